This design comes from an exercise in tuning for small area, a short achievable clock period and few clock cycles per item on the open sky130 flow, not from production work. Only simulation tests tie the RTL to the original design; equivalence was not proved. Runs are listed by start time; runs that overlapped did not see each other's results, and the first one shown may already differ from the original design. Not every run is shown, and edits may drop behaviour that the tests do not exercise. Power figures rest on the tool's default switching activity, not on a simulated workload.

==> design/flow/design.v <==
`timescale 1ns / 1ps
package htlp_pkg;
  localparam int SLOT_COUNT = 16;
  localparam int SLOT_W     = $clog2(SLOT_COUNT);
  localparam int KEY_BYTES  = 8;
  localparam int BYTE_W     = (KEY_BYTES > 1) ? $clog2(KEY_BYTES) : 1;
  localparam int KEY_W      = 64;
  localparam int VAL_W      = 32;
  localparam int ENTRY_W    = 5;
  localparam logic [63:0] FNV_BASIS = 64'hCBF2_9CE4_8422_2325;
  localparam logic [63:0] FNV_MULT  = 64'h0000_0100_0000_01B3;
  localparam logic [SLOT_W-1:0] FNV_BASIS_LO = FNV_BASIS[SLOT_W-1:0];
  localparam logic [SLOT_W-1:0] FNV_MULT_LO  = FNV_MULT[SLOT_W-1:0];
  localparam logic [ENTRY_W-1:0] LOAD_LIMIT_RST = 5'd8;
  typedef enum logic [1:0] {
    FUNC_GET  = 2'd0,
    FUNC_SET  = 2'd1,
    FUNC_NEXT = 2'd2
  } func_e;
  typedef enum logic [2:0] {
    STAT_HIT      = 3'd0,
    STAT_INSERTED = 3'd1,
    STAT_MISS     = 3'd2,
    STAT_ZERO     = 3'd3,
    STAT_FULL     = 3'd4
  } status_e;
  typedef enum logic [2:0] {
    ST_IDLE,
    ST_HASH,
    ST_PROBE,
    ST_CMP,
    ST_SCAN,
    ST_FETCH,
    ST_RESP
  } state_e;
endpackage
`timescale 1ns / 1ps
module hash_table_linear_probe_top (
  input  logic               clk_i,
  input  logic               rst_ni,
  input  logic               cfg_valid_i,
  output logic               cfg_ready_o,
  input  logic [htlp_pkg::ENTRY_W-1:0] cfg_load_limit_i,
  input  logic               in_valid_i,
  output logic               in_stall_o,
  input  logic [1:0]         func_i,
  input  logic [htlp_pkg::KEY_W-1:0]   key_i,
  input  logic [htlp_pkg::VAL_W-1:0]   value_i,
  input  logic [htlp_pkg::SLOT_W-1:0]  start_slot_i,
  output logic               out_valid_o,
  input  logic               out_stall_i,
  output logic [2:0]         status_o,
  output logic [htlp_pkg::VAL_W-1:0]   found_value_o,
  output logic [htlp_pkg::KEY_W-1:0]   found_key_o,
  output logic [htlp_pkg::SLOT_W-1:0]  slot_index_o,
  output logic [htlp_pkg::ENTRY_W-1:0] entry_total_o
);
  htlp_pkg::state_e              state_q, state_d;
  htlp_pkg::func_e               func_q, func_d;
  logic [htlp_pkg::KEY_W-1:0]    nk_q, nk_d;
  logic [htlp_pkg::VAL_W-1:0]    val_q, val_d;
  logic [htlp_pkg::SLOT_W-1:0]   hash_q, hash_d;
  logic [htlp_pkg::BYTE_W-1:0]   byte_q, byte_d;
  logic [htlp_pkg::SLOT_W-1:0]   idx_q, idx_d;
  logic [htlp_pkg::SLOT_W-1:0]   n_q, n_d;
  logic [htlp_pkg::SLOT_COUNT-1:0] used_q, used_d;
  logic [htlp_pkg::ENTRY_W-1:0]  count_q, count_d;
  logic [htlp_pkg::ENTRY_W-1:0]  limit_q;
  htlp_pkg::status_e             res_status_q, res_status_d;
  logic [htlp_pkg::VAL_W-1:0]    res_val_q, res_val_d;
  logic [htlp_pkg::KEY_W-1:0]    res_key_q, res_key_d;
  logic [htlp_pkg::SLOT_W-1:0]   res_idx_q, res_idx_d;
  logic                out_valid_q, out_valid_d;
  logic [2:0]          out_status_q;
  logic [htlp_pkg::VAL_W-1:0]    out_val_q;
  logic [htlp_pkg::KEY_W-1:0]    out_key_q;
  logic [htlp_pkg::SLOT_W-1:0]   out_idx_q;
  logic [htlp_pkg::ENTRY_W-1:0]  out_total_q;
  logic                out_load;
  logic [htlp_pkg::KEY_W-1:0]    key_mem [htlp_pkg::SLOT_COUNT];
  logic [htlp_pkg::VAL_W-1:0]    val_mem [htlp_pkg::SLOT_COUNT];
  logic [htlp_pkg::KEY_W-1:0]    rd_key_q;
  logic [htlp_pkg::VAL_W-1:0]    rd_val_q;
  logic                mem_we, mem_re;
  logic                in_fire, out_free, keep;
  logic [htlp_pkg::KEY_W-1:0]    norm_key;
  logic [7:0]          cur_byte;
  logic [htlp_pkg::SLOT_W-1:0]   hx, hstep;
  logic [2*htlp_pkg::SLOT_W-1:0] hprod;
  logic                cur_used, key_match, last_probe, last_slot, room, zero_set;
  assign cfg_ready_o = 1'b1;
  assign in_stall_o  = (state_q != htlp_pkg::ST_IDLE);
  assign in_fire     = in_valid_i && !in_stall_o;
  assign out_free    = !out_valid_q || !out_stall_i;
  assign zero_set    = (func_i == htlp_pkg::FUNC_SET) && (value_i == '0);
  always_comb begin
    keep = 1'b1;
    for (int i = 0; i < 8; i++) begin
      keep = keep && (key_i[8*i +: 8] != 8'h00) && (i < htlp_pkg::KEY_BYTES);
      norm_key[8*i +: 8] = keep ? key_i[8*i +: 8] : 8'h00;
    end
  end
  assign cur_byte   = nk_q[8*byte_q +: 8];
  assign hx         = hash_q ^ htlp_pkg::SLOT_W'(cur_byte);
  assign hprod      = (2*htlp_pkg::SLOT_W)'(hx) * (2*htlp_pkg::SLOT_W)'(htlp_pkg::FNV_MULT_LO);
  assign hstep      = hprod[htlp_pkg::SLOT_W-1:0];
  assign cur_used   = used_q[idx_q];
  assign key_match  = (rd_key_q == nk_q);
  assign last_probe = (n_q == htlp_pkg::SLOT_W'(htlp_pkg::SLOT_COUNT - 1));
  assign last_slot  = (idx_q == htlp_pkg::SLOT_W'(htlp_pkg::SLOT_COUNT - 1));
  assign room       = (count_q < limit_q);
  always_comb begin
    state_d = state_q;
    unique case (state_q)
      htlp_pkg::ST_IDLE: begin
        if (in_fire) begin
          unique case (func_i)
            htlp_pkg::FUNC_GET:  state_d = htlp_pkg::ST_HASH;
            htlp_pkg::FUNC_SET:  state_d = zero_set ? htlp_pkg::ST_RESP : htlp_pkg::ST_HASH;
            htlp_pkg::FUNC_NEXT: state_d = htlp_pkg::ST_SCAN;
            default:   state_d = htlp_pkg::ST_RESP;
          endcase
        end
      end
      htlp_pkg::ST_HASH: begin
        if (cur_byte == 8'h00 || byte_q == htlp_pkg::BYTE_W'(htlp_pkg::KEY_BYTES - 1)) begin
          state_d = htlp_pkg::ST_PROBE;
        end
      end
      htlp_pkg::ST_PROBE: state_d = cur_used ? htlp_pkg::ST_CMP : htlp_pkg::ST_RESP;
      htlp_pkg::ST_CMP: begin
        state_d = (key_match || last_probe) ? htlp_pkg::ST_RESP : htlp_pkg::ST_PROBE;
      end
      htlp_pkg::ST_SCAN: begin
        if (cur_used) begin
          state_d = htlp_pkg::ST_FETCH;
        end else if (last_slot) begin
          state_d = htlp_pkg::ST_RESP;
        end
      end
      htlp_pkg::ST_FETCH: state_d = htlp_pkg::ST_RESP;
      htlp_pkg::ST_RESP: begin
        if (out_free) begin
          state_d = htlp_pkg::ST_IDLE;
        end
      end
      default: state_d = htlp_pkg::ST_IDLE;
    endcase
  end
  always_comb begin
    func_d       = func_q;
    nk_d         = nk_q;
    val_d        = val_q;
    hash_d       = hash_q;
    byte_d       = byte_q;
    idx_d        = idx_q;
    n_d          = n_q;
    used_d       = used_q;
    count_d      = count_q;
    res_status_d = res_status_q;
    res_val_d    = res_val_q;
    res_key_d    = res_key_q;
    res_idx_d    = res_idx_q;
    mem_we       = 1'b0;
    mem_re       = 1'b0;
    out_load     = 1'b0;
    unique case (state_q)
      htlp_pkg::ST_IDLE: begin
        if (in_fire) begin
          func_d       = htlp_pkg::func_e'(func_i);
          nk_d         = norm_key;
          val_d        = value_i;
          hash_d       = htlp_pkg::FNV_BASIS_LO;
          byte_d       = '0;
          n_d          = '0;
          idx_d        = start_slot_i;
          res_status_d = zero_set ? htlp_pkg::STAT_ZERO : htlp_pkg::STAT_MISS;
          res_val_d    = '0;
          res_key_d    = '0;
          res_idx_d    = '0;
        end
      end
      htlp_pkg::ST_HASH: begin
        if (cur_byte != 8'h00) begin
          hash_d = hstep;
          byte_d = byte_q + htlp_pkg::BYTE_W'(1);
          idx_d  = hstep;
        end else begin
          idx_d  = hash_q;
        end
      end
      htlp_pkg::ST_PROBE: begin
        if (!cur_used) begin
          if (func_q == htlp_pkg::FUNC_SET) begin
            if (room) begin
              mem_we        = 1'b1;
              used_d[idx_q] = 1'b1;
              count_d       = count_q + htlp_pkg::ENTRY_W'(1);
              res_status_d  = htlp_pkg::STAT_INSERTED;
              res_val_d     = val_q;
              res_idx_d     = idx_q;
            end else begin
              res_status_d  = htlp_pkg::STAT_FULL;
            end
          end
        end else begin
          mem_re = 1'b1;
        end
      end
      htlp_pkg::ST_CMP: begin
        if (key_match) begin
          res_status_d = htlp_pkg::STAT_HIT;
          res_idx_d    = idx_q;
          if (func_q == htlp_pkg::FUNC_SET) begin
            mem_we    = 1'b1;
            res_val_d = val_q;
          end else begin
            res_val_d = rd_val_q;
          end
        end else if (last_probe) begin
          if (func_q == htlp_pkg::FUNC_SET) begin
            res_status_d = htlp_pkg::STAT_FULL;
          end
        end else begin
          idx_d = idx_q + htlp_pkg::SLOT_W'(1);
          n_d   = n_q + htlp_pkg::SLOT_W'(1);
        end
      end
      htlp_pkg::ST_SCAN: begin
        if (cur_used) begin
          mem_re = 1'b1;
        end else if (!last_slot) begin
          idx_d = idx_q + htlp_pkg::SLOT_W'(1);
        end
      end
      htlp_pkg::ST_FETCH: begin
        res_status_d = htlp_pkg::STAT_HIT;
        res_val_d    = rd_val_q;
        res_key_d    = rd_key_q;
        res_idx_d    = idx_q;
      end
      htlp_pkg::ST_RESP: out_load = out_free;
      default: ;
    endcase
  end
  assign out_valid_d = out_load || (out_valid_q && out_stall_i);
  always_ff @(posedge clk_i or negedge rst_ni) begin
    if (!rst_ni) begin
      state_q     <= htlp_pkg::ST_IDLE;
      used_q      <= '0;
      count_q     <= '0;
      limit_q     <= htlp_pkg::LOAD_LIMIT_RST;
      out_valid_q <= 1'b0;
    end else begin
      state_q     <= state_d;
      used_q      <= used_d;
      count_q     <= count_d;
      out_valid_q <= out_valid_d;
      if (cfg_valid_i && cfg_ready_o) begin
        limit_q <= cfg_load_limit_i;
      end
    end
  end
  always_ff @(posedge clk_i) begin
    func_q       <= func_d;
    nk_q         <= nk_d;
    val_q        <= val_d;
    hash_q       <= hash_d;
    byte_q       <= byte_d;
    idx_q        <= idx_d;
    n_q          <= n_d;
    res_status_q <= res_status_d;
    res_val_q    <= res_val_d;
    res_key_q    <= res_key_d;
    res_idx_q    <= res_idx_d;
    if (out_load) begin
      out_status_q <= res_status_q;
      out_val_q    <= res_val_q;
      out_key_q    <= res_key_q;
      out_idx_q    <= res_idx_q;
      out_total_q  <= count_q;
    end
  end
  always_ff @(posedge clk_i) begin
    if (mem_we) begin
      key_mem[idx_q] <= nk_q;
      val_mem[idx_q] <= val_q;
    end
    if (mem_re) begin
      rd_key_q <= key_mem[idx_q];
      rd_val_q <= val_mem[idx_q];
    end
  end
  assign out_valid_o   = out_valid_q;
  assign status_o      = out_status_q;
  assign found_value_o = out_val_q;
  assign found_key_o   = out_key_q;
  assign slot_index_o  = out_idx_q;
  assign entry_total_o = out_total_q;
endmodule
==> design/flow/run.sh <==
#!/bin/bash
# synth_recipe.tcl (not shown) runs the flow's synth.tcl, then flattens the netlist and writes it again
# the make line also repeats each setting of config.mk as NAME=value (left out here)
make -C /OpenROAD-flow-scripts/flow DESIGN_CONFIG=/design/flow/config.mk WORK_HOME=/design/flow/orfs CLKGATE_MAP_FILE= SYNTH_SCRIPT=/design/flow/synth_recipe.tcl finish
==> design/flow/config.mk <==
export PLATFORM = sky130hd
export DESIGN_NAME = hash_table_linear_probe_top
export DESIGN_NICKNAME = hash_table_linear_probe_top
export VERILOG_FILES = /design/flow/design.v
export SDC_FILE = /design/flow/constraint.sdc
export NUM_CORES = 4
export LEC_CHECK = 0
export CAP_MARGIN = 20
export CORE_MARGIN = 2
export CORE_UTILIZATION = 40
export SLEW_MARGIN = 20
==> design/flow/constraint.sdc <==
create_clock -name core_clock -period 6.0 [get_ports {clk_i}]
set_input_delay 1.2000 -clock core_clock [delete_from_list [all_inputs] [get_ports {clk_i}]]
set_output_delay 1.2000 -clock core_clock [all_outputs]
set_load 0.01 [all_outputs]
==> flow_summary.json, run 1 <==
{
  "irDropWorstVdd_mv": 0.588,
  "p_switching_mw": 11.5,
  "htreeDepth": 4,
  "ctsResizeCount": 0,
  "wl_per_cell_um": 30.5,
  "leakage_nw": 27.4,
  "yosys.area.top_type": "edfxtp_1",
  "drc": 0,
  "synth.distinct_cells": 66,
  "path_delay_family": "simple AND/OR/NAND/NOR gates",
  "cp_cell_sequence": "xnor2_1, nand4_1, nor4_1, buf_4, nand4_1, or3_2, buf_4, a2111oi_4, buf_4",
  "grt_pass1_wl_um": 270000,
  "clkTransAtPathRegs_ps": 60,
  "fmax_mhz": 188,
  "slew_headroom_pct": 22.9,
  "ff2ff_path_depth": 9,
  "maxCapViolCount": 0,
  "root_buffer": "clkbuf_16",
  "cts_buffers": 199,
  "cts_setup_buffers": 0,
  "p_per_area_mw_per_mm2": 456,
  "setup_viol": 0,
  "grt_pass1_vias": 35700,
  "finalCriticalPeriod_ps": 5320,
  "routed_via_density": 5.65,
  "drt-total-wl_um": 190000,
  "finClkSkew_ps": 52.7,
  "drt_pass1_iterations": 6,
  "port_buffers": 221,
  "r2r_slack_ps": 680,
  "clk_latency_ps": 850,
  "die_y_um": 437,
  "grt_usage_pct": 19.8,
  "p_int_mw": 28.5,
  "crit_arrival_ps": 5780,
  "cts_tree": "done",
  "tightest_slew_ps": 1160,
  "power_frac_comb_pct": 24.4,
  "syn2layout_area_growth_pct": 17.0,
  "utilization_pct": 47.2,
  "synth_common_cells": "edfxtp_1, mux4_2, clkbuf_1",
  "drv_slew": 0,
  "worst_path_most_repeated_cell": "buf_4",
  "dieArea_sq_mm": 0.191,
  "place_congestion": 0.783,
  "startpoint": "nk_q[39]",
  "synth_edf_count": 1956,
  "p_seq_share_pct": 45.7,
  "endpoint": "val_mem[3][27]",
  "cp.depth": 9,
  "fin_cells": 6222,
  "synthArstFlopShare_pct": 1.51,
  "rsz0062_at_grt": "no",
  "syn-num-nets": 3320,
  "syn_inst": 3192,
  "yosys_warnings": 1,
  "p_sw_share_pct": 28.9,
  "synth_area_sq_mm": 0.0750,
  "critPathBufInv": 3,
  "hpwl_um": 110000,
  "synth-main-ff-cell": "edfxtp_1",
  "synth_top_area_share_pct": 78.3,
  "finalHoldViolations": 0,
  "ys_ff_latch": 1986,
  "die_w_um": 437,
  "layout-drive-gt1-share_pct": 24.9,
  "hold_buffers": 0,
  "antenna_found_initial": 12,
  "postSynthAreaPerCell_sq_um": 23.5,
  "nNetsFinal": 3699,
  "cpPeakStageDelay_ps": 870,
  "drtAntennaViolNets": 0,
  "reg2reg_from": "nk_q[39]",
  "clkPwrFrac_pct": 29.9,
  "vias": 35100,
  "ioPinCount": 223,
  "worst_r2r_endpoint": "val_mem[3][27]",
  "drtIter0Drc": 4010,
  "yosysSeqAreaShare_pct": 79.3,
  "overflow": 0,
  "placedCellCount": 5849,
  "yosysMostFrequentCell": "edfxtp_1",
  "num_rows": 158,
  "initial_core_util_pct": 40.4,
  "hold_class": "flip-flop to flip-flop",
  "worstSetupPathType": "flip-flop to flip-flop",
  "crit_slowest_cell": "or3_2",
  "grt_max_degree": 142,
  "final.period_utilization_pct": 88.6,
  "cts_max_path_buffers": 3,
  "synthTopCellsByArea": "edfxtp_1, mux4_2, dfrtp_1",
  "coreArea_sq_mm": 0.186,
  "status": "timing/DRC/antenna clean",
  "min-delay-start": "res_key_q[46]",
  "cp-start-kind": "flip-flop",
  "cts.sinks": 1986,
  "cp_max_fo": 23,
  "cp_data_required_time_ps": 6460,
  "cp-end-kind": "flip-flop"
}
==> layout make-up <==
| class | count | area, sq um |
|---|---|---|
| tap | 2480 | 3100 |
| multi-input combinational | 1019 | 15100 |
| sequential | 1986 | 59500 |
| clock buffer | 261 | 5280 |
| timing repair buffer | 341 | 3720 |
| clock inverter | 107 | 996 |
| fill | 15200 | 98100 |
| inverter | 24 | 95.1 |
| antenna | 4 | 10.0 |
==> sequential cells by signal (all words and copies together), names as in the netlist, 16 cells and up <==
name / count
key_mem: 1024
nk_q: 64
out_key_q: 64
out_val_q: 32
rd_key_q: 64
rd_val_q: 32
res_key_q: 64
res_val_q: 32
used_q: 16
val_mem: 512
val_q: 32
==> cells by family (layout without fill, tap and decap cells) <==
family,count (synthesis),count (layout),share of synthesized area [%]
AO/OA/AOI/OAI,136,136,1.48
XOR/XNOR,77,77,0.899
adder cells (fa/ha/maj),16,16,0.277
buffers and inverters,187,733,0.961
flip-flops,1986,1986,79.3
multiplexers,504,504,15.0
other,1,5,0.00500
AND/OR/NAND/NOR,285,285,2.13
==> per-layer routing <==
layer / share of wire (%) / GRT usage [%] / vias to the layer above
met2: 49 / 32.2 / 1414
met1: 42 / 28.3 / 19200
met4: 1.9 / 4.59 / 0
met5: 0 / 0 / -
li1: - / - / 14300
met3: 6.4 / 3.12 / 235
==> per-stage QoR <==
stage | TNS (ps) | cell area [sq um] | setup WS [ps] | total power, mW | hold WS [ps]
2_1_floorplan | -1380370 | 75100 | -2430 | 24.7 | 400
3_3_place_gp | 0 | 81400 | 711 | 28.5 | 404
3_5_place_dp | 0 | 81400 | 637 | 28.5 | 405
4_1_cts | 0 | 87700 | 598 | 40.4 | 408
5_1_grt | 0 | 87800 | 573 | 41.5 | 426
6_report | 0 | 87800 | 682 | 40.0 | 416
==> cell usage in the layout, fill, tap and decap left out, types with 12 or more instances in the layout <==
master,n
edfxtp_1,1956
mux4_2,493
clkdlybuf4s50_1,221
clkbuf_16,201
and3_1,75
buf_4,72
xnor2_1,69
clkbuf_1,58
clkinv_1,47
buf_12,47
and2_1,40
nand2_1,36
a22o_1,34
nor2_1,33
nor4_1,28
dfrtp_1,28
clkinv_2,26
inv_1,23
nand4_1,21
ha_1,15
a31o_2,14
a21oi_1,13
a211oi_4,13
o21ai_0,13
nor2b_1,12
==> power by group through the flow <==
| stage | logic [mW] | clock network (mW) | registers [mW] |
|---|---|---|---|
| final | 9.75 | 12.0 | 18.3 |
| after global routing | 10.4 | 12.7 | 18.4 |
| after CTS | 9.92 | 12.2 | 18.3 |
| after detailed placement | 9.88 | 0 | 18.6 |
| after global placement | 9.89 | 0 | 18.6 |
| after floorplan | 6.39 | 0 | 18.3 |
==> worst reg2reg max path, delay by kind of cell, from the launching register on <==
family | cells | cell delay [ps]
DFF | 1 | 690
buffers and inverters | 3 | 930
and+or+nand+nor | 4 | 1880
xor gates and xnor gates | 1 | 870
AOI/OAI and AO/OA | 1 | 550
==> worst min path at each step <==
stage	to	slack, ps	depth (start not counted)
after global placement	out_idx_q[2]	400	0
after CTS	out_val_q[16]	410	0
after global routing	out_val_q[29]	430	0
after floorplan	out_idx_q[0]	400	0
after detailed placement	out_key_q[20]	400	0
final	out_key_q[46]	420	0
Testbench counts, summed over its fixed seeds: cycles 43,901, ops 3,520.
==> run 2: changes to the inputs <==
==> design/flow/design.v (replaced) <==
`timescale 1ns / 1ps
package htlp_pkg;
  localparam int SLOT_COUNT = 16;
  localparam int SLOT_W     = 4;
  localparam int KEY_W      = 64;
  localparam int VAL_W      = 32;
  localparam int ENTRY_W    = 5;
  localparam logic [3:0] FNV_BASIS_LO = 4'h5;
  localparam logic [ENTRY_W-1:0] LOAD_LIMIT_RST = 5'd8;
  localparam logic [2:0] STAT_HIT      = 3'd0;
  localparam logic [2:0] STAT_INSERTED = 3'd1;
  localparam logic [2:0] STAT_MISS     = 3'd2;
  localparam logic [2:0] STAT_ZERO     = 3'd3;
  localparam logic [2:0] STAT_FULL     = 3'd4;
endpackage
`timescale 1ns / 1ps
module hash_table_linear_probe_top (
  input  logic               clk_i,
  input  logic               rst_ni,
  input  logic               cfg_valid_i,
  output logic               cfg_ready_o,
  input  logic [htlp_pkg::ENTRY_W-1:0] cfg_load_limit_i,
  input  logic               in_valid_i,
  output logic               in_stall_o,
  input  logic [1:0]         func_i,
  input  logic [htlp_pkg::KEY_W-1:0]   key_i,
  input  logic [htlp_pkg::VAL_W-1:0]   value_i,
  input  logic [htlp_pkg::SLOT_W-1:0]  start_slot_i,
  output logic               out_valid_o,
  input  logic               out_stall_i,
  output logic [2:0]         status_o,
  output logic [htlp_pkg::VAL_W-1:0]   found_value_o,
  output logic [htlp_pkg::KEY_W-1:0]   found_key_o,
  output logic [htlp_pkg::SLOT_W-1:0]  slot_index_o,
  output logic [htlp_pkg::ENTRY_W-1:0] entry_total_o
);
  localparam int N = 16;
  function automatic logic [N-1:0] lowest1(logic [N-1:0] x);
    logic seen;
    seen = 1'b0;
    for (int i = 0; i < N; i++) begin
      lowest1[i] = x[i] && !seen;
      seen = seen || x[i];
    end
  endfunction
  function automatic logic [3:0] enc(logic [N-1:0] x);
    enc = '0;
    for (int i = 0; i < N; i++) enc = enc | (x[i] ? 4'(i) : 4'd0);
  endfunction
  logic [63:0] key_mem [N];
  logic [31:0] val_mem [N];
  logic [N-1:0] used_q;
  logic [4:0]   count_q;
  logic [4:0]   limit_q;
  logic         can_ins_q;    
  logic adv_q, stall_q;    
  assign in_stall_o  = stall_q;
  assign cfg_ready_o = 1'b1;
  logic [7:0] in_en, in_x0, in_y1, in_p, in_q;
  always_comb begin
    logic keep;
    keep = 1'b1;
    for (int j = 0; j < 8; j++) begin
      keep = keep && (key_i[8*j +: 8] != 8'h00);
      in_en[j] = keep;
    end
    for (int j = 0; j < 8; j++) begin
      logic a, b;
      a = 1'b1;
      b = 1'(j & 1);
      for (int i = 0; i <= j; i++) begin
        a = a ^ key_i[8*i];
        b = b ^ key_i[8*i + 1];
        if (i < j && ((j - i) % 2) == 1) b = b ^ key_i[8*i];
      end
      in_x0[j] = a;
      in_y1[j] = a ^ b;
      in_p[j]  = b & ~a;
      in_q[j]  = b & a;
    end
  end
  logic        r0_v;
  logic [1:0]  r0_func;
  logic [63:0] r0_key;
  logic [31:0] r0_val;
  logic [3:0]  r0_start;
  logic [7:0]  r0_en, r0_x0, r0_y1, r0_p, r0_q;
  always_ff @(posedge clk_i or negedge rst_ni) begin
    if (!rst_ni) r0_v <= 1'b0;
    else if (adv_q) r0_v <= in_valid_i;
  end
  always_ff @(posedge clk_i) begin
    if (adv_q) begin
      r0_func  <= func_i;
      r0_key   <= key_i;
      r0_val   <= value_i;
      r0_start <= start_slot_i;
      r0_en    <= in_en;
      r0_x0    <= in_x0;
      r0_y1    <= in_y1;
      r0_p     <= in_p;
      r0_q     <= in_q;
    end
  end
  logic [63:0] sa_nkey;
  logic [3:0]  sa_home;
  always_comb begin
    logic h2, h3, d, pp;
    logic [7:0] last;
    for (int j = 0; j < 8; j++) sa_nkey[8*j +: 8] = r0_en[j] ? r0_key[8*j +: 8] : 8'h00;
    h2 = 1'b1;
    h3 = 1'b0;
    d  = 1'b1;
    pp = 1'b0;
    for (int j = 0; j < 8; j++) begin
      d  = d ^ r0_key[8*j + 2];
      h2 = h2 ^ (r0_en[j] & (r0_key[8*j + 2] ^ r0_p[j]));
      h3 = h3 ^ (r0_en[j] & (r0_key[8*j + 3] ^ r0_q[j] ^ ((d ^ pp) & ~r0_p[j])));
      pp = pp ^ r0_p[j];
    end
    for (int j = 0; j < 8; j++) last[j] = r0_en[j] && (j == 7 || !r0_en[(j + 1) % 8]);
    sa_home[0] = !r0_en[0] || (|(last & r0_x0));
    sa_home[1] = |(last & r0_y1);
    sa_home[2] = h2;
    sa_home[3] = h3;
  end
  logic        ra_v;
  logic [1:0]  ra_func;
  logic [63:0] ra_nkey;
  logic [31:0] ra_val;
  logic [3:0]  ra_start, ra_home;
  logic        ra_vnz;
  always_ff @(posedge clk_i or negedge rst_ni) begin
    if (!rst_ni) ra_v <= 1'b0;
    else if (adv_q) ra_v <= r0_v;
  end
  always_ff @(posedge clk_i) begin
    if (adv_q) begin
      ra_func  <= r0_func;
      ra_nkey  <= sa_nkey;
      ra_val   <= r0_val;
      ra_start <= r0_start;
      ra_vnz   <= (r0_val != '0);
      ra_home  <= sa_home;
    end
  end
  logic [N-1:0] s1_match;
  always_comb begin
    for (int k = 0; k < N; k++) s1_match[k] = used_q[k] && (key_mem[k] == ra_nkey);
  end
  logic        r1_v;
  logic [1:0]  r1_func;
  logic [63:0] r1_nkey;
  logic [31:0] r1_val;
  logic        r1_vnz;
  logic [3:0]  r1_home, r1_start;
  logic [N-1:0] r1_match;
  logic        r1_eqprev;
  always_ff @(posedge clk_i or negedge rst_ni) begin
    if (!rst_ni) r1_v <= 1'b0;
    else if (adv_q) r1_v <= ra_v;
  end
  always_ff @(posedge clk_i) begin
    if (adv_q) begin
      r1_func   <= ra_func;
      r1_nkey   <= ra_nkey;
      r1_val    <= ra_val;
      r1_vnz    <= ra_vnz;
      r1_home   <= ra_home;
      r1_match  <= s1_match;
      r1_eqprev <= (ra_nkey == r1_nkey);
      r1_start  <= ra_start;
    end
  end
  logic        r2_v, r2_ins, r2_keyen;
  logic [N-1:0] r2_sel;
  logic [2:0]  r2_status;
  logic [4:0]  r2_total;
  logic [N-1:0] s2_match, s2_hmask, s2_smask, s2_empty, s2_c1, s2_pick, s2_nsel, s2_sel;
  logic        s2_fwd, s2_any, s2_isget, s2_isset, s2_isnext, s2_nany, s2_ins, s2_wr;
  logic [2:0]  s2_status;
  logic [4:0]  s2_count;
  always_comb begin
    s2_isget  = (r1_func == 2'd0);
    s2_isset  = (r1_func == 2'd1) && r1_vnz;
    s2_isnext = (r1_func == 2'd2);
    s2_fwd    = r1_eqprev && r2_ins;
    s2_match  = s2_fwd ? r2_sel : r1_match;
    s2_any    = (|r1_match) || s2_fwd;
    for (int k = 0; k < N; k++) s2_hmask[k] = (4'(k) >= r1_home);
    s2_empty  = ~used_q;
    s2_c1     = s2_empty & s2_hmask;
    s2_pick   = (|s2_c1) ? lowest1(s2_c1) : lowest1(s2_empty);
    for (int k = 0; k < N; k++) s2_smask[k] = (4'(k) >= r1_start);
    s2_nsel   = lowest1(used_q & s2_smask);
    s2_nany   = |(used_q & s2_smask);
    s2_ins    = r1_v && s2_isset && !s2_any && can_ins_q;
    s2_wr     = r1_v && s2_isset && s2_any;
    s2_sel    = '0;
    s2_status = htlp_pkg::STAT_MISS;
    if (s2_isget) begin
      if (s2_any) begin
        s2_status = htlp_pkg::STAT_HIT;
        s2_sel    = s2_match;
      end
    end else if (r1_func == 2'd1) begin
      if (!r1_vnz) begin
        s2_status = htlp_pkg::STAT_ZERO;
      end else if (s2_any) begin
        s2_status = htlp_pkg::STAT_HIT;
        s2_sel    = s2_match;
      end else if (can_ins_q) begin
        s2_status = htlp_pkg::STAT_INSERTED;
        s2_sel    = s2_pick;
      end else begin
        s2_status = htlp_pkg::STAT_FULL;
      end
    end else if (s2_isnext) begin
      if (s2_nany) begin
        s2_status = htlp_pkg::STAT_HIT;
        s2_sel    = s2_nsel;
      end
    end
    s2_count = count_q + (s2_ins ? 5'd1 : 5'd0);
  end
  always_ff @(posedge clk_i or negedge rst_ni) begin
    if (!rst_ni) begin
      r2_v      <= 1'b0;
      r2_ins    <= 1'b0;
      used_q    <= '0;
      count_q   <= '0;
      limit_q   <= htlp_pkg::LOAD_LIMIT_RST;
      can_ins_q <= 1'b1;
    end else begin
      if (adv_q) begin
        r2_v      <= r1_v;
        r2_ins    <= s2_ins;
        if (s2_ins) used_q <= used_q | s2_pick;
        count_q   <= s2_count;
        can_ins_q <= (s2_count < limit_q) && (s2_count != 5'd16);
      end
      if (cfg_valid_i) begin
        limit_q   <= cfg_load_limit_i;
        can_ins_q <= (count_q < cfg_load_limit_i) && (count_q != 5'd16);
      end
    end
  end
  always_ff @(posedge clk_i) begin
    if (adv_q) begin
      r2_sel    <= s2_sel;
      r2_keyen  <= s2_isnext;
      r2_status <= s2_status;
      r2_total  <= s2_count;
    end
  end
  always_ff @(posedge clk_i) begin
    for (int k = 0; k < N; k++) begin
      if (!used_q[k]) key_mem[k] <= r1_nkey;
      if (!used_q[k] || (adv_q && s2_wr && s2_match[k])) val_mem[k] <= r1_val;
    end
  end
  logic [31:0] s3_val;
  logic [63:0] s3_key;
  always_comb begin
    s3_val = '0;
    s3_key = '0;
    for (int k = 0; k < N; k++) begin
      s3_val = s3_val | (r2_sel[k] ? val_mem[k] : 32'd0);
      s3_key = s3_key | (r2_sel[k] ? key_mem[k] : 64'd0);
    end
    if (!r2_keyen) s3_key = '0;
  end
  logic        o_v, s_v, prod, take, o_load;
  logic [2:0]  o_status, s_status;
  logic [31:0] o_val, s_val;
  logic [63:0] o_key, s_key;
  logic [3:0]  o_slot, s_slot;
  logic [4:0]  o_total, s_total;
  logic        o_v_d, s_v_d;
  assign prod   = adv_q && r2_v;
  assign take   = o_v && !out_stall_i;
  assign o_load = take || !o_v;
  always_comb begin
    if (o_load) begin
      o_v_d = s_v || prod;
      s_v_d = s_v && prod;
    end else begin
      o_v_d = 1'b1;
      s_v_d = s_v || prod;
    end
  end
  always_ff @(posedge clk_i or negedge rst_ni) begin
    if (!rst_ni) begin
      o_v     <= 1'b0;
      s_v     <= 1'b0;
      adv_q   <= 1'b1;
      stall_q <= 1'b0;
    end else begin
      o_v     <= o_v_d;
      s_v     <= s_v_d;
      adv_q   <= !(o_v_d && s_v_d);
      stall_q <= o_v_d && s_v_d;
    end
  end
  always_ff @(posedge clk_i) begin
    if (o_load) begin
      if (s_v) begin
        o_status <= s_status;
        o_val    <= s_val;
        o_key    <= s_key;
        o_slot   <= s_slot;
        o_total  <= s_total;
      end else begin
        o_status <= r2_status;
        o_val    <= s3_val;
        o_key    <= s3_key;
        o_slot   <= enc(r2_sel);
        o_total  <= r2_total;
      end
    end
    if (prod && (s_v || !o_load)) begin
      s_status <= r2_status;
      s_val    <= s3_val;
      s_key    <= s3_key;
      s_slot   <= enc(r2_sel);
      s_total  <= r2_total;
    end
  end
  assign out_valid_o   = o_v;
  assign status_o      = o_status;
  assign found_value_o = o_val;
  assign found_key_o   = o_key;
  assign slot_index_o  = o_slot;
  assign entry_total_o = o_total;
endmodule
==> design/flow/flow/run.sh (new file) <==
#!/bin/bash
# The standard layout (standard.sh, standard synthesis included), with
# plain buffers (buf_4) instead of the default delay cells on the port buffers.
set -uo pipefail
bash standard.sh "BUFFER_PORTS_ARGS=-buffer_cell sky130_fd_sc_hd__buf_4" finish > make_finish.log 2>&1
==> design/flow/standard.sh (new file) <==
#!/bin/bash
# synth_recipe.tcl (not shown) runs the flow's synth.tcl, then flattens the netlist and writes it again
# the make line also repeats each setting of config.mk as NAME=value (left out here)
make -C /OpenROAD-flow-scripts/flow DESIGN_CONFIG=/design/flow/config.mk WORK_HOME=/design/flow/orfs CLKGATE_MAP_FILE= SYNTH_SCRIPT=/design/flow/synth_recipe.tcl "${@:-finish}"
--- a/design/flow/config.mk
+++ b/design/flow/config.mk
@@ -5,7 +5,9 @@
 export SDC_FILE = /design/flow/constraint.sdc
 export NUM_CORES = 4
 export LEC_CHECK = 0
-export CAP_MARGIN = 20
+export ABC_CLOCK_PERIOD_IN_PS = 2700
+export CAP_MARGIN = 30
 export CORE_MARGIN = 2
-export CORE_UTILIZATION = 40
-export SLEW_MARGIN = 20
+export CORE_UTILIZATION = 35
+export SETUP_SLACK_MARGIN = 3.3
+export SLEW_MARGIN = 25
removed: design/flow/run.sh
==> run 2 against run 1 <==
Largest cell class unchanged. Global-route usage grew 21 points. Critical path depth down 3. Routed wire length rose to 3.0 times the previous value. Final cell count up 67%. Non-clock buffer count is 520 higher. Maximum frequency grew 55%. Area after synthesis increased by 22%. Clock skew is 43 ps higher. Still clean on timing, DRC and antenna. Sequential share of layout area is 11 points lower. Critical endpoint is now r1_match[5]. Utilization down 3.5 points.
==> flow_summary.json, run 2 <==
{
  "status": "timing/DRC/antenna clean",
  "cts_max_path_buffers": 4,
  "antenna_found_initial": 69,
  "synth-adder-area-share_pct": 0.381,
  "largest_register_ffs": 1024,
  "cts.sinks": 2186,
  "drtAntennaViolNets": 0,
  "tightest_slew_ps": 1280,
  "ff2ff_path_depth": 6,
  "final.period_utilization_pct": 57.0,
  "syn_inst": 5877,
  "cp-end-kind": "flip-flop",
  "worst_r2r_endpoint": "r1_match[5]",
  "drc": 0,
  "worstSetupPathType": "flip-flop to flip-flop",
  "yosysMostFrequentCell": "edfxtp_1",
  "initial_core_util_pct": 35.1,
  "synthArstFlopShare_pct": 1.65,
  "grt_usage_pct": 41.3,
  "die_y_um": 516,
  "synth-main-ff-cell": "edfxtp_1",
  "postSynthAreaPerCell_sq_um": 15.6,
  "synthTopCellsByArea": "edfxtp_1, xor2_1, xnor2_1",
  "synth-xor-area-share_pct": 8.44,
  "cts_buffers": 244,
  "crit_arrival_ps": 4260,
  "synth_comb_area_leader": "compound AO/OA/AOI/OAI gates",
  "hpwl_um": 405000,
  "muxShareOfSynthArea_pct": 1.57,
  "nNetsFinal": 6764,
  "yosys_warnings": 3,
  "top_regs": "key_mem: 1024 flops, val_mem: 512 flops",
  "hold_class": "input pin to asynchronous set/reset pin",
  "die_w_um": 516,
  "fin_tns_setup_ps": 0,
  "ioPinCount": 223,
  "setup_viol": 0,
  "layout-drive-gt1-share_pct": 25.7,
  "finalCriticalPeriod_ps": 3420,
  "cp_data_required_time_ps": 6840,
  "grt_pass1_vias": 61900,
  "finalHoldViolations": 0,
  "place_congestion": 1.17,
  "port_buffers": 221,
  "fin_cells": 10400,
  "grt_max_degree": 113,
  "num_rows": 188,
  "slew_headroom_pct": 14.3,
  "clkTransAtPathRegs_ps": 60,
  "root_buffer": "clkbuf_16",
  "yosys.area_share.simple_pct": 5.09,
  "hold_buffers": 0,
  "routed_via_density": 6.57,
  "yosys.area.top_type": "edfxtp_1",
  "placedCellCount": 9607,
  "drt-total-wl_um": 562000,
  "wl_per_cell_um": 54.1,
  "coreArea_sq_mm": 0.262,
  "syn-num-nets": 6017,
  "dieArea_sq_mm": 0.267,
  "ys_ff_latch": 2186,
  "drtIter0Drc": 12700,
  "top_register": "key_mem",
  "yosysSeqAreaShare_pct": 71.3,
  "synth_top_area_share_pct": 70.3,
  "r2r_slack_ps": 2580,
  "overflow": 0,
  "grt_pass1_wl_um": 699000,
  "cts_tree": "done",
  "rsz0062_at_grt": "yes",
  "vias": 68200,
  "synth.distinct_cells": 76,
  "fmax_mhz": 292,
  "layout_common_cells": "edfxtp_1, buf_4, xor2_1, a22oi_1, xnor2_1",
  "cp_max_fo": 10,
  "maxCapViolCount": 0,
  "synth_edf_count": 2150,
  "clk_latency_ps": 990,
  "finClkSkew_ps": 96.2,
  "synth_compound_area_share_pct": 11.0,
  "final_common_cell": "edfxtp_1",
  "reg2reg_from": "ra_nkey[43]",
  "synth_common_cells": "edfxtp_1, xor2_1, xnor2_1",
  "htreeDepth": 4,
  "drt_pass1_iterations": 6,
  "drv_slew": 0,
  "cp-start-kind": "flip-flop",
  "synth_area_sq_mm": 0.0919,
  "syn2layout_area_growth_pct": 24.7
}
==> run 2: cell types whose count changed in the layout (fill, tap and decap cells not counted), moves of 112 or more <==
| cell | before | now |
|---|---|---|
| a22oi_1 | 2 | 401 |
| mux2_2 | 4 | 116 |
| xor2_1 | 7 | 403 |
| a22o_1 | 34 | 206 |
| edfxtp_1 | 1956 | 2150 |
| inv_1 | 23 | 148 |
| clkdlybuf4s50_1 | 221 | 0 |
| nand4_1 | 21 | 244 |
| a221oi_1 | 1 | 237 |
| mux4_2 | 493 | 0 |
| buf_6 | 0 | 150 |
| buf_4 | 72 | 600 |
| xnor2_1 | 69 | 311 |
==> run 2: area by class of cell <==
type,instances,area [sq um]
tap,3515,4400
multi-input combinational,3137,27600
antenna,52,130
clock buffer,298,6370
fill,23400,147000
clock inverter,144,1410
inverter,194,858
timing repair buffer,861,8230
sequential,2186,65500
==> run 2: per-stage QoR <==
stage / hold WS (ps) / util [%] / setup WS, ps / area [sq um]
floorplan: 400 / - / 652 / 92100
global placement: 404 / 38.1 / 1530 / 99700
detailed placement: 405 / 38.2 / 1710 / 100000
CTS: 209 / 42.9 / 2870 / 112000
global route: 225 / 43.7 / 2760 / 114000
finish: 193 / 43.7 / 2580 / 115000
==> run 2: how the worst max path moves through the flow <==
stage                         startpoint     endpoint  slack [ps]  cells after the start
after floorplan                    adv_q     s_key[0]         650                      3
after global placement          key_i[0]     r0_y1[7]        1530                     10
after detailed placement        key_i[0]     r0_y1[7]        1710                     10
after CTS                   r1_match[13]    can_ins_q        2870                     13
after global routing      key_mem[6][54]  r1_match[6]        2760                      9
final                        ra_nkey[43]  r1_match[5]        2580                      6
==> run 2: metal layers <==
layer  up-vias  wire, um  global-route usage (%)
met5         -       274                       0
met4        22     59700                    35.6
met2      6113    236000                    59.5
met1     35400    197000                    49.1
li1      25100         -                       -
met3      1545     68600                    14.5
==> run 2: logic make-up (layout without fill, tap and decap cells) <==
kind of cell               count (synthesis)  in the layout
buffers and inverters                    554           1497
muxes                                    130            130
adders and majority gates                 28             28
AOI/OAI and AO/OA                       1289           1289
and+or+nand+nor                          816            816
other                                      1             53
xor gates and xnor gates                 873            873
DFF                                     2186           2186
==> run 2: worst max-delay path: stages (launching register included) <==
cell and delay (ps):
edfxtp_1 540, clkinvlp_4 420, o2bb2ai_1 520, a221oi_2 430
nand4_1 440, nor4_4 750, buf_4 220
==> run 2: what timing repair did <==
item	CTS	global route
pin swaps	108	89
setup buffers	189	83
endpoints found under the setup margin	1253	736
gates cloned	1	2
gates resized for setup	494	193
Testbench counts for the RTL of run 2, summed over its fixed seeds: cycles 3,680, ops 3,520.
Power of run 2 is not shown: the default activity estimate is doubtful for this run.
==> run 3: changes to the inputs <==
==> design/flow/run.sh (new file) <==
#!/bin/bash
# synth_recipe.tcl (not shown) runs the flow's synth.tcl, then flattens the netlist and writes it again
# the make line also repeats each setting of config.mk as NAME=value (left out here)
make -C /OpenROAD-flow-scripts/flow DESIGN_CONFIG=/design/flow/config.mk WORK_HOME=/design/flow/orfs CLKGATE_MAP_FILE= SYNTH_SCRIPT=/design/flow/synth_recipe.tcl finish
removed: design/flow/flow/run.sh
removed: design/flow/standard.sh
==> run 3 against run 2 <==
Register-to-register slack improved by 120 ps. Worst setup slack improved by 120 ps. Worst hold slack got worse by 96 ps. Largest cell class unchanged. Highest routed layer unchanged.
==> flow_summary.json, run 3 <==
{
  "synthTopCellsByArea": "edfxtp_1, xor2_1, xnor2_1",
  "wl_per_cell_um": 55.9,
  "cp_data_required_time_ps": 6840,
  "setup_viol": 0,
  "cts.sinks": 2186,
  "num_rows": 188,
  "grt_usage_pct": 42.8,
  "hold_buffers": 0,
  "drc": 0,
  "ys_ff_latch": 2186,
  "rsz0062_at_grt": "yes",
  "cp-start-kind": "flip-flop",
  "design_area_sq_mm": 0.115,
  "top_regs": "key_mem: 1024 flops, val_mem: 512 flops",
  "largest_register_ffs": 1024,
  "root_buffer": "clkbuf_16",
  "nNetsFinal": 6805,
  "synth-main-ff-cell": "edfxtp_1",
  "slew_headroom_pct": 12.7,
  "clkTransAtPathRegs_ps": 60,
  "vias": 68600,
  "utilization_pct": 44.1,
  "cts_buffers": 249,
  "ioPinCount": 223,
  "synth_top_area_share_pct": 70.3,
  "hpwl_um": 420000,
  "fin_ws_ps": 2700,
  "num-fill-cells": 23200,
  "fin_tns_setup_ps": 0,
  "syn-num-nets": 6017,
  "port_buffers": 221,
  "final_common_cell": "edfxtp_1",
  "synth_area_sq_mm": 0.0919,
  "htreeDepth": 4,
  "grt_pass1_wl_um": 720000,
  "crit_arrival_ps": 4140,
  "drv_slew": 0,
  "status": "timing/DRC/antenna clean",
  "yosysMostFrequentCell": "edfxtp_1",
  "yosysSeqAreaShare_pct": 71.3,
  "cts_max_path_buffers": 4,
  "worstSetupPathType": "flip-flop to flip-flop",
  "yosys_warnings": 3,
  "drt-total-wl_um": 583000,
  "cp-end-kind": "flip-flop",
  "synth_common_cells": "edfxtp_1, xor2_1, xnor2_1",
  "dieArea_sq_mm": 0.267,
  "coreArea_sq_mm": 0.262,
  "layout_common_cells": "edfxtp_1, buf_4, a22oi_1, xor2_1, xnor2_1",
  "cts_tree": "done",
  "dpl_cell_area_sq_mm": 0.101,
  "postSynthAreaPerCell_sq_um": 15.6,
  "overflow": 0,
  "finalHoldViolations": 0,
  "hold_class": "input pin to asynchronous set/reset pin",
  "routed_via_density": 6.57,
  "top_register": "key_mem",
  "drtAntennaViolNets": 0,
  "yosys.area.top_type": "edfxtp_1",
  "syn2layout_area_growth_pct": 25.7,
  "place_ws_ps": 1260,
  "layout-drive-gt1-share_pct": 25.0,
  "place_congestion": 1.16,
  "grt_max_degree": 105,
  "fmax_mhz": 303,
  "die_y_um": 516,
  "clk_latency_ps": 1010,
  "cp_max_fo": 3,
  "syn_inst": 5877,
  "synth_edf_count": 2150,
  "finalCriticalPeriod_ps": 3300,
  "tightest_slew_ps": 1310,
  "drt_pass1_iterations": 6,
  "initial_core_util_pct": 35.1,
  "maxCapViolCount": 0,
  "synthArstFlopShare_pct": 1.65,
  "die_w_um": 516,
  "grt_pass1_vias": 61800,
  "drtIter0Drc": 12600,
  "synth.distinct_cells": 76,
  "final.period_utilization_pct": 55.0,
  "antenna_found_initial": 75,
  "finClkSkew_ps": 108
}
[run 3: cell counts after synthesis]
No cell type changed its count.
[run 3: worst max-delay path, stage by stage, from the launching register on]
cell and delay (ps):
edfxtp_1 550, buf_6 210, xnor2_4 450, nand4_1 600
nor4_4 520, buf_4 190, nand4_1 140, nor4_4 370
buf_4 190
[run 3: cell families after synthesis]
family / share of synthesized area (%)
flip-flops: 71.3
AO/OA/AOI/OAI: 11.0
XOR/XNOR: 8.44
AND/OR/NAND/NOR: 5.09
buffers and inverters: 2.27
multiplexers: 1.57
adder cells (fa/ha/maj): 0.381
other: 0.00408
[run 3: metrics by stage]
stage / std cells / hold WS [ps]
finish: 10400 / 97.4
global route: 10400 / 94.5
CTS: 10300 / 369
detailed placement: 9634 / 405
global placement: 9607 / 404
floorplan: 5877 / 400
[run 3: repair_timing]
item	4_1_cts	5_1_grt
endpoints found under the setup margin	1193	295
gates resized for setup	906	202
pin swaps	107	119
setup buffers	211	72
cloned	3	4
[run 3: final cells by class]
type / instances / area, sq um / area share, %
Timing Repair Buffer: 897 / 8620 / 7.47
Clock buffer: 283 / 6380 / 5.53
Multi-Input combinational cell: 3137 / 27700 / 24.0
Antenna cell: 57 / 143 / 0.124
Clock inverter: 162 / 1780 / 1.55
Inverter: 194 / 893 / 0.774
Tap cell: 3515 / 4400 / 3.81
Sequential cell: 2186 / 65500 / 56.8
[run 3: metal layers]
layer	track usage (%)	wire length (um)	part of all wire, %	vias to the layer above
met2	62.8	249000	43	6013
met1	52.1	208000	36	35900
met5	0	146	0.025	-
li1	-	-	-	25200
met3	13.1	67400	12	1415
met4	34.5	58700	10	20
[run 3: final timing paths]
check,start,to,slack [ps],cells after the start
worst max-delay path,ra_nkey[30],r1_match[5],2700,8
worst min-delay path,rst_ni,limit_q[0],100,1
worst max register to register,ra_nkey[30],r1_match[5],2700,8
worst min register to register,ra_val[21],r1_val[21],420,0
max in group asynchronous,rst_ni,can_ins_q,5400,2
min in group core_clock,ra_val[21],r1_val[21],420,0
Power of run 3 is not shown: the default activity estimate is doubtful for this run.
==> run 4: changes to the inputs <==
--- a/design/flow/config.mk
+++ b/design/flow/config.mk
@@ -8,6 +8,7 @@
 export ABC_CLOCK_PERIOD_IN_PS = 2700
 export CAP_MARGIN = 30
 export CORE_MARGIN = 2
-export CORE_UTILIZATION = 35
+export CORE_UTILIZATION = 40
+export PLACE_DENSITY = 0.7
 export SETUP_SLACK_MARGIN = 3.3
 export SLEW_MARGIN = 25
==> run 4 against run 3 <==
Count of clock-buffer cells in the layout is the same. Worst setup slack better by 140 ps. Clock skew is 24 ps lower. First-iteration DRC count increased by 12%. Critical path type unchanged. Largest cell class unchanged. Highest routed layer unchanged.
==> flow_summary.json, run 4 <==
{
  "synth-main-ff-cell": "edfxtp_1",
  "synthTopCellsByArea": "edfxtp_1, xor2_1, xnor2_1",
  "layout-drive-gt1-share_pct": 25.6,
  "rsz0062_at_grt": "yes",
  "top_register": "key_mem",
  "wl_per_cell_um": 57.9,
  "cp_max_fo": 19,
  "cts_buffers": 233,
  "drtIter0Drc": 14100,
  "yosys_warnings": 3,
  "fmax_mhz": 316,
  "maxCapViolCount": 0,
  "synth-adder-area-share_pct": 0.381,
  "worstSetupPathType": "flip-flop to flip-flop",
  "cp-end-kind": "flip-flop",
  "hold_ws_ps": 170,
  "final.period_utilization_pct": 52.7,
  "postSynthAreaPerCell_sq_um": 15.6,
  "ioPinCount": 223,
  "synth_compound_area_share_pct": 11.0,
  "finalHoldViolations": 0,
  "synth-xor-area-share_pct": 8.44,
  "hpwl_um": 417000,
  "synth_top_area_share_pct": 70.3,
  "reg2reg_from": "ra_nkey[38]",
  "syn_inst": 5877,
  "nNetsFinal": 6825,
  "drt-total-wl_um": 575000,
  "finClkSkew_ps": 84.0,
  "drc": 0,
  "slew_headroom_pct": 9.58,
  "drt_pass1_iterations": 6,
  "synth_area_sq_mm": 0.0919,
  "cp_data_required_time_ps": 6740,
  "setup_viol": 0,
  "final_common_cell": "edfxtp_1",
  "dieArea_sq_mm": 0.233,
  "hold_class": "input pin to asynchronous set/reset pin",
  "synth.distinct_cells": 76,
  "yosysSeqAreaShare_pct": 71.3,
  "synth_common_cells": "edfxtp_1, xor2_1, xnor2_1",
  "die_w_um": 483,
  "yosysMostFrequentCell": "edfxtp_1",
  "drv_slew": 0,
  "cts_tree": "done",
  "place_congestion": 1.16,
  "crit_arrival_ps": 3900,
  "r2r_slack_ps": 2840,
  "yosys.area.top_type": "edfxtp_1",
  "finalCriticalPeriod_ps": 3160,
  "antenna_found_initial": 63,
  "clk_latency_ps": 960,
  "hold_buffers": 0,
  "syn-num-nets": 6017,
  "cpPeakStageDelay_ps": 740,
  "synth_edf_count": 2150,
  "top_regs": "key_mem: 1024 flops, val_mem: 512 flops",
  "syn2layout_area_growth_pct": 25.2,
  "port_buffers": 221,
  "cts_max_path_buffers": 3,
  "root_buffer": "clkbuf_16",
  "largest_register_ffs": 1024,
  "cp-start-kind": "flip-flop",
  "clkTransAtPathRegs_ps": 70,
  "ff2ff_path_depth": 5,
  "die_y_um": 483,
  "overflow": 0,
  "grt_pass1_vias": 62900,
  "worst_r2r_endpoint": "r1_match[10]",
  "tightest_slew_ps": 1360,
  "cts.sinks": 2186,
  "fin_tns_setup_ps": 0,
  "num_rows": 175,
  "initial_core_util_pct": 40.3,
  "status": "timing/DRC/antenna clean",
  "htreeDepth": 4,
  "routed_via_density": 7.02,
  "grt_pass1_wl_um": 713000,
  "utilization_pct": 50.4,
  "coreArea_sq_mm": 0.228,
  "cp_cell_sequence": "buf_6, xor2_1, nor4_1, nand4_1, nor4_2",
  "crit_slowest_cell": "nand4_1",
  "muxShareOfSynthArea_pct": 1.57,
  "drtAntennaViolNets": 0,
  "layout_common_cells": "edfxtp_1, buf_4, xor2_1, a22oi_1, xnor2_1",
  "synth_comb_area_leader": "compound AO/OA/AOI/OAI gates",
  "synthArstFlopShare_pct": 1.65,
  "yosys.area_share.simple_pct": 5.09,
  "grt_max_degree": 91,
  "ys_ff_latch": 2186,
  "vias": 69700,
  "grt_usage_pct": 47.9
}
-- run 4: cell count changes in the layout (fill, tap and decap cells not counted), sizes merged, moves of 3 or more --
cell	delta
buf	+29
diode	-14
bufinv	-7
clkbuf	+6
clkinv	+4
inv	-3
-- run 4: cell families (layout without fill, tap and decap cells) --
group / after synthesis / in the layout
DFF: 2186 / 2186
and+or+nand+nor: 816 / 817
adders and majority gates: 28 / 28
other: 1 / 44
buffers and inverters: 554 / 1563
xor gates and xnor gates: 873 / 873
AOI/OAI and AO/OA: 1289 / 1289
muxes: 130 / 130
-- run 4: layout make-up --
type	count	area (sq um)
Fill cell	19100	113000
Timing Repair Buffer	932	8870
Antenna cell	43	108
Multi-Input combinational cell	3138	28000
Clock buffer	283	6070
Clock inverter	154	1810
Inverter	194	880
Sequential cell	2186	65500
Tap cell	3009	3760
-- run 4: worst max-delay path: cells and delay by family (launching register included) --
kind / cells / cell delay [ps]
DFF: 1 / 390
xor gates and xnor gates: 1 / 360
and+or+nand+nor: 3 / 1880
buffers and inverters: 1 / 330
-- run 4: what timing repair did --
action | CTS | global route
setup endpoints to repair | 1200 | 393
gates resized for setup | 896 | 265
pin swaps | 107 | 112
setup buffers | 194 | 87
gates cloned | 2 | 6
-- run 4: worst max path at each step --
| stage | from | slack [ps] | end |
|---|---|---|---|
| floorplan | adv_q | 650 | s_key[0] |
| global placement | key_i[0] | 1020 | r0_y1[7] |
| detailed placement | key_i[0] | 1110 | r0_y1[7] |
| CTS | r1_match[1] | 2870 | can_ins_q |
| global route | r1_match[3] | 2740 | can_ins_q |
| finish | ra_nkey[38] | 2840 | r1_match[10] |
-- run 4: per-stage QoR --
| step | area (sq um) | worst slack [ps] | std cells |
|---|---|---|---|
| 2_1_floorplan | 92100 | 652 | 5877 |
| 3_3_place_gp | 100000 | 1020 | 9122 |
| 5_1_grt | 115000 | 2740 | 9901 |
| 3_5_place_dp | 101000 | 1110 | 9154 |
| 4_1_cts | 112000 | 2870 | 9787 |
| 6_report | 115000 | 2840 | 9939 |
-- run 4: routing by layer --
layer | track usage (%) | vias to the layer above | routed length, um | part of all wire [%]
met3 | 18.3 | 1707 | 76500 | 13
met2 | 68.4 | 6954 | 238000 | 41
li1 | - | 25300 | - | -
met5 | 0 | - | 380 | 0.066
met1 | 57.1 | 35800 | 197000 | 34
met4 | 40.4 | 18 | 64100 | 11
Power of run 4 is not shown: the default activity estimate is doubtful for this run.
==> run 5: changes to the inputs <==
--- a/design/flow/config.mk
+++ b/design/flow/config.mk
@@ -9,6 +9,8 @@
 export CAP_MARGIN = 30
 export CORE_MARGIN = 2
 export CORE_UTILIZATION = 40
+export CTS_CLUSTER_DIAMETER = 100
+export CTS_CLUSTER_SIZE = 20
 export PLACE_DENSITY = 0.7
 export SETUP_SLACK_MARGIN = 3.3
 export SLEW_MARGIN = 25
==> run 5 against run 4 <==
Die area unchanged. Utilization down 1.7 points. Worst hold slack better by 65 ps. Flip-flop and latch count unchanged. Final cell count down 2.5%. Clock skew down 15 ps. Critical path depth unchanged. Non-clock buffer count unchanged. Design area down 3.4%. Worst setup slack worse by 110 ps. Via count down 0.97%. Maximum frequency down 3.4%.
==> flow_summary.json, run 5 <==
{
  "synth_edf_count": 2150,
  "maxCapViolCount": 0,
  "ioPinCount": 223,
  "cp_max_fo": 19,
  "path_delay_family": "simple AND/OR/NAND/NOR gates",
  "finalCriticalPeriod_ps": 3270,
  "critPathBufInv": 1,
  "cts_tree": "done",
  "utilization_pct": 48.7,
  "cts_max_path_buffers": 3,
  "worst_r2r_endpoint": "r1_match[10]",
  "finClkSkew_ps": 69.1,
  "yosysSeqAreaShare_pct": 71.3,
  "tightest_slew_ps": 1250,
  "yosys.area.top_type": "edfxtp_1",
  "cp-end-kind": "flip-flop",
  "grt_use_met2_pct": 68.5,
  "syn-num-nets": 6017,
  "layout_common_cells": "edfxtp_1, buf_4, xor2_1, a22oi_1, xnor2_1",
  "status": "timing/DRC/antenna clean",
  "cts.sinks": 2186,
  "grt_max_degree": 91,
  "cp_cell_sequence": "buf_6, xor2_1, nor4_1, nand4_1, nor4_2",
  "met3_usage_pct": 17.9,
  "cts_buffers": 138,
  "num_rows": 175,
  "synth.distinct_cells": 76,
  "top_regs": "key_mem: 1024 flops, val_mem: 512 flops",
  "top_register": "key_mem",
  "fin_tns_setup_ps": 0,
  "drv_slew": 0,
  "final_common_cell": "edfxtp_1",
  "vias": 69100,
  "setup_viol": 0,
  "dpl_cell_area_sq_mm": 0.101,
  "drtIter0Drc": 14000,
  "dieArea_sq_mm": 0.233,
  "synthArstFlopShare_pct": 1.65,
  "hpwl_um": 417000,
  "ff2ff_path_depth": 5,
  "cp_data_required_time_ps": 6690,
  "drt-total-wl_um": 573000,
  "cpPeakStageDelay_ps": 760,
  "synth_common_cells": "edfxtp_1, xor2_1, xnor2_1",
  "synth_top_area_share_pct": 70.3,
  "drc": 0,
  "wl_per_cell_um": 59.2,
  "drt_pass1_iterations": 7,
  "synthTopCellsByArea": "edfxtp_1, xor2_1, xnor2_1",
  "grt_pass1_vias": 61600,
  "grt_usage_pct": 47.8,
  "root_buffer": "clkbuf_16",
  "initial_core_util_pct": 40.3,
  "largest_register_ffs": 1024,
  "antenna_found_initial": 73,
  "r2r_slack_ps": 2730,
  "synth-main-ff-cell": "edfxtp_1",
  "syn_inst": 5877,
  "grt_pass1_wl_um": 710000,
  "slew_headroom_pct": 16.8,
  "postSynthAreaPerCell_sq_um": 15.6,
  "nNetsFinal": 6730,
  "grt_most_used_layer": "met2",
  "yosys_warnings": 3,
  "clk_latency_ps": 900,
  "cp.depth": 5,
  "place_congestion": 1.16,
  "final.period_utilization_pct": 54.6,
  "overflow": 0,
  "htreeDepth": 4,
  "synth_area_sq_mm": 0.0919,
  "crit_slowest_cell": "nand4_1",
  "hold_buffers": 0,
  "rsz0062_at_grt": "yes",
  "coreArea_sq_mm": 0.228,
  "clkTransAtPathRegs_ps": 100,
  "yosysMostFrequentCell": "edfxtp_1",
  "layout-drive-gt1-share_pct": 23.8,
  "fmax_mhz": 305,
  "die_y_um": 483,
  "crit_arrival_ps": 3960,
  "reg2reg_from": "ra_nkey[38]",
  "routed_via_density": 7.13,
  "worstSetupPathType": "flip-flop to flip-flop",
  "drtAntennaViolNets": 0,
  "ys_ff_latch": 2186,
  "finalHoldViolations": 0,
  "cp-start-kind": "flip-flop",
  "hold_class": "input pin to asynchronous set/reset pin",
  "design_area_sq_mm": 0.111,
  "die_w_um": 483,
  "startpoint": "ra_nkey[38]",
  "port_buffers": 221,
  "grt_use_met1_pct": 57.2,
  "endpoint": "r1_match[10]",
  "syn2layout_area_growth_pct": 21.0
}
[run 5: cell counts after synthesis]
No cell type changed its count.
[run 5: worst min-delay path by stage]
stage / cells past startpoint / slack (ps) / endpoint
floorplan: 0 / 400 / r1_func[0]
global placement: 0 / 400 / r1_val[4]
detailed placement: 0 / 400 / r1_home[3]
CTS: 0 / 390 / r1_val[14]
global route: 1 / 230 / used_q[4]
finish: 1 / 230 / used_q[4]
[run 5: per-stage QoR]
step | instances | worst slack [ps] | hold slack (ps)
2_1_floorplan | 5877 | 652 | 400
3_3_place_gp | 9122 | 1020 | 402
3_5_place_dp | 9154 | 1110 | 405
4_1_cts | 9543 | 2870 | 391
5_1_grt | 9656 | 2710 | 230
6_report | 9693 | 2730 | 235
[run 5: layout make-up]
cell class	count	area, sq um
antenna	40	100
clock buffer	154	3540
clock inverter	40	736
fill	19400	117000
inverter	194	870
multi-input combinational	3138	27700
sequential	2186	65500
tap	3009	3760
timing repair buffer	932	8850
[run 5: what timing repair did]
item / 4_1_cts / 5_1_grt
pin swaps: 110 / 102
cloned: 2 / 5
endpoints found under the setup margin: 1195 / 503
gates resized for setup: 858 / 238
setup buffers: 193 / 92
[run 5: layer usage]
layer,vias to the layer above,wire length (um)
li1,24900,-
met1,35600,195000
met2,6873,237000
met3,1715,77200
met4,38,63400
met5,-,434
[run 5: cell families after synthesis]
group	count (synthesis)	share of synthesized area, %
fa+ha+maj	28	0.381
simple gates	816	5.09
flops	2186	71.3
xor+xnor	873	8.44
mux	130	1.57
buf+inv	554	2.27
compound gates	1289	11.0
other cells	1	0.00408
[run 5: worst reg2reg max path: stages, from the launching register on]
cell and delay [ps]:
edfxtp_1 390, buf_6 340, xor2_1 390, nor4_1 720, nand4_1 760, nor4_2 520
Power of run 5 is not shown: the default activity estimate is doubtful for this run.
==> run 6: changes to the inputs <==
--- a/design/flow/config.mk
+++ b/design/flow/config.mk
@@ -5,12 +5,12 @@
 export SDC_FILE = /design/flow/constraint.sdc
 export NUM_CORES = 4
 export LEC_CHECK = 0
-export ABC_CLOCK_PERIOD_IN_PS = 2700
+export ABC_CLOCK_PERIOD_IN_PS = 2400
 export CAP_MARGIN = 30
 export CORE_MARGIN = 2
 export CORE_UTILIZATION = 40
 export CTS_CLUSTER_DIAMETER = 100
 export CTS_CLUSTER_SIZE = 20
 export PLACE_DENSITY = 0.7
-export SETUP_SLACK_MARGIN = 3.3
+export SETUP_SLACK_MARGIN = 3.6
 export SLEW_MARGIN = 25
==> run 6 against run 5 <==
Synthesized cell count stayed put. Critical endpoint is now r1_match[9]. Critical path depth is 1 higher. Critical path type unchanged. Largest cell class unchanged. Flip-flop and latch count did not move. First-iteration DRC count rose by 0.59%. Design area increased by 5.6%. Non-clock buffer count rose by 253. Area after synthesis unchanged. Count of clock-buffer cells in the layout did not move. Maximum frequency increased by 0.38%. Die area stayed put. Global-route usage rose by 1.8 points.
==> flow_summary.json, run 6 <==
{
  "maxCapViolCount": 0,
  "nNetsFinal": 6984,
  "fin_ws_ps": 2740,
  "coreArea_sq_mm": 0.228,
  "root_buffer": "clkbuf_16",
  "place_ws_ps": 1110,
  "grt_pass1_wl_um": 733000,
  "ioPinCount": 223,
  "initial_core_util_pct": 40.3,
  "cts_tree": "done",
  "cts_buffers": 138,
  "synth_top_area_share_pct": 70.3,
  "rsz0062_at_grt": "yes",
  "cts.sinks": 2186,
  "synthTopCellsByArea": "edfxtp_1, xor2_1, xnor2_1",
  "syn_inst": 5877,
  "cp_data_required_time_ps": 6770,
  "finalCriticalPeriod_ps": 3260,
  "vias": 71800,
  "yosys.area.top_type": "edfxtp_1",
  "grt_most_used_layer": "met2",
  "drt_pass1_iterations": 9,
  "wl_per_cell_um": 61.0,
  "finalHoldViolations": 0,
  "clk_latency_ps": 900,
  "grt_pass1_vias": 63100,
  "largest_register_ffs": 1024,
  "fin_tns_setup_ps": 0,
  "port_buffers": 221,
  "synth-main-ff-cell": "edfxtp_1",
  "routed_via_density": 7.21,
  "drtAntennaViolNets": 0,
  "drtIter0Drc": 14100,
  "cp-start-kind": "flip-flop",
  "crit_arrival_ps": 4030,
  "grt_use_met1_pct": 57.4,
  "layout_common_cells": "edfxtp_1, buf_4, xor2_1, a22oi_1, xnor2_1",
  "synth_area_sq_mm": 0.0919,
  "drv_slew": 0,
  "synth_common_cells": "edfxtp_1, xor2_1, xnor2_1",
  "grt_usage_pct": 49.6,
  "yosysSeqAreaShare_pct": 71.3,
  "grt_max_degree": 91,
  "postSynthAreaPerCell_sq_um": 15.6,
  "die_w_um": 483,
  "cp_max_fo": 13,
  "clkTransAtPathRegs_ps": 90,
  "num_rows": 175,
  "synthArstFlopShare_pct": 1.65,
  "r2r_slack_ps": 2740,
  "top_register": "key_mem",
  "met3_usage_pct": 21.2,
  "syn-num-nets": 6017,
  "overflow": 0,
  "hold_buffers": 0,
  "slew_headroom_pct": 17.6,
  "final_common_cell": "edfxtp_1",
  "cp-end-kind": "flip-flop",
  "yosysMostFrequentCell": "edfxtp_1",
  "setup_viol": 0,
  "synth_edf_count": 2150,
  "drt-total-wl_um": 608000,
  "drc": 0,
  "hpwl_um": 417000,
  "top_regs": "key_mem: 1024 flops, val_mem: 512 flops",
  "grt_use_met2_pct": 70.2,
  "tightest_slew_ps": 1230,
  "die_y_um": 483,
  "place_congestion": 1.16,
  "final.period_utilization_pct": 54.4,
  "layout-drive-gt1-share_pct": 30.5,
  "utilization_pct": 51.5,
  "synth.distinct_cells": 76,
  "finClkSkew_ps": 72.2,
  "syn2layout_area_growth_pct": 27.8,
  "antenna_found_initial": 71,
  "htreeDepth": 4,
  "hold_class": "input pin to asynchronous set/reset pin",
  "dieArea_sq_mm": 0.233,
  "yosys_warnings": 3,
  "status": "timing/DRC/antenna clean",
  "worstSetupPathType": "flip-flop to flip-flop",
  "cts_max_path_buffers": 3,
  "fmax_mhz": 307,
  "ys_ff_latch": 2186
}
## run 6: layout make-up
| type | instances | area [sq um] |
|---|---|---|
| antenna | 48 | 120 |
| clock buffer | 154 | 3540 |
| clock inverter | 40 | 736 |
| fill | 18700 | 111000 |
| inverter | 194 | 893 |
| multi-input combinational | 3139 | 29900 |
| sequential | 2186 | 65500 |
| tap | 3009 | 3760 |
| timing repair buffer | 1185 | 12900 |
## run 6: cells by family (layout without fill, tap and decap cells)
logic type | Yosys count | in the layout | synth area share, %
DFF | 2186 | 2186 | 71.3
buffers and inverters | 554 | 1573 | 2.27
adders and majority gates | 28 | 28 | 0.381
xor gates and xnor gates | 873 | 873 | 8.44
muxes | 130 | 130 | 1.57
and+or+nand+nor | 816 | 818 | 5.09
other | 1 | 49 | 0.00408
AOI/OAI and AO/OA | 1289 | 1289 | 11.0
## run 6: worst max-delay path, cell delays in order (launching register included)
cell	delay [ps]
edfxtp_1	570
buf_6	310
xor2_4	280
nor4_4	690
nand4_1	650
nor3_4	460
buf_4	170
## run 6: final timing paths
check                         endpoint  cells after the start         from
min in group core_clock     r1_val[14]                      0   ra_val[14]
max in group asynchronous        adv_q                      2       rst_ni
setup / recovery           r1_match[9]                      6  ra_nkey[62]
hold / removal              used_q[14]                      1       rst_ni
hold reg to reg             r1_val[14]                      0   ra_val[14]
setup reg to reg           r1_match[9]                      6  ra_nkey[62]
## run 6: metal layers
metal	up-vias	part of all wire (%)
li1	25400	-
met1	37000	33
met2	7340	41
met3	2010	14
met4	42	12
met5	-	0.20
## run 6: per-stage QoR
| stage | instances | hold slack (ps) | instance area, sq um |
|---|---|---|---|
| global route | 9915 | 243 | 117000 |
| CTS | 9688 | 391 | 113000 |
| floorplan | 5877 | 400 | 92100 |
| finish | 9955 | 230 | 117000 |
| detailed placement | 9154 | 405 | 101000 |
| global placement | 9122 | 402 | 100000 |
## run 6: what timing repair did
action / CTS / global route
endpoints found under the setup margin: 1535 / 690
hold endpoints to repair: 0 / 0
gates cloned: 24 / 24
setup buffers: 316 / 184
resized for setup: 1380 / 395
pin swaps: 227 / 251
Power of run 6 is not shown: the default activity estimate is doubtful for this run.
==> run 7: changes to the inputs <==
--- a/design/flow/config.mk
+++ b/design/flow/config.mk
@@ -5,12 +5,12 @@
 export SDC_FILE = /design/flow/constraint.sdc
 export NUM_CORES = 4
 export LEC_CHECK = 0
-export ABC_CLOCK_PERIOD_IN_PS = 2400
+export ABC_CLOCK_PERIOD_IN_PS = 3000
 export CAP_MARGIN = 30
 export CORE_MARGIN = 2
 export CORE_UTILIZATION = 40
 export CTS_CLUSTER_DIAMETER = 100
 export CTS_CLUSTER_SIZE = 20
 export PLACE_DENSITY = 0.7
-export SETUP_SLACK_MARGIN = 3.6
+export SETUP_SLACK_MARGIN = 2.9
 export SLEW_MARGIN = 25
==> run 7 against run 6 <==
Still clean. Final cell count down 4.1%. Maximum frequency down 2.2%. Synthesized cell count unchanged. Clock skew down 0.52 ps. Global-route usage down 2.3 points. Utilization down 4.2 points. Sequential share of layout area up 4.9 points. Routed wire length down 7.4%. Register-to-register slack worse by 70 ps. Flip-flop and latch count unchanged. Worst hold slack better by 12 ps. Critical endpoint is now o_key[56].
==> flow_summary.json, run 7 <==
{
  "status": "timing/DRC/antenna clean",
  "antenna_found_initial": 63,
  "synth_area_sq_mm": 0.0919,
  "synth_common_cells": "edfxtp_1, xor2_1, xnor2_1",
  "cp-end-kind": "flip-flop",
  "cts_buffers": 138,
  "postSynthAreaPerCell_sq_um": 15.6,
  "synthArstFlopShare_pct": 1.65,
  "synth_top_area_share_pct": 70.3,
  "drtIter0Drc": 13500,
  "fmax_mhz": 300,
  "vias": 67400,
  "htreeDepth": 4,
  "r2r_slack_ps": 2670,
  "final_common_cell": "edfxtp_1",
  "crit_arrival_ps": 3960,
  "cts_max_path_buffers": 3,
  "fin_cells": 9544,
  "path_delay_family": "compound AO/OA/AOI/OAI gates",
  "cp_data_required_time_ps": 6620,
  "critPathBufInv": 1,
  "die_w_um": 483,
  "syn_inst": 5877,
  "drc": 0,
  "grt_max_degree": 162,
  "ys_ff_latch": 2186,
  "yosysMostFrequentCell": "edfxtp_1",
  "finalCriticalPeriod_ps": 3330,
  "wl_per_cell_um": 58.9,
  "port_buffers": 221,
  "ff2ff_path_depth": 5,
  "overflow": 0,
  "coreArea_sq_mm": 0.228,
  "grt_pass1_vias": 61000,
  "initial_core_util_pct": 40.3,
  "dieArea_sq_mm": 0.233,
  "worstSetupPathType": "flip-flop to flip-flop",
  "cts_tree": "done",
  "hold_class": "input pin to asynchronous set/reset pin",
  "yosys.area.top_type": "edfxtp_1",
  "finalHoldViolations": 0,
  "rsz0062_at_grt": "yes",
  "drt-total-wl_um": 563000,
  "synth.distinct_cells": 76,
  "die_y_um": 483,
  "layout_common_cells": "edfxtp_1, buf_4, xor2_1, a22oi_1, xnor2_1",
  "place_ws_ps": 1110,
  "yosysSeqAreaShare_pct": 71.3,
  "grt_pass1_wl_um": 702000,
  "drt_pass1_iterations": 6,
  "placedCellCount": 9154,
  "cts.sinks": 2186,
  "crit_slowest_cell": "edfxtp_1",
  "drtAntennaViolNets": 0,
  "fin_tns_setup_ps": 0,
  "hpwl_um": 417000,
  "nNetsFinal": 6566,
  "setup_viol": 0,
  "synth-main-ff-cell": "edfxtp_1",
  "num_rows": 175,
  "drv_slew": 0,
  "final.period_utilization_pct": 55.6,
  "maxCapViolCount": 0,
  "layout-drive-gt1-share_pct": 17.2,
  "synth_edf_count": 2150,
  "top_register": "key_mem",
  "largest_register_ffs": 1024,
  "cp_cell_sequence": "buf_12, a221oi_1, nand3_1, o21a_1, mux2_2",
  "worst_r2r_endpoint": "o_key[56]",
  "routed_via_density": 7.07,
  "cpPeakStageDelay_ps": 780,
  "syn2layout_area_growth_pct": 17.4,
  "tightest_slew_ps": 1280,
  "place_congestion": 1.16,
  "clkTransAtPathRegs_ps": 90,
  "syn-num-nets": 6017,
  "slew_headroom_pct": 14.8,
  "grt_usage_pct": 47.3,
  "cp_max_fo": 36,
  "yosys_warnings": 3,
  "root_buffer": "clkbuf_16",
  "reg2reg_from": "r2_sel[15]",
  "synthTopCellsByArea": "edfxtp_1, xor2_1, xnor2_1",
  "ioPinCount": 223,
  "hold_buffers": 0,
  "fin_ws_ps": 2670,
  "clk_latency_ps": 900,
  "finClkSkew_ps": 71.7,
  "top_regs": "key_mem: 1024 flops, val_mem: 512 flops",
  "cp-start-kind": "flip-flop"
}
==> run 7: worst max path at each step <==
stage | startpoint | slack (ps) | endpoint | cells after the start
floorplan | adv_q | 650 | s_key[0] | 3
global placement | key_i[0] | 1020 | r0_y1[7] | 10
detailed placement | key_i[0] | 1110 | r0_y1[7] | 10
CTS | r1_match[5] | 2360 | can_ins_q | 15
global route | r1_match[6] | 2560 | can_ins_q | 14
finish | r2_sel[15] | 2670 | o_key[56] | 5
==> run 7: worst register-to-register path: stages, from the launching register on <==
cell	delay, ps
edfxtp_1	780
buf_12	360
a221oi_1	610
nand3_1	490
o21a_1	490
mux2_2	330
==> run 7: timing repair <==
item | CTS | global route
pin swaps | 28 | 33
setup buffers | 76 | 53
endpoints found under the setup margin | 590 | 142
gates resized for setup | 147 | 84
cloned | 0 | 0
==> run 7: logic make-up (layout without fill, tap and decap cells) <==
logic type      after synthesis  after routing  synth area share (%)
buf+inv                     554           1157                  2.27
other cells                   1             56               0.00408
flops                      2186           2186                  71.3
mux                         130            130                  1.57
fa+ha+maj                    28             28                 0.381
xor+xnor                    873            873                  8.44
compound gates             1289           1289                  11.0
simple gates                816            816                  5.09
==> run 7: cell type report <==
class	instances	area [sq um]
diodes	55	138
clock buffers	154	3540
clock inverters	40	736
fillers	19600	120000
inverters	194	816
multi-input cells	3137	26100
flip-flops and latches	2186	65500
well taps	3009	3760
repair buffers	769	7230
==> run 7: metrics by stage <==
step / hold WS (ps) / cell area, sq um / utilization [%]
global placement: 402 / 100000 / 43.9
global route: 254 / 108000 / 47.3
floorplan: 400 / 92100 / -
finish: 242 / 108000 / 47.3
detailed placement: 405 / 101000 / 44.1
CTS: 391 / 107000 / 46.7
==> run 7: metal layers <==
layer	global-route usage (%)	vias to the layer above	wire [um]
met1	56.5	34800	194000
met3	17.6	1481	73100
met4	39.4	18	60700
met2	67.8	6559	235000
li1	-	24600	-
met5	0	-	111
Power of run 7 is not shown: the default activity estimate is doubtful for this run.
==> run 8: changes to the inputs <==
--- a/design/flow/config.mk
+++ b/design/flow/config.mk
@@ -5,12 +5,12 @@
 export SDC_FILE = /design/flow/constraint.sdc
 export NUM_CORES = 4
 export LEC_CHECK = 0
-export ABC_CLOCK_PERIOD_IN_PS = 3000
+export ABC_CLOCK_PERIOD_IN_PS = 3300
 export CAP_MARGIN = 30
 export CORE_MARGIN = 2
 export CORE_UTILIZATION = 40
 export CTS_CLUSTER_DIAMETER = 100
 export CTS_CLUSTER_SIZE = 20
 export PLACE_DENSITY = 0.7
-export SETUP_SLACK_MARGIN = 2.9
+export SETUP_SLACK_MARGIN = 2.6
 export SLEW_MARGIN = 25
==> run 8 against run 7 <==
Utilization down 0.65 points. Worst setup slack worse by 290 ps. Die area unchanged. First-iteration DRC count down 2.0%. Flip-flop and latch count unchanged. Final cell count down 0.90%. Worst hold slack better by 12 ps. Clock skew down 2.3 ps. Synthesized cell count unchanged. Maximum frequency down 8.0%.
==> flow_summary.json, run 8 <==
{
  "finClkSkew_ps": 69.4,
  "cp-start-kind": "flip-flop",
  "cp_cell_sequence": "xnor2_2, nand4_1, nor4_1, buf_4, nand4_1, nor3_4, buf_4",
  "grt_max_degree": 162,
  "root_buffer": "clkbuf_16",
  "wl_per_cell_um": 59.3,
  "dieArea_sq_mm": 0.233,
  "drtIter0Drc": 13300,
  "synthArstFlopShare_pct": 1.65,
  "postSynthAreaPerCell_sq_um": 15.6,
  "largest_register_ffs": 1024,
  "drt_pass1_iterations": 8,
  "overflow": 0,
  "crit_slowest_cell": "xnor2_2",
  "routed_via_density": 7.12,
  "die_w_um": 483,
  "syn-num-nets": 6017,
  "top_regs": "key_mem: 1024 flops, val_mem: 512 flops",
  "setup_viol": 0,
  "hold_class": "input pin to asynchronous set/reset pin",
  "synth.distinct_cells": 76,
  "synthTopCellsByArea": "edfxtp_1, xor2_1, xnor2_1",
  "nNetsFinal": 6487,
  "syn2layout_area_growth_pct": 15.8,
  "rsz0062_at_grt": "yes",
  "yosys.area.top_type": "edfxtp_1",
  "syn_inst": 5877,
  "drt-total-wl_um": 561000,
  "ioPinCount": 223,
  "port_buffers": 221,
  "final.period_utilization_pct": 60.4,
  "antenna_found_initial": 75,
  "finalHoldViolations": 0,
  "cts_buffers": 138,
  "clkTransAtPathRegs_ps": 90,
  "yosysSeqAreaShare_pct": 71.3,
  "vias": 67400,
  "cpPeakStageDelay_ps": 780,
  "fin_tns_setup_ps": 0,
  "cts_max_path_buffers": 3,
  "grt_pass1_wl_um": 699000,
  "worstSetupPathType": "flip-flop to flip-flop",
  "die_y_um": 483,
  "fin_cells": 9458,
  "grt_usage_pct": 47.1,
  "drc": 0,
  "layout_common_cells": "edfxtp_1, xor2_1, a22oi_1, buf_4, xnor2_1",
  "cp-end-kind": "flip-flop",
  "yosysMostFrequentCell": "edfxtp_1",
  "fmax_mhz": 276,
  "ys_ff_latch": 2186,
  "yosys_warnings": 3,
  "cp_max_fo": 7,
  "num_rows": 175,
  "top_register": "key_mem",
  "tightest_slew_ps": 1220,
  "synth_common_cells": "edfxtp_1, xor2_1, xnor2_1",
  "htreeDepth": 4,
  "placedCellCount": 9154,
  "hold_buffers": 0,
  "cp_data_required_time_ps": 6760,
  "maxCapViolCount": 0,
  "cts.sinks": 2186,
  "status": "timing/DRC/antenna clean",
  "crit_arrival_ps": 4390,
  "place_congestion": 1.16,
  "clk_latency_ps": 890,
  "cts_tree": "done",
  "synth-main-ff-cell": "edfxtp_1",
  "drtAntennaViolNets": 0,
  "synth_area_sq_mm": 0.0919,
  "synth_top_area_share_pct": 70.3,
  "hpwl_um": 417000,
  "synth_edf_count": 2150,
  "final_common_cell": "edfxtp_1",
  "layout-drive-gt1-share_pct": 15.0,
  "slew_headroom_pct": 18.3,
  "hold_ws_ps": 254,
  "finalCriticalPeriod_ps": 3630,
  "grt_pass1_vias": 60600,
  "initial_core_util_pct": 40.3,
  "drv_slew": 0,
  "coreArea_sq_mm": 0.228
}
## run 8: stage by stage
stage	worst slack (ps)	util (%)	cell area (sq um)
finish	2370	46.7	106000
CTS	2350	46.2	105000
floorplan	652	-	92100
global route	2450	46.6	106000
detailed placement	1110	44.1	101000
global placement	1020	43.9	100000
## run 8: final timing paths
path,cells past startpoint,slack [ps],start,to
worst max register to register,7,2370,ra_nkey[63],r1_match[9]
worst min register to register,0,400,ra_val[14],r1_val[14]
min in group core_clock,0,400,ra_val[14],r1_val[14]
worst max-delay path,7,2370,ra_nkey[63],r1_match[9]
max in group asynchronous,2,5190,rst_ni,adv_q
worst min-delay path,1,250,rst_ni,used_q[14]
## run 8: cell families (layout without fill, tap and decap cells)
| family | after synthesis | count (layout) | share of synthesized area (%) |
|---|---|---|---|
| flops | 2186 | 2186 | 71.3 |
| compound gates | 1289 | 1289 | 11.0 |
| xor+xnor | 873 | 873 | 8.44 |
| simple gates | 816 | 816 | 5.09 |
| buf+inv | 554 | 1078 | 2.27 |
| mux | 130 | 130 | 1.57 |
| fa+ha+maj | 28 | 28 | 0.381 |
| other cells | 1 | 49 | 0.00408 |
## run 8: layout make-up
class	count	area (sq um)
fill	19600	122000
tap	3009	3760
clock inverter	40	736
inverter	194	779
timing repair buffer	690	6410
antenna	48	120
clock buffer	154	3540
multi-input combinational	3137	25500
sequential	2186	65500
## run 8: per-layer routing
| metal | global-route usage, % | wire (um) |
|---|---|---|
| met5 | 0 | 432 |
| met4 | 38.9 | 60200 |
| met3 | 16.9 | 71400 |
| met2 | 67.6 | 234000 |
| met1 | 56.8 | 195000 |
## run 8: worst max-delay path: cells and delay by family, from the launching register on
family        cells  cell delay [ps]
xor+xnor          1              780
buf+inv           2              420
flops             1              670
simple gates      4             1630
## run 8: what timing repair did
item | CTS | global route
pin swaps | 6 | 6
setup buffers | 21 | 31
gates cloned | 0 | 0
setup endpoints to repair | 50 | 28
gates resized for setup | 41 | 46
Power of run 8 is not shown: the default activity estimate is doubtful for this run.

static timing again, ports no longer ideal:
Ports are ideal in the flow. The routed layouts listed here were re-timed in OpenROAD. Step 1 sets driving cells, clkbuf_16 on the clock port and buf_2 on the other inputs (assumed; they add their load-dependent delay and slew). Step 2, shift: input delay + t, output delay - t, t = (earliest + latest rising clock arrival at the registers) / 2. This alone moves slack from input paths to output paths. a / b / c = no drivers / after step 1 / after step 2; a / b = the first two.
| run | shift t [ns] | setup WS [ns] | worst data-port slew with drivers (ns) |
|---|---|---|---|
| run 1 | 0.902 | 0.682 / 0.682 / 0.682 | 0.18 |
| run 2 | 1.038 | 2.579 / 2.579 / 2.444 | 0.05 |
| run 3 | 1.042 | 2.702 / 2.702 / 2.420 | 0.07 |
| run 4 | 1.022 | 2.837 / 2.837 / 2.406 | 0.06 |
| run 5 | 0.959 | 2.726 / 2.726 / 2.474 | 0.06 |
| run 6 | 0.968 | 2.739 / 2.739 / 2.497 | 0.07 |
| run 7 | 0.966 | 2.666 / 2.666 / 2.112 | 0.06 |
| run 8 | 0.958 | 2.374 / 2.374 / 1.836 | 0.07 |
After both steps setup and hold are still met in every run listed. The setup slack of run 7, which loses most, moves by 0.000 ns with the drivers and by -0.554 ns with both steps.
